What follows belongs to an exercise in optimizing a design on an open flow for a short achievable clock period and few clock cycles; a production flow would make more cautious choices.
In this exercise RTL edits were held to simulation tests only and were not proved equivalent to the original.
Order is by start time. A run may have started before the one above it ended, and the first run may already hold edits.
The series may have gaps, and a smaller design here may also do less where the tests do not look.
Power is estimated from default activity; no workload was simulated.

<file path="config.mk">
export PLATFORM = sky130hd
export DESIGN_NAME = icache_top
export DESIGN_NICKNAME = icache_top
export VERILOG_FILES = /design/flow/design.v
export SDC_FILE = /design/flow/constraint.sdc
export NUM_CORES = 4
export LEC_CHECK = 0
export CAP_MARGIN = 20
export CORE_MARGIN = 2
export CORE_UTILIZATION = 40
export SLEW_MARGIN = 20
</file>
<file path="constraint.sdc">
create_clock -name core_clock -period 8.0 [get_ports {clk}]
set_input_delay 1.6000 -clock core_clock [delete_from_list [all_inputs] [get_ports {clk}]]
set_output_delay 1.6000 -clock core_clock [all_outputs]
set_load 0.01 [all_outputs]
</file>
<file path="design.v">
package icache_pkg;
    localparam int offset_bits = 5;
    typedef logic [31:0] addr_t;
    typedef logic [31:0] word_t;
    typedef logic [255:0] line_t;
    typedef struct packed {
        logic [1:0] fill_way;
        logic       load_lru;
        logic       lru_in;
    } icache_ctrl_t;
    typedef struct packed {
        logic [1:0] hit;
        logic       lru_way;
    } icache_status_t;
endpackage
`timescale 1ns/1ps
module icache_way
#(
    parameter int num_sets = 8
) (
    input  logic                                           clk,
    input  logic                                           arst_n,
    input  logic [$clog2(num_sets)-1:0]                    index,
    input  logic [31-icache_pkg::offset_bits-$clog2(num_sets):0]       tag_in,
    input  logic                                           fill,
    input  icache_pkg::line_t                                          line_in,
    output logic                                           valid,
    output logic [31-icache_pkg::offset_bits-$clog2(num_sets):0]       tag_out,
    output icache_pkg::line_t                                          line_out
);
    localparam int index_bits = $clog2(num_sets);
    localparam int tag_bits   = 32 - icache_pkg::offset_bits - index_bits;
    logic [num_sets-1:0] valid_q;
    logic [tag_bits-1:0] tag_array [num_sets];
    icache_pkg::line_t line_array [num_sets];
    always_ff @(posedge clk or negedge arst_n) begin
        if (!arst_n) begin
            valid_q <= '0;
        end else if (fill) begin
            valid_q[index] <= 1'b1;
        end
    end
    always_ff @(posedge clk) begin
        if (fill) begin
            tag_array[index]  <= tag_in;
            line_array[index] <= line_in;
        end
    end
    always_comb begin
        valid    = valid_q[index];
        tag_out  = tag_array[index];
        line_out = line_array[index];
    end
endmodule
`timescale 1ns/1ps
module icache_datapath
#(
    parameter int num_sets = 8
) (
    input  logic           clk,
    input  logic           arst_n,
    input  icache_pkg::addr_t          mem_address,
    input  icache_pkg::icache_ctrl_t   ctrl,
    input  icache_pkg::line_t          pmem_rdata,
    output icache_pkg::icache_status_t status,
    output icache_pkg::word_t          mem_rdata,
    output icache_pkg::addr_t          pmem_address
);
    localparam int index_bits = $clog2(num_sets);
    localparam int tag_bits   = 32 - icache_pkg::offset_bits - index_bits;
    localparam int byte_bits  = 2;
    localparam int word_bits  = icache_pkg::offset_bits - byte_bits;
    logic [index_bits-1:0] index;
    logic [tag_bits-1:0]   tag;
    logic [word_bits-1:0]  word_sel;
    logic                  valid0;
    logic                  valid1;
    logic [tag_bits-1:0]   tag0;
    logic [tag_bits-1:0]   tag1;
    icache_pkg::line_t                 line0;
    icache_pkg::line_t                 line1;
    icache_pkg::line_t                 hit_line;
    logic [num_sets-1:0]   lru_q;
    assign tag      = mem_address[31 -: tag_bits];
    assign index    = mem_address[icache_pkg::offset_bits +: index_bits];
    assign word_sel = mem_address[byte_bits +: word_bits];
    assign pmem_address = {mem_address[31:icache_pkg::offset_bits], {icache_pkg::offset_bits{1'b0}}};
    icache_way #(
        .num_sets (num_sets)
    ) way0_i (
        .clk      (clk),
        .arst_n   (arst_n),
        .index    (index),
        .tag_in   (tag),
        .fill     (ctrl.fill_way[0]),
        .line_in  (pmem_rdata),
        .valid    (valid0),
        .tag_out  (tag0),
        .line_out (line0)
    );
    icache_way #(
        .num_sets (num_sets)
    ) way1_i (
        .clk      (clk),
        .arst_n   (arst_n),
        .index    (index),
        .tag_in   (tag),
        .fill     (ctrl.fill_way[1]),
        .line_in  (pmem_rdata),
        .valid    (valid1),
        .tag_out  (tag1),
        .line_out (line1)
    );
    always_ff @(posedge clk or negedge arst_n) begin
        if (!arst_n) begin
            lru_q <= '0;
        end else if (ctrl.load_lru) begin
            lru_q[index] <= ctrl.lru_in;
        end
    end
    always_comb begin
        status.hit[0] = valid0 && (tag0 == tag);
        status.hit[1] = valid1 && (tag1 == tag);
        status.lru_way = lru_q[index];
    end
    assign hit_line  = status.hit[1] ? line1 : line0;
    assign mem_rdata = hit_line[word_sel*32 +: 32];
endmodule
`timescale 1ns/1ps
module icache_control
(
    input  logic           clk,
    input  logic           arst_n,
    input  logic           mem_read,
    input  icache_pkg::icache_status_t status,
    input  logic           pmem_resp,
    output icache_pkg::icache_ctrl_t   ctrl,
    output logic           mem_resp,
    output logic           pmem_read
);
    typedef enum logic {
        lookup,
        fill
    } state_t;
    state_t state;
    state_t next_state;
    always_comb begin
        ctrl      = '0;
        mem_resp  = 1'b0;
        pmem_read = 1'b0;
        unique case (state)
            lookup: begin
                if (mem_read && (status.hit != 2'b00)) begin
                    mem_resp      = 1'b1;
                    ctrl.load_lru = 1'b1;
                    ctrl.lru_in   = status.hit[0];
                end
            end
            fill: begin
                pmem_read = 1'b1;
                if (pmem_resp) begin
                    ctrl.fill_way[status.lru_way] = 1'b1;
                    ctrl.load_lru = 1'b1;
                    ctrl.lru_in   = ~status.lru_way;
                end
            end
            default: begin
                ctrl = '0;
            end
        endcase
    end
    always_comb begin
        next_state = state;
        unique case (state)
            lookup: begin
                if (mem_read && (status.hit == 2'b00)) begin
                    next_state = fill;
                end
            end
            fill: begin
                if (pmem_resp) begin
                    next_state = lookup;
                end
            end
            default: begin
                next_state = lookup;
            end
        endcase
    end
    always_ff @(posedge clk or negedge arst_n) begin
        if (!arst_n) begin
            state <= lookup;
        end else begin
            state <= next_state;
        end
    end
endmodule
`timescale 1ns/1ps
module icache_top
#(
    parameter int num_sets = 8
) (
    input  logic  clk,
    input  logic  arst_n,
    input  logic  mem_read,
    input  icache_pkg::addr_t mem_address,
    output icache_pkg::word_t mem_rdata,
    output logic  mem_resp,
    output logic  pmem_read,
    output icache_pkg::addr_t pmem_address,
    input  icache_pkg::line_t pmem_rdata,
    input  logic  pmem_resp
);
    icache_pkg::icache_ctrl_t   ctrl;
    icache_pkg::icache_status_t status;
    icache_control control_i (
        .clk       (clk),
        .arst_n    (arst_n),
        .mem_read  (mem_read),
        .status    (status),
        .pmem_resp (pmem_resp),
        .ctrl      (ctrl),
        .mem_resp  (mem_resp),
        .pmem_read (pmem_read)
    );
    icache_datapath #(
        .num_sets (num_sets)
    ) datapath_i (
        .clk          (clk),
        .arst_n       (arst_n),
        .mem_address  (mem_address),
        .ctrl         (ctrl),
        .pmem_rdata   (pmem_rdata),
        .status       (status),
        .mem_rdata    (mem_rdata),
        .pmem_address (pmem_address)
    );
endmodule
</file>
<file path="run.sh">
#!/bin/bash
# synth_recipe.tcl (not shown) runs the flow's synth.tcl, then flattens the netlist and writes it again
# the make line also repeats each setting of config.mk as NAME=value (left out here)
make -C /OpenROAD-flow-scripts/flow DESIGN_CONFIG=/design/flow/config.mk WORK_HOME=/design/flow/orfs CLKGATE_MAP_FILE= SYNTH_SCRIPT=/design/flow/synth_recipe.tcl finish
</file>
==> results by group, run 1 <==
Run status
  – Status: finished clean

Drt
  – Via count: 100.5k
  – DR top layer: met5
  – Initial DRC Count: between 10k and 15k
  – DR vias/cell: between 6 and 7
  – DRC viols: 0
  – Wire length on met2: between 200,000 and 300,000 µm
  – Final wirelength: ~570,000 µm
  – Met1 wire length: around 220,000 µm
  – Pre-antenna DRT Iters: 8
  – Routed Antenna Nets: 0
  – Met3 wire len: 60,220 µm
  – WL per Instance: around 35 µm

Placement
  – Cell Area, Placed: 0.1846 mm²
  – HPWL Detailed: approximately 320,000 µm
  – IO Port Bufs: 350
  – Gpl congestion: 0.8351

Timing
  – Tcrit/Tclk final: 98.39%
  – Relative slew margins: 27.73%
  – Worst-Margin Slew: 1.084 ns
  – Max Freq: between 100 and 150 MHz
  – Max Clock Skew: 0.07759 ns
  – Max Transition Viols Final: 0
  – Worst hold slack: ~0.47 ns
  – Final Setup Violations: 0
  – Minimum clock period: approximately 7.9 ns
  – RSZ-0062 raised after global routing: no
  – Final hold vios: 0

Synthesis
  – Synth warnings: 3
  – Post-synth EDFFs: 4,480
  – Distinct cell type count after synthesis: 83
  – Simple-gate share of the synthesized area: approximately 2.4%
  – Synth area leader: edfxtp_1
  – Compound-Gate Fraction of Synth Area: under 10%
  – Post-synthesis cell area: 0.1714 mm²
  – Post-synthesis register bit count: between 4k and 5k
  – Post-synthesis mux area share: 6.893%
  – Post-synthesis sequential area ratio: between 70% and 80%
  – Largest family of logic cells by synthesized area: compound AO/OA/AOI/OAI gates
  – Synth top area share: around 78%
  – Mapped Cells: between 9k and 10k
  – Mapped Avg Cell Area: 18.12 µm²
  – Share of synthesized flip-flops with an asynchronous set or reset: less than 1%
  – Ranking of synthesized cells by area: edfxtp_1 (78%), mux2i_1 (2.9%), mux4_2 (2.2%)
  – Main flop type after synthesis: edfxtp_1
  – Area share of fa/ha/maj cells after synthesis: less than 1%
  – Post-synthesis xor/xnor area fraction: less than 1%

Die
  – Core Region: roughly 0.43 mm²
  – IO Pins: around 360
  – Initial Utilization: between 40% and 50%
  – Die W: ~660 µm
  – Die height: around 660 µm
  – Core Rows: between 200 and 250
  – Die ar.: ~0.43 mm²

Global routing
  – Global route overflow: 0
  – Pin count of the biggest net entering global routing: between 100 and 150
  – Number of global-route vias before repair: 96.60k
  – Initial antenna violation count: around 150
  – First-pass GRT wire length: between 700,000 and 800,000 µm
  – Total GRT Usage: 25.54%

CTS
  – CTS HTree Levels: 5
  – Root Buffer Master: clkbuf_16
  – Post-CTS setup buffers: 0
  – Clock Sinks: between 4k and 5k
  – Latest clock arrival within the worst-skew pair: 1.02 ns
  – Clock buffer count from CTS: around 430
  – Clk buf depth: 4
  – TritonCTS clock tree: done
  – CTS clk-pin slew, worst paths: 0.06 ns

Setup path
  – Crit. Startpoint: mem_address[5]
  – CP startpoint kind: input pin
  – R2R cell count: 5
  – FF-to-FF End: datapath_i.way0_i.line_array[4][170]
  – CP arrival: 6.27 ns
  – Critical Path Fanout Max: 25
  – Critical path's largest stage delay: roughly 0.55 ns
  – Crit. End Element: output port
  – Critical Path End: mem_rdata[28]
  – Worst Path Required: around 6.4 ns
  – Critical-path cell list: buf_8 > buf_4 > mux4_2 > mux2i_1 > xor2_1 > nor4b_1 > nand2_1 > nor4_4 > buf_12 > buf_12 > inv_2 > buf_4 > o21ai_0 > a211o_1 > buf_4
  – RR Startpoint: datapath_i.lru_q[7]
  – Slowest CP cell: nor4_4
  – CP Class: in -> out
  – Cell repeated most along the worst path: buf_4
  – Setup slack, reg-to-reg: between 4 and 5 ns

Power
  – Total power: between 40,000 and 50,000 µW
  – Pwr per Cell Area: approximately 250 mW/mm²
  – Peak VDD IR: ~0.17 mV
  – Pleak: between 0.06 and 0.07 µW

Hold path
  – Min-delay worst type: reg -> reg

Final layout
  – Commonest non-fill, non-tap cell in the layout: edfxtp_1
  – Nets: 10.37k
  – Final instance area: between 0.15 and 0.2 mm²
  – Share of cells above drive strength 1: between 15 and 20%
  – Most frequent cells in the layout: edfxtp_1 (4,480), a21oi_1 (508), mux2i_1 (493)
  – Area Growth Syn to Fin: 15.70%

Job
  – Max Cap Viol: 0
state kept, by name, indices dropped and copies added (netlist names):
name,count
control_i.state,1
datapath_i.lru_q,8
datapath_i.way0_i.line_array,2048
datapath_i.way0_i.tag_array,192
datapath_i.way0_i.valid_q,8
datapath_i.way1_i.line_array,2048
datapath_i.way1_i.tag_array,192
datapath_i.way1_i.valid_q,8
through the flow:
step	setup TNS (ns)	std cells	util, %	worst slack [ns]
6_report	0	16180	46.45	0.1291
5_1_grt	0	16150	46.43	0.01037
4_1_cts	0	16110	46.40	0.07489
3_5_place_dp	0	15330	43.23	0.08342
3_3_place_gp	0	15320	43.22	0.08039
2_1_floorplan	-2002.82	9463	-	-2.729
power breakdown:
part / switching (µW) / internal, µW
logic: 2280 / 1030
registers: 88.5 / 26300
clock network: 8740 / 11100
total: 11100 / 38500
synthesized netlist by cell type, types with 64 or more instances:
cell	number
a221o_1	67
clkbuf_1	305
a31oi_1	87
mux4_2	170
nand3_1	77
mux2i_1	493
a21oi_1	508
edfxtp_1	4480
mux2_2	256
buf_2	128
a22o_1	121
nor2_1	382
o21ai_0	298
a22oi_1	480
buf_1	126
a221oi_1	422
buf_4	92
nand2_1	277
o211ai_1	64
worst max-delay path: cells and delay by family:
kind	cells	cell delay [ns]
simple gates	3	1.03
mux	2	0.72
buf+inv	7	1.92
xor+xnor	1	0.19
compound gates	2	0.64
metal layers:
metal / up-vias / track usage, %
li1: 40350 / -
met4: 76 / 10.15
met5: - / 0
met3: 985 / 5.567
met1: 52950 / 34.47
met2: 6115 / 40.41
cell families (layout without fill, tap and decap cells):
| group | count (synthesis) | count (layout) |
|---|---|---|
| DFF | 4505 | 4505 |
| AOI/OAI and AO/OA | 2384 | 2384 |
| muxes | 929 | 929 |
| and+or+nand+nor | 921 | 921 |
| buffers and inverters | 678 | 1637 |
| xor gates and xnor gates | 37 | 37 |
| adders and majority gates | 4 | 4 |
| other | 1 | 77 |
timing repair:
action / CTS / global route
hold buffers: 0 / 0
resized for setup: 0 / 1
setup endpoints to repair: 0 / 3
how the worst min path moves through the flow:
stage                                  from                      endpoint  cells after the start
2_1_floorplan  datapath_i.way1_i.valid_q[6]  datapath_i.way1_i.valid_q[6]                      2
3_3_place_gp   datapath_i.way1_i.valid_q[6]  datapath_i.way1_i.valid_q[6]                      2
3_5_place_dp   datapath_i.way1_i.valid_q[6]  datapath_i.way1_i.valid_q[6]                      2
4_1_cts        datapath_i.way1_i.valid_q[6]  datapath_i.way1_i.valid_q[6]                      2
5_1_grt        datapath_i.way1_i.valid_q[6]  datapath_i.way1_i.valid_q[6]                      2
6_report       datapath_i.way1_i.valid_q[6]  datapath_i.way1_i.valid_q[6]                      2
area by class of cell:
cell class / count / area, µm²
Fill cell: 35770 / 228700
Sequential cell: 4505 / 135200
Multi-Input combinational cell: 4280 / 33420
Clock buffer: 531 / 11350
Timing Repair Buffer: 842 / 8872
Tap cell: 5687 / 7116
Clock inverter: 253 / 2186
Antenna cell: 72 / 180.2
Inverter: 11 / 60.06
Testbench counts, summed over its fixed seeds: cycles 58,549.
==> run 2, diff against run 1 <==
==> design.v (replaced) <==
package icache_pkg;
    localparam int offset_bits = 5;
    typedef logic [31:0] addr_t;
    typedef logic [31:0] word_t;
    typedef logic [255:0] line_t;
    typedef struct packed {
        logic [1:0] fill_way;
        logic       load_lru;
        logic       lru_in;
    } icache_ctrl_t;
    typedef struct packed {
        logic [1:0] hit;
        logic       lru_way;
    } icache_status_t;
endpackage
`timescale 1ns/1ps
module icache_top
#(
    parameter int num_sets = 8
) (
    input  logic  clk,
    input  logic  arst_n,
    input  logic  mem_read,
    input  icache_pkg::addr_t mem_address,
    output icache_pkg::word_t mem_rdata,
    output logic  mem_resp,
    output logic  pmem_read,
    output icache_pkg::addr_t pmem_address,
    input  icache_pkg::line_t pmem_rdata,
    input  logic  pmem_resp
);
    localparam int index_bits = $clog2(num_sets);
    localparam int tag_bits   = 32 - icache_pkg::offset_bits - index_bits;
    logic [num_sets-1:0] valid0_q, valid1_q;
    logic [num_sets-1:0] lru_q;
    logic [tag_bits-1:0] tag0_q [num_sets];
    logic [tag_bits-1:0] tag1_q [num_sets];
    icache_pkg::line_t   line0_q [num_sets];
    icache_pkg::line_t   line1_q [num_sets];
    logic fill_q;
    logic [index_bits-1:0] index;
    logic [tag_bits-1:0]   tag;
    logic [2:0]            word_sel;
    assign tag      = mem_address[31 -: tag_bits];
    assign index    = mem_address[icache_pkg::offset_bits +: index_bits];
    assign word_sel = mem_address[4:2];
    assign pmem_address = {mem_address[31:icache_pkg::offset_bits], {icache_pkg::offset_bits{1'b0}}};
    logic [num_sets-1:0] lh0, lh1;
    logic                hit0, hit1, hit;
    always_comb begin
        for (int s = 0; s < num_sets; s++) begin
            lh0[s] = (index == s[index_bits-1:0]) && valid0_q[s] && (tag0_q[s] == tag);
            lh1[s] = (index == s[index_bits-1:0]) && valid1_q[s] && (tag1_q[s] == tag);
        end
        hit0 = |lh0;
        hit1 = |lh1;
        hit  = hit0 | hit1;
    end
    logic [31:0] hit_word;
    always_comb begin
        hit_word = '0;
        for (int s = 0; s < num_sets; s++) begin
            hit_word = hit_word
                     | ({32{lh0[s]}} & line0_q[s][word_sel*32 +: 32])
                     | ({32{lh1[s]}} & line1_q[s][word_sel*32 +: 32]);
        end
    end
    assign mem_rdata = fill_q ? pmem_rdata[word_sel*32 +: 32] : hit_word;
    assign mem_resp  = fill_q ? pmem_resp : (mem_read && hit);
    assign pmem_read = fill_q | (mem_read && !hit);
    logic victim;
    assign victim = lru_q[index];
    logic do_fill;
    assign do_fill = fill_q && pmem_resp;
    always_ff @(posedge clk or negedge arst_n) begin
        if (!arst_n) begin
            fill_q   <= 1'b0;
            valid0_q <= '0;
            valid1_q <= '0;
            lru_q    <= '0;
        end else begin
            if (fill_q) begin
                if (pmem_resp) begin
                    fill_q <= 1'b0;
                    if (victim) valid1_q[index] <= 1'b1;
                    else        valid0_q[index] <= 1'b1;
                    lru_q[index] <= ~victim;
                end
            end else if (mem_read) begin
                if (hit) begin
                    lru_q[index] <= hit0;
                end else begin
                    fill_q <= 1'b1;
                end
            end
        end
    end
    always_ff @(posedge clk) begin
        if (do_fill && !victim) begin
            tag0_q[index]  <= tag;
            line0_q[index] <= pmem_rdata;
        end
        if (do_fill && victim) begin
            tag1_q[index]  <= tag;
            line1_q[index] <= pmem_rdata;
        end
    end
endmodule
==> run 2 against run 1 <==
Largest power group unchanged; clock power is 5% higher; still clean; highest routed layer unchanged; sequential share of layout area down 1.4 points; maximum frequency grew 3.6%; critical path type unchanged; core utilization up 0.13 points; power rose by 0.90%; design area grew 2.0%; setup slack improved by 0.27 ns; global-route usage fell by 6.1 points; first-iteration DRC count shrank 39%; die area up 1.9%; worst hold slack got worse by 0.017 ns; final cell count down 10%.
==> results by group, run 2 <==
Global routing
  – Number of global-route vias before repair: 84.90k (-12%)
  – Pin count of the biggest net entering global routing: 118 (+9.3%)
  – First-pass GRT wire length: 624,700 µm (-20%)
  – Global route overflow: 0 (unchanged)
  – Initial antenna violation count: 99 (-35%)
  – Total GRT Usage: 19.43% (-6.1 points)

Die
  – Die height: 664.8 µm (+0.94%)
  – IO Pins: 358 (unchanged)
  – Die ar.: 0.4420 mm² (+1.9%)
  – Core Rows: 242 (+0.83%)
  – Die W: 664.8 µm (+0.94%)
  – Core Region: 0.4345 mm² (+1.8%)
  – Initial Utilization: 40.20% (+0.057 points)

Drt
  – Routed Antenna Nets: 0 (unchanged)
  – Via count: 82.12k (-18%)
  – DRC viols: 0 (unchanged)
  – Pre-antenna DRT Iters: 5 (-3)
  – DR vias/cell: 5.639 (-9.2%)
  – Initial DRC Count: 8,816 (-39%)
  – Final wirelength: 436,200 µm (-23%)
  – WL per Instance: 29.95 µm (-15%)

Placement
  – Cell Area, Placed: 0.1878 mm² (+1.7%)
  – Gpl congestion: 0.7653 (-8.4%)
  – IO Port Bufs: 350 (unchanged)
  – HPWL Detailed: 249,200 µm (-23%)

Power
  – Pwr per Cell Area: 247.1 mW/mm² (-1.1%)
  – Peak VDD IR: 0.2167 mV (+25%)
  – Pleak: 0.06404 µW (+2.5%)

Synthesis
  – Mapped Avg Cell Area: 22.65 µm² (+25%)
  – Most common cell in the netlist: edfxtp_1
  – Share of synthesized flip-flops with an asynchronous set or reset: 0.5549% (unchanged)
  – Distinct cell type count after synthesis: 43 (-48%)
  – Synth area leader: edfxtp_1
  – Post-synthesis register bit count: 4,505 (unchanged)
  – Post-synthesis cell area: 0.1747 mm² (+1.9%)
  – Main flop type after synthesis: edfxtp_1
  – Ranking of synthesized cells by area: edfxtp_1 (77%), mux4_2 (14%), mux2i_1 (3.1%)
  – Post-synth EDFFs: 4,480 (unchanged)
  – Synth warnings: 1 (-2)
  – Synth cell count leaders: edfxtp_1 (4,480), mux4_2 (1,088), mux2i_1 (546)
  – Mapped Cells: 7,711 (-18%)
  – Post-synthesis sequential area ratio: 77.37% (-1.5 points)
  – Synth top area share: 77.02% (-1.5 points)

Timing
  – Worst-Margin Slew: 1.144 ns (+0.05970 ns)
  – Final Setup Violations: 0 (unchanged)
  – Setup TNS: 0 ns (unchanged)
  – Max Freq: 131.6 MHz (+3.6%)
  – Max Transition Viols Final: 0 (unchanged)
  – Tcrit/Tclk final: 94.96% (-3.4 points)
  – Final hold vios: 0 (unchanged)
  – Relative slew margins: 23.57% (-4.2 points)
  – RSZ-0062 raised after global routing: no
  – Minimum clock period: 7.597 ns (-0.2744 ns)
  – Max Clock Skew: 0.05689 ns (-0.02069 ns)

Final layout
  – Largest registers: line0_q (2048), line1_q (2048)
  – Share of cells above drive strength 1: 24.32% (+8.9 points)
  – Commonest non-fill, non-tap cell in the layout: edfxtp_1
  – Final instance area: 0.2024 mm² (+2.0%)
  – Most frequent cells in the layout: edfxtp_1 (4,480), mux4_2 (1,088), mux2i_1 (546)
  – Final core utilization: 46.57% (+0.13 points)
  – Area Growth Syn to Fin: 15.85%
  – Nets: 8,732 (-16%)

CTS
  – TritonCTS clock tree: done
  – Hold buffers post-CTS: 0 (unchanged)
  – Clock buffer count from CTS: 457 (+6.0%)
  – CTS HTree Levels: 5 (unchanged)
  – Post-CTS setup buffers: 0 (unchanged)
  – Clock Sinks: 4,505 (unchanged)
  – CTS clk-pin slew, worst paths: 0.06 ns (about the same)
  – Latest clock arrival within the worst-skew pair: 1.01 ns (about the same)
  – Gates resized, CTS repair: 0 (unchanged)
  – Clk buf depth: 4 (unchanged)
  – Root Buffer Master: clkbuf_16

Setup path
  – CP arrival: 6.00 ns (-0.27 ns)
  – CP startpoint kind: input pin
  – CP Class: in -> out
  – Crit. End Element: output port
  – Worst Path Required: 6.40 ns (about the same)
  – Critical Path Fanout Max: 10 (-60%)

Job
  – Max Cap Viol: 0 (unchanged)

Hold path
  – Min-delay worst type: reg -> reg

Run status
  – Status: finished clean
==> run 2: changes by cell type after synthesis, sizes merged, moves of 121 or more <==
cell	change
a22o	-121
mux4	+915
a22oi	-480
a21oi	-507
o22ai	+202
mux2	-262
a221oi	-422
nand2	-229
o21ai	-290
xnor2	+179
nor2	-238
xor2	+168
==> run 2: metal layers <==
layer / part of all wire [%] / vias up / global-route usage (%)
met5: 0.039 / - / 0
met4: 1.9 / 28 / 4.136
met3: 6.6 / 614 / 3.122
met2: 50 / 2933 / 32.84
met1: 41 / 44480 / 26.68
li1: - / 34070 / -
==> run 2: logic make-up (layout without fill, tap and decap cells) <==
logic type               Yosys count  count (layout)  share of synthesized area [%]
XOR/XNOR                         384             384                          1.925
buffers and inverters            459            1540                          1.121
adder cells (fa/ha/maj)            7               7                        0.05014
AND/OR/NAND/NOR                  391             391                          1.126
AO/OA/AOI/OAI                    330             330                          1.244
flip-flops                      4505            4505                          77.37
multiplexers                    1634            1634                          17.16
other                              1              39                       0.002147
==> run 2: path summary, 6_finish.rpt <==
kind                           startpoint         endpoint  slack, ns  depth (start not counted)
setup / recovery           mem_address[5]         mem_resp       0.40                         13
hold / removal                valid0_q[4]      valid0_q[4]       0.45                          1
setup reg to reg                   fill_q  line1_q[2][212]       3.50                          5
hold reg to reg               valid0_q[4]      valid0_q[4]       0.45                          1
max in group asynchronous          arst_n           fill_q       6.66                          2
min in group asynchronous          arst_n      valid1_q[5]       1.02                          2
==> run 2: power breakdown <==
part	total (µW)	internal [µW]	leakage, µW	switching [µW]
clock network	20800	12000	0.00708	8850
registers	26500	26300	0.0407	105
logic	2750	1140	0.0163	1610
==> run 2: final cells by class <==
cell class,count,area (µm²)
antenna,34,85.08
clock buffer,542,11880
clock inverter,280,2618
fill,35150,232100
inverter,8,35.03
multi-input combinational,2751,37770
sequential,4505,135200
tap,5734,7174
timing repair buffer,710,7645
==> run 2: metrics by stage <==
| stage | setup WS, ns | instances | hold WS [ns] | power (µW) |
|---|---|---|---|---|
| floorplan | -2.616 | 7715 | 0.4203 | 28490 |
| global placement | 0.4690 | 13710 | 0.4401 | 29700 |
| detailed placement | 0.4034 | 13710 | 0.4397 | 29760 |
| CTS | 0.3909 | 14530 | 0.4537 | 50470 |
| global route | 0.3077 | 14540 | 0.4764 | 51520 |
| finish | 0.4035 | 14560 | 0.4540 | 50010 |
==> run 2: critical path, cell delays in order <==
cell	delay (ns)
clkdlybuf4s50_1	0.80
buf_4	0.25
ha_1	0.17
buf_4	0.16
and4_1	0.19
nand4_1	0.22
or4_4	0.84
buf_4	0.33
and4_4	0.24
and4_1	0.23
o21ai_0	0.23
buf_4	0.18
clkdlybuf4s50_1	0.53
Testbench counts for the RTL of run 2, summed over its fixed seeds: cycles 46,771.
==> run 3, diff against run 2 <==
--- a/config.mk
+++ b/config.mk
@@ -10,2 +10,3 @@
 export CORE_UTILIZATION = 40
+export SETUP_SLACK_MARGIN = 3.5
 export SLEW_MARGIN = 20
==> run 3 against run 2 <==
Register-to-register slack improved by 0.84 ns; sequential share of layout area decreased by 0.95 points; still clean; core utilization increased by 0.67 points; die area unchanged; wire length increased by 3.4%; worst hold slack improved by 0.0088 ns; setup slack improved by 1.4 ns; synthesized cell count unchanged; maximum frequency increased by 23%; critical endpoint is now mem_rdata[24]; sequential power about the same; via count increased by 1.2%; combinational power increased by 5%.
==> results by group, run 3 <==
Setup path
  – CP startpoint kind: input pin
  – Critical-path cell list: clkdlybuf4s15_2 > clkinv_2 > buf_6 > and4_1 > nand4_1 > or4_4 > buf_12 > buf_12 > buf_16 > buf_16 > o22ai_4 > nor2_1 > nand4_1 > o21a_1 > buf_2
  – Critical Path Fanout Max: 7 (-3)
  – Critical path's largest stage delay: 0.62 ns (-0.22 ns)
  – CP arrival: 4.58 ns (-1.42 ns)
  – R2R cell count: 6 (+1)
  – CP Class: in -> out
  – Worst Path Required: 6.40 ns (about the same)
  – Crit. End Element: output port
  – Slowest CP cell: or4_4
  – Setup slack, reg-to-reg: 4.34 ns (+0.84 ns)
  – RR Startpoint: fill_q
  – FF-to-FF End: line1_q[6][20]

Drt
  – Via count: 83.10k (+1.2%)
  – Initial DRC Count: 9,948 (+13%)
  – WL per Instance: 30.77 µm (+2.7%)
  – Routed Antenna Nets: 0 (unchanged)
  – Pre-antenna DRT Iters: 6 (+1)
  – DR vias/cell: 5.668 (+0.53%)
  – Final wirelength: 451,100 µm (+3.4%)
  – DRC viols: 0 (unchanged)

Synthesis
  – Post-synthesis sequential area ratio: 77.37% (unchanged)
  – Mapped Avg Cell Area: 22.65 µm² (unchanged)
  – Main flop type after synthesis: edfxtp_1
  – Ranking of synthesized cells by area: edfxtp_1 (77%), mux4_2 (14%), mux2i_1 (3.1%)
  – Distinct cell type count after synthesis: 43 (unchanged)
  – Synth cell count leaders: edfxtp_1 (4,480), mux4_2 (1,088), mux2i_1 (546)
  – Post-synthesis register bit count: 4,505 (unchanged)
  – Synth top area share: 77.02% (unchanged)
  – Most common cell in the netlist: edfxtp_1
  – Synth area leader: edfxtp_1
  – Mapped Cells: 7,711 (unchanged)
  – Share of synthesized flip-flops with an asynchronous set or reset: 0.5549% (unchanged)
  – Post-synthesis cell area: 0.1747 mm² (unchanged)
  – Post-synth EDFFs: 4,480 (unchanged)
  – Synth warnings: 1 (unchanged)

Timing
  – Max Clock Skew: 0.03825 ns (-0.01864 ns)
  – Worst-Margin Slew: 1.314 ns (+0.1699 ns)
  – Setup TNS: 0 ns (unchanged)
  – Minimum clock period: 6.183 ns (-1.414 ns)
  – Tcrit/Tclk final: 77.28% (-18 points)
  – Final Setup Violations: 0 (unchanged)
  – Max Transition Viols Final: 0 (unchanged)
  – Relative slew margins: 12.42% (-11 points)
  – Max Freq: 161.7 MHz (+23%)
  – Final hold vios: 0 (unchanged)
  – PnR worst setup slack: 1.817 ns (+1.414 ns)
  – RSZ-0062 raised after global routing: yes

Job
  – Max Cap Viol: 0 (unchanged)

Die
  – Core Region: 0.4345 mm² (unchanged)
  – Core Rows: 242 (unchanged)
  – IO Pins: 358 (unchanged)
  – Die height: 664.8 µm (unchanged)
  – Die W: 664.8 µm (unchanged)
  – Die ar.: 0.4420 mm² (unchanged)
  – Initial Utilization: 40.20% (unchanged)

Global routing
  – Initial antenna violation count: 90 (-9.1%)
  – Total GRT Usage: 19.81% (+0.38 points)
  – Pin count of the biggest net entering global routing: 134 (+14%)
  – Number of global-route vias before repair: 84.89k (-0.011%)
  – First-pass GRT wire length: 631,400 µm (+1.1%)
  – Global route overflow: 0 (unchanged)

CTS
  – Clock Sinks: 4,505 (unchanged)
  – Hold buffers post-CTS: 0 (unchanged)
  – Clock buffer count from CTS: 456 (-0.22%)
  – Latest clock arrival within the worst-skew pair: 1.00 ns (about the same)
  – CTS clk-pin slew, worst paths: 0.06 ns (about the same)
  – TritonCTS clock tree: done
  – CTS HTree Levels: 5 (unchanged)
  – Root Buffer Master: clkbuf_16
  – Clk buf depth: 4 (unchanged)

Placement
  – HPWL Detailed: 246,400 µm (-1.2%)
  – IO Port Bufs: 350 (unchanged)
  – Gpl congestion: 0.7636 (-0.22%)
  – Pre-CTS setup slack: 0.4015 ns (-0.001842 ns)

Hold path
  – Min-Delay Endpoint: valid1_q[6]
  – HP Start: valid1_q[6]
  – Worst Hold Depth: 1 (unchanged)
  – Min-delay worst type: reg -> reg

Final layout
  – FF+latch area: 0.1352 mm² (unchanged)
  – Commonest non-fill, non-tap cell in the layout: edfxtp_1
  – Fill count: 35.13k (-0.063%)
  – Largest registers: line0_q (2048), line1_q (2048)
  – Nets: 8,824 (+1.1%)
  – Multi-input logic area: 0.03887 mm² (+2.9%)
  – Most frequent cells in the layout: edfxtp_1 (4,480), mux4_2 (1,088), mux2i_1 (546)
  – Share of cells above drive strength 1: 26.98% (+2.7 points)
  – Area Growth Syn to Fin: 17.52%

Power
  – Peak VDD IR: 0.2152 mV (-0.66%)
  – Pleak: 0.06525 µW (+1.9%)
  – Pwr per Cell Area: 243.9 mW/mm² (-1.3%)

Run status
  – Status: finished clean
==> run 3: changes by cell type in the layout (fill, tap and decap cells not counted), moves of 20 or more <==
cell	previous run	this run
buf_12	122	142
buf_6	0	62
clkbuf_1	79	100
clkdlybuf4s50_1	322	286
clkinv_1	119	98
o22ai_1	254	193
o22ai_2	0	33
o22ai_4	0	28
==> run 3: cell families (layout without fill, tap and decap cells) <==
family	Yosys count	count (layout)	share of synthesized area, %
xor+xnor	384	384	1.925
compound gates	330	330	1.244
buf+inv	459	1635	1.121
flops	4505	4505	77.37
other cells	1	39	0.002147
fa+ha+maj	7	7	0.05014
simple gates	391	392	1.126
mux	1634	1634	17.16
==> run 3: worst max path at each step <==
| stage | endpoint | from | depth (start not counted) | slack (ns) |
|---|---|---|---|---|
| after CTS | mem_rdata[27] | mem_address[23] | 13 | 1.84 |
| after detailed placement | mem_resp | mem_address[6] | 11 | 0.40 |
| after global placement | mem_rdata[22] | mem_address[5] | 13 | 0.43 |
| after floorplan | line0_q[0][0] | mem_address[5] | 7 | -1.61 |
| after global routing | mem_rdata[26] | mem_address[2] | 10 | 1.76 |
| final | mem_rdata[24] | mem_address[7] | 15 | 1.82 |
==> run 3: area by class of cell <==
| cell class | instances | area share, % |
|---|---|---|
| inverter | 8 | 0.01889 |
| multi-input combinational | 2752 | 18.94 |
| clock buffer | 566 | 5.841 |
| tap | 5734 | 3.495 |
| timing repair buffer | 802 | 4.621 |
| antenna | 34 | 0.04145 |
| clock inverter | 259 | 1.208 |
| sequential | 4505 | 65.84 |
==> run 3: timing repair <==
action                     in CTS  in global routing
pin swaps                     106                 65
setup endpoints to repair    2229                275
setup buffers                  72                 44
cloned                         10                  7
gates resized for setup       444                 95
==> run 3: worst max-delay path, delay by kind of cell <==
family | cells | cell delay, ns
buf+inv | 8 | 1.32
compound gates | 2 | 0.34
simple gates | 5 | 1.26
==> run 3: routing by layer <==
metal	vias to the layer above	routed length [µm]	track usage [%]
li1	34290	-	-
met1	45080	182500	27.08
met2	3091	226800	33.48
met3	622	31710	3.154
met4	18	9970	4.570
met5	-	124	0
==> run 3: where the power goes <==
group          switching (µW)  internal, µW  total [µW]
Clock                    8850         11900       20700
Combinational            1680          1200        2880
Sequential                100         26400       26500
Total                   10600         39400       50100
==> run 3: metrics by stage <==
step	std cells	hold slack, ns	instance area, µm²	util (%)	power (µW)
final	14660	0.4629	205300	47.25	50070
after global routing	14640	0.4845	205200	47.23	51550
after CTS	14580	0.4614	204100	46.97	50470
after detailed placement	13670	0.4481	187300	43.11	29750
after global placement	13670	0.4382	187300	43.11	29690
after floorplan	7715	0.4203	174900	-	28460
==> run 4, diff against run 3 <==
==> design.v (replaced) <==
package icache_pkg;
    localparam int offset_bits = 5;
    typedef logic [31:0] addr_t;
    typedef logic [31:0] word_t;
    typedef logic [255:0] line_t;
    typedef struct packed {
        logic [1:0] fill_way;
        logic       load_lru;
        logic       lru_in;
    } icache_ctrl_t;
    typedef struct packed {
        logic [1:0] hit;
        logic       lru_way;
    } icache_status_t;
endpackage
`timescale 1ns/1ps
module g_inv   (input logic a, output logic y);                         assign y = ~a;                          endmodule
module g_xnor2 (input logic a, b, output logic y);                      assign y = ~(a ^ b);                    endmodule
module g_nand2 (input logic a, b, output logic y);                      assign y = ~(a & b);                    endmodule
module g_nand3 (input logic a, b, c, output logic y);                   assign y = ~(a & b & c);                endmodule
module g_nand4 (input logic a, b, c, d, output logic y);                assign y = ~(a & b & c & d);            endmodule
module g_nor3  (input logic a, b, c, output logic y);                   assign y = ~(a | b | c);                endmodule
module g_nor4  (input logic a, b, c, d, output logic y);                assign y = ~(a | b | c | d);            endmodule
module g_and3  (input logic a, b, c, output logic y);                   assign y = a & b & c;                   endmodule
module g_and4  (input logic a, b, c, d, output logic y);                assign y = a & b & c & d;               endmodule
module g_a22oi (input logic a1, a2, b1, b2, output logic y);            assign y = ~((a1 & a2) | (b1 & b2));    endmodule
module g_o21ai (input logic a1, a2, b1, output logic y);                assign y = ~((a1 | a2) & b1);           endmodule
module ic_match29 (
    input  logic [25:0] a,
    input  logic [25:0] b,
    input  logic [2:0]  x,
    output logic        g1,
    output logic        g2
);
    logic [28:0] e;
    logic [7:0]  n;
    for (genvar i = 0; i < 26; i++) begin : g_x
        g_xnor2 x_i (.a(a[i]), .b(b[i]), .y(e[i]));
    end
    assign e[28:26] = x;
    g_nand4 n0 (.a(e[0]),  .b(e[1]),  .c(e[2]),  .d(e[3]),  .y(n[0]));
    g_nand4 n1 (.a(e[4]),  .b(e[5]),  .c(e[6]),  .d(e[7]),  .y(n[1]));
    g_nand4 n2 (.a(e[8]),  .b(e[9]),  .c(e[10]), .d(e[11]), .y(n[2]));
    g_nand4 n3 (.a(e[12]), .b(e[13]), .c(e[14]), .d(e[15]), .y(n[3]));
    g_nand4 n4 (.a(e[16]), .b(e[17]), .c(e[18]), .d(e[19]), .y(n[4]));
    g_nand4 n5 (.a(e[20]), .b(e[21]), .c(e[22]), .d(e[23]), .y(n[5]));
    g_nand3 n6 (.a(e[24]), .b(e[25]), .c(e[26]),            .y(n[6]));
    g_nand2 n7 (.a(e[27]), .b(e[28]),                        .y(n[7]));
    g_nor4  r0 (.a(n[0]), .b(n[1]), .c(n[2]), .d(n[3]), .y(g1));
    g_nor4  r1 (.a(n[4]), .b(n[5]), .c(n[6]), .d(n[7]), .y(g2));
endmodule
module ic_match22 (
    input  logic [20:0] a,
    input  logic [20:0] b,
    input  logic        x,
    output logic        g1,
    output logic        g2
);
    logic [21:0] e;
    logic [5:0]  n;
    for (genvar i = 0; i < 21; i++) begin : g_x
        g_xnor2 x_i (.a(a[i]), .b(b[i]), .y(e[i]));
    end
    assign e[21] = x;
    g_nand4 n0 (.a(e[0]),  .b(e[1]),  .c(e[2]),  .d(e[3]),  .y(n[0]));
    g_nand4 n1 (.a(e[4]),  .b(e[5]),  .c(e[6]),  .d(e[7]),  .y(n[1]));
    g_nand4 n2 (.a(e[8]),  .b(e[9]),  .c(e[10]), .d(e[11]), .y(n[2]));
    g_nand4 n3 (.a(e[12]), .b(e[13]), .c(e[14]), .d(e[15]), .y(n[3]));
    g_nand4 n4 (.a(e[16]), .b(e[17]), .c(e[18]), .d(e[19]), .y(n[4]));
    g_nand2 n5 (.a(e[20]), .b(e[21]),                        .y(n[5]));
    g_nor3  r0 (.a(n[0]), .b(n[1]), .c(n[2]), .y(g1));
    g_nor3  r1 (.a(n[3]), .b(n[4]), .c(n[5]), .y(g2));
endmodule
module ic_wdec (
    input  logic [3:0]  a,       
    output logic [15:0] en
);
    logic [3:0] na;
    for (genvar i = 0; i < 4; i++) begin : g_i
        g_inv inv_i (.a(a[i]), .y(na[i]));
    end
    for (genvar k = 0; k < 16; k++) begin : g_k
        g_and4 and_i (
            .a(k[0] ? a[0] : na[0]),
            .b(k[1] ? a[1] : na[1]),
            .c(k[2] ? a[2] : na[2]),
            .d(k[3] ? a[3] : na[3]),
            .y(en[k])
        );
    end
endmodule
module ic_obit (
    input  logic [15:0] en,
    input  logic [15:0] d,
    input  logic [7:0]  fen,
    input  logic [7:0]  fd,
    output logic        y
);
    logic [11:0] t;
    logic [2:0]  u;
    for (genvar k = 0; k < 8; k++) begin : g_k
        g_a22oi t_i (.a1(en[k]), .a2(d[k]), .b1(en[8 + k]), .b2(d[8 + k]), .y(t[k]));
    end
    for (genvar k = 0; k < 4; k++) begin : g_f
        g_a22oi f_i (.a1(fen[2*k]), .a2(fd[2*k]), .b1(fen[2*k + 1]), .b2(fd[2*k + 1]), .y(t[8 + k]));
    end
    g_and4 u0 (.a(t[0]), .b(t[1]), .c(t[2]),  .d(t[3]),  .y(u[0]));
    g_and4 u1 (.a(t[4]), .b(t[5]), .c(t[6]),  .d(t[7]),  .y(u[1]));
    g_and4 u2 (.a(t[8]), .b(t[9]), .c(t[10]), .d(t[11]), .y(u[2]));
    g_nand3 o  (.a(u[0]), .b(u[1]), .c(u[2]), .y(y));
endmodule
module ic_lowhit (
    input  logic [2:0]  index,
    input  logic [2:0]  tlo,
    input  logic [7:0]  uv0,
    input  logic [7:0]  uv1,
    input  logic [23:0] lo0,
    input  logic [23:0] lo1,
    output logic [3:0]  x
);
    logic [2:0] ni;
    logic [7:0] ds, hs;
    for (genvar i = 0; i < 3; i++) begin : g_i
        g_inv inv_i (.a(index[i]), .y(ni[i]));
    end
    for (genvar s = 0; s < 8; s++) begin : g_s
        logic [2:0] e0, e1;
        logic       n0, n1;
        for (genvar i = 0; i < 3; i++) begin : g_b
            g_xnor2 x0_i (.a(tlo[i]), .b(lo0[s*3 + i]), .y(e0[i]));
            g_xnor2 x1_i (.a(tlo[i]), .b(lo1[s*3 + i]), .y(e1[i]));
        end
        g_nand4 m0 (.a(e0[0]), .b(e0[1]), .c(e0[2]), .d(uv0[s]), .y(n0));
        g_nand4 m1 (.a(e1[0]), .b(e1[1]), .c(e1[2]), .d(uv1[s]), .y(n1));
        g_nand2 h  (.a(n0), .b(n1), .y(hs[s]));
        g_and3  d  (
            .a(s[0] ? index[0] : ni[0]),
            .b(s[1] ? index[1] : ni[1]),
            .c(s[2] ? index[2] : ni[2]),
            .y(ds[s])
        );
    end
    for (genvar j = 0; j < 4; j++) begin : g_j
        g_a22oi a_i (.a1(ds[2*j]), .a2(hs[2*j]), .b1(ds[2*j + 1]), .b2(hs[2*j + 1]), .y(x[j]));
    end
endmodule
`timescale 1ns/1ps
module icache_top
#(
    parameter int num_sets = 8
) (
    input  logic  clk,
    input  logic  arst_n,
    input  logic  mem_read,
    input  icache_pkg::addr_t mem_address,
    output icache_pkg::word_t mem_rdata,
    output logic  mem_resp,
    output logic  pmem_read,
    output icache_pkg::addr_t pmem_address,
    input  icache_pkg::line_t pmem_rdata,
    input  logic  pmem_resp
);
    localparam int index_bits = 3;
    localparam int tag_bits   = 24;
    localparam int lo_bits    = 3;                     
    localparam int hi_bits    = tag_bits - lo_bits;    
    localparam int line_bits  = 27;                    
    logic [num_sets-1:0] valid0_q, valid1_q;
    logic [num_sets-1:0] lru_q;
    logic [tag_bits-1:0] tag0_q [num_sets];
    logic [tag_bits-1:0] tag1_q [num_sets];
    icache_pkg::line_t   line0_q [num_sets];
    icache_pkg::line_t   line1_q [num_sets];
    logic [hi_bits-1:0]  rg_q;
    logic [num_sets-1:0] uv0_q, uv1_q;
    logic [1:0]          cp_v_q;
    logic [25:0]         cp_a_q [2];
    logic [1:0]          cp_w_q;
    icache_pkg::line_t   cp_d_q [2];
    logic                 last_v_q;
    logic [line_bits-1:0] last_a_q;
    logic fill_q;
    logic [index_bits-1:0] index;
    logic [tag_bits-1:0]   tag;
    logic [line_bits-1:0]  line_a;
    logic                  odd;
    assign tag    = mem_address[31:8];
    assign index  = mem_address[7:5];
    assign line_a = mem_address[31:5];
    assign odd    = mem_address[5];
    assign pmem_address = {mem_address[31:5], 5'b0};
    logic nfill;
    assign nfill = ~fill_q;
    logic [1:0] rv;
    assign rv = cp_v_q & {2{nfill}};
    logic na5;
    logic g1e, g2e, g1o, g2o;
    logic not_fast;      
    logic not_arrive;
    g_inv inv_a5_i (.a(odd), .y(na5));
    ic_match29 m_even_i (.a(mem_address[31:6]), .b(cp_a_q[0]), .x({na5, mem_read, rv[0]}), .g1(g1e), .g2(g2e));
    ic_match29 m_odd_i  (.a(mem_address[31:6]), .b(cp_a_q[1]), .x({odd, mem_read, rv[1]}), .g1(g1o), .g2(g2o));
    g_a22oi resp_a_i (.a1(g1e), .a2(g2e), .b1(g1o), .b2(g2o), .y(not_fast));
    g_nand2 resp_b_i (.a(fill_q), .b(pmem_resp), .y(not_arrive));
    g_nand2 resp_i   (.a(not_fast), .b(not_arrive), .y(mem_resp));
    logic [7:0] fs_q;
    logic [15:0] en [4];
    for (genvar j = 0; j < 4; j++) begin : g_dec
        ic_wdec wdec_i (.a(mem_address[5:2]), .en(en[j]));
    end
    for (genvar b = 0; b < 32; b++) begin : g_out
        logic [15:0] d;
        logic [7:0]  fd;
        for (genvar k = 0; k < 8; k++) begin : g_k
            assign d[k]     = cp_d_q[0][k*32 + b] & nfill;
            assign d[8 + k] = cp_d_q[1][k*32 + b] & nfill;
            assign fd[k]    = pmem_rdata[k*32 + b];
        end
        ic_obit obit_i (.en(en[b / 8]), .d(d), .fen(fs_q), .fd(fd), .y(mem_rdata[b]));
    end
    logic [23:0] lo0, lo1;
    always_comb begin
        for (int s = 0; s < num_sets; s++) begin
            lo0[s*3 +: 3] = tag0_q[s][lo_bits-1:0];
            lo1[s*3 +: 3] = tag1_q[s][lo_bits-1:0];
        end
    end
    logic ra, rb;
    logic [3:0] lx;
    logic m1n, m2n;
    ic_match22 m_region_i (.a(mem_address[31:11]), .b(rg_q), .x(mem_read), .g1(ra), .g2(rb));
    ic_lowhit lowhit_i (
        .index (index),
        .tlo   (mem_address[10:8]),
        .uv0   (uv0_q),
        .uv1   (uv1_q),
        .lo0   (lo0),
        .lo1   (lo1),
        .x     (lx)
    );
    g_nand3 miss_a_i (.a(ra), .b(rb), .c(lx[0]), .y(m1n));
    g_nand3 miss_b_i (.a(lx[1]), .b(lx[2]), .c(lx[3]), .y(m2n));
    g_o21ai preq_i   (.a1(m1n), .a2(m2n), .b1(nfill), .y(pmem_read));
    logic miss;
    assign miss = !m1n && !m2n && nfill;
    logic in_region;
    assign in_region = (mem_address[31:11] == rg_q);
    logic [num_sets-1:0] lh0, lh1;
    logic                hit0, hit1, hit;
    always_comb begin
        for (int s = 0; s < num_sets; s++) begin
            lh0[s] = (index == s[index_bits-1:0]) && valid0_q[s] && (tag0_q[s] == tag);
            lh1[s] = (index == s[index_bits-1:0]) && valid1_q[s] && (tag1_q[s] == tag);
        end
        hit0 = |lh0;
        hit1 = |lh1;
        hit  = hit0 | hit1;
    end
    icache_pkg::line_t hit_line;
    always_comb begin
        hit_line = '0;
        for (int s = 0; s < num_sets; s++) begin
            hit_line = hit_line | ({256{lh0[s]}} & line0_q[s]) | ({256{lh1[s]}} & line1_q[s]);
        end
    end
    logic [line_bits-1:0]  pf_a;
    logic [index_bits-1:0] pf_index;
    logic [tag_bits-1:0]   pf_tag;
    logic                  pf_hit0, pf_hit1;
    icache_pkg::line_t     pf_line;
    assign pf_a     = last_a_q + 1'b1;
    assign pf_index = pf_a[index_bits-1:0];
    assign pf_tag   = pf_a[line_bits-1:index_bits];
    always_comb begin
        pf_hit0 = 1'b0;
        pf_hit1 = 1'b0;
        pf_line = '0;
        for (int s = 0; s < num_sets; s++) begin
            if (pf_index == s[index_bits-1:0]) begin
                pf_hit0 = valid0_q[s] && (tag0_q[s] == pf_tag);
                pf_hit1 = valid1_q[s] && (tag1_q[s] == pf_tag);
                pf_line = pf_hit1 ? line1_q[s] : line0_q[s];
            end
        end
    end
    logic [num_sets-1:0] rmatch0, rmatch1;
    always_comb begin
        for (int s = 0; s < num_sets; s++) begin
            rmatch0[s] = valid0_q[s] && (tag0_q[s][tag_bits-1:lo_bits] == mem_address[31:11]);
            rmatch1[s] = valid1_q[s] && (tag1_q[s][tag_bits-1:lo_bits] == mem_address[31:11]);
        end
    end
    logic victim;
    assign victim = lru_q[index];
    logic lookup_req;    
    logic done_fast;     
    logic load_cp;       
    logic do_fill;       
    assign lookup_req = mem_read && !fill_q;
    assign done_fast  = !not_fast;
    assign load_cp    = lookup_req && not_fast && hit;
    assign do_fill    = fill_q && pmem_resp;
    logic req_writes_cp;
    logic pf_write;
    assign req_writes_cp = load_cp || do_fill;
    assign pf_write      = last_v_q && (pf_hit0 || pf_hit1) && !(req_writes_cp && (odd == pf_a[0]));
    always_ff @(posedge clk or negedge arst_n) begin
        if (!arst_n) begin
            fill_q   <= 1'b0;
            valid0_q <= '0;
            valid1_q <= '0;
            lru_q    <= '0;
            uv0_q    <= '0;
            uv1_q    <= '0;
            rg_q     <= '0;
            cp_v_q   <= '0;
            last_v_q <= 1'b0;
            fs_q     <= '0;
        end else begin
            if (lookup_req && !in_region) begin
                rg_q  <= mem_address[31:11];
                uv0_q <= rmatch0;
                uv1_q <= rmatch1;
            end
            if (miss) begin
                fill_q <= 1'b1;
                for (int k = 0; k < 8; k++) begin
                    fs_q[k] <= (mem_address[4:2] == k[2:0]);
                end
            end
            if (done_fast) begin
                lru_q[index] <= ~cp_w_q[odd];
            end
            if (done_fast || req_writes_cp) begin
                last_v_q <= 1'b1;
            end
            if (pf_write) begin
                cp_v_q[pf_a[0]] <= 1'b1;
            end
            if (req_writes_cp) begin
                cp_v_q[odd] <= 1'b1;
            end
            if (do_fill) begin
                fill_q <= 1'b0;
                fs_q   <= '0;
                if (victim) begin
                    valid1_q[index] <= 1'b1;
                    uv1_q[index]    <= 1'b1;
                end else begin
                    valid0_q[index] <= 1'b1;
                    uv0_q[index]    <= 1'b1;
                end
                lru_q[index] <= ~victim;
            end
        end
    end
    always_ff @(posedge clk) begin
        if (do_fill && !victim) begin
            tag0_q[index]  <= tag;
            line0_q[index] <= pmem_rdata;
        end
        if (do_fill && victim) begin
            tag1_q[index]  <= tag;
            line1_q[index] <= pmem_rdata;
        end
        if (done_fast || req_writes_cp) begin
            last_a_q <= line_a;
        end
        if (pf_write) begin
            cp_a_q[pf_a[0]] <= pf_a[line_bits-1:1];
            cp_w_q[pf_a[0]] <= pf_hit1;
            cp_d_q[pf_a[0]] <= pf_line;
        end
        if (do_fill) begin
            cp_a_q[odd] <= line_a[line_bits-1:1];
            cp_w_q[odd] <= victim;
            cp_d_q[odd] <= pmem_rdata;
        end else if (load_cp) begin
            cp_a_q[odd] <= line_a[line_bits-1:1];
            cp_w_q[odd] <= hit1;
            cp_d_q[odd] <= hit_line;
        end
    end
endmodule
--- a/config.mk
+++ b/config.mk
@@ -12 +12,2 @@
 export SLEW_MARGIN = 20
+export SYNTH_HIERARCHICAL = 1
==> run 4 against run 3 <==
Still clean; via count grew to 2.5 times the previous value; register-to-register slack lost 1.7 ns; area after synthesis grew 41%; setup slack improved by 0.79 ns; combinational power down 35%; critical path depth shrank 6; sequential share of layout area fell by 15 points; count of clock-buffer cells in the layout increased by 125.
==> results by group, run 4 <==
Synthesis
  – Synth top area share: 61.78% (-15 points)
  – Post-synthesis sequential area ratio: 62.53% (-15 points)
  – Mapped Avg Cell Area: 12.97 µm² (-43%)
  – Post-synth EDFFs: 5,071 (+13%)
  – Most common cell in the netlist: edfxtp_1
  – Ranking of synthesized cells by area: edfxtp_1 (62%), mux2i_1 (4.2%), a22oi_1 (3.2%)
  – Post-synthesis xor/xnor area fraction: 3.469% (+1.5 points)
  – Post-synthesis register bit count: 5,146 (+14%)
  – Distinct cell type count after synthesis: 99 (+130%)
  – Post-synthesis cell area: 0.2465 mm² (+41%)
  – Simple-gate share of the synthesized area: 9.749% (+8.6 points)
  – Largest family of logic cells by synthesized area: compound AO/OA/AOI/OAI gates
  – Synth cell count leaders: edfxtp_1 (5,071), nand2_1 (1,475), clkbuf_1 (1,202)
  – Compound-Gate Fraction of Synth Area: 16.86% (+16 points)
  – Area share of fa/ha/maj cells after synthesis: 0.05583% (+0.0057 points)
  – Synth warnings: 8 (+7)
  – Post-synthesis mux area share: 4.617% (-13 points)
  – Main flop type after synthesis: edfxtp_1
  – Mapped Cells: 19.00k (+150%)
  – Synth area leader: edfxtp_1
  – Share of synthesized flip-flops with an asynchronous set or reset: 1.419% (+0.86 points)

Setup path
  – Critical path's largest stage delay: 0.53 ns (-0.09 ns)
  – CP delay by family, top: simple AND/OR/NAND/NOR gates
  – CP Class: in -> out
  – Slowest CP cell: a22oi_2
  – Worst Path Required: 6.40 ns (about the same)
  – CP arrival: 3.79 ns (-0.79 ns)
  – CP startpoint kind: input pin
  – Crit. End Element: output port
  – Critical Path Fanout Max: 7 (unchanged)
  – Critical-path cell list: buf_16 > buf_12 > clkinvlp_4 > and4_4 > buf_6 > a22oi_2 > and4_4 > nand3_4 > buf_6
  – Worst path bufs/invs: 5 (-3)

Final layout
  – Share of cells above drive strength 1: 20.01% (-7.0 points)
  – FF+latch area: 0.1542 mm² (+14%)
  – Largest registers: line0_q (2048), line1_q (2048), cp_d_q (512)
  – Fill count: 51.77k (+47%)
  – Multi-input logic area: 0.09132 mm² (+130%)
  – Final core utilization: 49.72% (+2.5 points)
  – Commonest non-fill, non-tap cell in the layout: edfxtp_1
  – Area Growth Syn to Fin: 23.91%
  – Fin cells: 28.99k (+98%)
  – Most frequent cells in the layout: edfxtp_1 (5,071), nand2_1 (1,423), a22oi_1 (1,042)
  – Nets: 20.51k (+130%)

Timing
  – Setup TNS: 0 ns (unchanged)
  – Minimum clock period: 5.388 ns (-0.7947 ns)
  – Final Setup Violations: 0 (unchanged)
  – Max Freq: 185.6 MHz (+15%)
  – Final hold vios: 0 (unchanged)
  – RSZ-0062 raised after global routing: yes
  – Relative slew margins: 9.607% (-2.8 points)
  – Max Transition Viols Final: 0 (unchanged)
  – Max Clock Skew: 0.09601 ns (+0.05776 ns)
  – Tcrit/Tclk final: 67.35% (-9.9 points)
  – Worst-Margin Slew: 1.356 ns (+0.04224 ns)

Die
  – Initial Utilization: 40.12% (-0.080 points)
  – Core Region: 0.6144 mm² (+41%)
  – Die W: 789.0 µm (+19%)
  – IO Pins: 358 (unchanged)
  – Die height: 789.0 µm (+19%)
  – Core Rows: 288 (+19%)
  – Die ar.: 0.6225 mm² (+41%)

Global routing
  – Global route overflow: 0 (unchanged)
  – Pin count of the biggest net entering global routing: 119 (-11%)
  – Initial antenna violation count: 230 (+160%)
  – Total GRT Usage: 38.36% (+19 points)
  – Number of global-route vias before repair: 193.2k (+130%)
  – First-pass GRT wire length: 1,662,000 µm (+160%)

Drt
  – Routed Antenna Nets: 0 (unchanged)
  – DRC viols: 0 (unchanged)
  – WL per Instance: 43.33 µm (+41%)
  – Pre-antenna DRT Iters: 19 (+13)
  – Initial DRC Count: 40.70k (+310%)
  – Via count: 209.4k (+150%)
  – Final wirelength: 1,256,000 µm (+180%)
  – DR vias/cell: 7.223 (+27%)

Power
  – Pleak: 0.1002 µW (+54%)
  – Total power: 57,660 µW (+15%)
  – Peak VDD IR: 0.2315 mV (+7.6%)
  – Pwr per Cell Area: 188.8 mW/mm² (-23%)

CTS
  – CTS HTree Levels: 6 (+1)
  – Clock Sinks: 5,146 (+14%)
  – Clk buf depth: 4 (unchanged)
  – Latest clock arrival within the worst-skew pair: 1.18 ns (+0.18 ns)
  – Clock buffer count from CTS: 558 (+22%)
  – Hold buffers post-CTS: 0 (unchanged)
  – TritonCTS clock tree: done
  – Root Buffer Master: clkbuf_16
  – CTS clk-pin slew, worst paths: 0.07 ns (about the same)

Placement
  – HPWL Detailed: 654,200 µm (+170%)
  – IO Port Bufs: 350 (unchanged)
  – Gpl congestion: 0.9836 (+29%)
  – Dpl cells: 26.70k (+95%)

Run status
  – Status: finished clean

Job
  – Max Cap Viol: 0 (unchanged)

Hold path
  – Min-delay worst type: in -> async
[run 4: changes by cell type after synthesis, sizes merged, moves of 431 or more]
cell / previous run / this run
mux2i: 546 / 1038
o21ai: 10 / 441
clkbuf: 197 / 1204
nand3: 16 / 890
a22oi: 0 / 1431
a221oi: 0 / 585
mux4: 1088 / 0
edfxtp: 4480 / 5071
nand2: 48 / 1476
nor2: 144 / 950
a22o: 0 / 671
a21oi: 1 / 588
nor2b: 3 / 534
[run 4: final timing paths]
path | startpoint | end | slack [ns] | depth (start not counted)
worst max register to register | last_a_q[4] | cp_d_q[1][169] | 2.66 | 21
worst min-delay path | arst_n | rg_q[19] | 0.33 | 1
worst max-delay path | mem_address[4] | mem_rdata[25] | 2.61 | 9
min in group core_clock | cp_v_q[1] | cp_v_q[1] | 0.49 | 1
max in group asynchronous | arst_n | fs_q[2] | 6.34 | 2
worst min register to register | cp_v_q[1] | cp_v_q[1] | 0.49 | 1
[run 4: power breakdown]
group	internal, µW	switching, µW	total [µW]
Combinational	650	1220	1870
Clock	14500	11600	26100
Sequential	29600	30.8	29600
Total	44800	12900	57700
[run 4: layout make-up]
class                      instances  share of cell area [%]
antenna                          199                  0.1630
sequential                      5146                   50.48
multi-input combinational      12240                   29.90
inverter                          60                 0.09380
clock inverter                   334                   1.040
tap                             8120                   3.326
timing repair buffer            2201                   10.15
clock buffer                     691                   4.852
[run 4: stage by stage]
| step | hold slack [ns] | setup slack [ns] | instance area, µm² |
|---|---|---|---|
| after floorplan | 0.4290 | -1.756 | 246700 |
| after global placement | 0.4414 | 1.166 | 263600 |
| after detailed placement | 0.4652 | 1.240 | 263600 |
| after CTS | 0.3022 | 2.841 | 300400 |
| after global routing | 0.3748 | 2.685 | 305200 |
| final | 0.3299 | 2.612 | 305400 |
[run 4: per-layer routing]
| metal | up-vias | global-route usage (%) | share of wire [%] |
|---|---|---|---|
| li1 | 78730 | - | - |
| met1 | 102800 | 47.48 | 33 |
| met2 | 22020 | 53.32 | 40 |
| met3 | 5741 | 16.08 | 18 |
| met4 | 120 | 28.48 | 9.4 |
| met5 | - | 0.1755 | 0.079 |
[run 4: modules after synthesis, one instance, submodules excluded, a selection]
module,area (µm²),times used,cells,flops+latches
g_nor3,10.01,2,1,0
g_nor4,12.51,4,1,0
icache_top,238500,1,18220,5146
g_xnor2,8.758,121,1,0
g_nand3,5.005,36,1,0
g_and4,8.758,160,1,0
g_a22oi,12.51,389,1,0
g_nand4,6.256,33,1,0
g_nand2,3.754,13,1,0
g_o21ai,5.005,1,1,0
g_inv,3.754,20,1,0
g_and3,6.256,8,1,0
[run 4: repair_timing]
action / in CTS / in global routing
gates cloned: 189 / 19
setup buffers: 677 / 180
pin swaps: 831 / 507
gates resized for setup: 2180 / 556
hold endpoints to repair: 0 / 0
setup endpoints to repair: 4522 / 1426
[run 4: kinds of logic after synthesis]
logic type	after synthesis
DFF	5146
xor gates and xnor gates	853
AOI/OAI and AO/OA	5386
adders and majority gates	11
buffers and inverters	1630
other	1
and+or+nand+nor	4851
muxes	1126
[run 4: worst reg2reg max path: cells and delay by family, from the launching register on]
family	cells	cell delay (ns)
DFF	1	0.50
and+or+nand+nor	7	2.15
AOI/OAI and AO/OA	4	0.68
muxes	1	0.21
buffers and inverters	9	1.47
Testbench counts for the RTL of run 4, summed over its fixed seeds: cycles 49,022.
==> run 5, diff against run 4 <==
--- a/design.v
+++ b/design.v
@@ -21,8 +21,10 @@
 module g_nand4 (input logic a, b, c, d, output logic y);                assign y = ~(a & b & c & d);            endmodule
+module g_nor2  (input logic a, b, output logic y);                      assign y = ~(a | b);                    endmodule
 module g_nor3  (input logic a, b, c, output logic y);                   assign y = ~(a | b | c);                endmodule
-module g_nor4  (input logic a, b, c, d, output logic y);                assign y = ~(a | b | c | d);            endmodule
 module g_and3  (input logic a, b, c, output logic y);                   assign y = a & b & c;                   endmodule
-module g_and4  (input logic a, b, c, d, output logic y);                assign y = a & b & c & d;               endmodule
 module g_a22oi (input logic a1, a2, b1, b2, output logic y);            assign y = ~((a1 & a2) | (b1 & b2));    endmodule
 module g_o21ai (input logic a1, a2, b1, output logic y);                assign y = ~((a1 | a2) & b1);           endmodule
+module g_dec2 #(parameter logic [1:0] P = 2'd0) (input logic a, b, output logic y);
+    assign y = ({a, b} == P);
+endmodule
 module ic_match29 (
@@ -31,4 +33,3 @@
     input  logic [2:0]  x,
-    output logic        g1,
-    output logic        g2
+    output logic        hit_n
 );
@@ -36,2 +37,3 @@
     logic [7:0]  n;
+    logic [3:0]  r;
     for (genvar i = 0; i < 26; i++) begin : g_x
@@ -48,4 +50,6 @@
     g_nand2 n7 (.a(e[27]), .b(e[28]),                        .y(n[7]));
-    g_nor4  r0 (.a(n[0]), .b(n[1]), .c(n[2]), .d(n[3]), .y(g1));
-    g_nor4  r1 (.a(n[4]), .b(n[5]), .c(n[6]), .d(n[7]), .y(g2));
+    for (genvar j = 0; j < 4; j++) begin : g_r
+        g_nor2 r_i (.a(n[2*j]), .b(n[2*j + 1]), .y(r[j]));
+    end
+    g_nand4 h (.a(r[0]), .b(r[1]), .c(r[2]), .d(r[3]), .y(hit_n));
 endmodule
@@ -74,17 +78,9 @@
 module ic_wdec (
-    input  logic [3:0]  a,       
-    output logic [15:0] en
+    input  logic [3:0] a,       
+    output logic [3:0] p,
+    output logic [3:0] q
 );
-    logic [3:0] na;
-    for (genvar i = 0; i < 4; i++) begin : g_i
-        g_inv inv_i (.a(a[i]), .y(na[i]));
-    end
-    for (genvar k = 0; k < 16; k++) begin : g_k
-        g_and4 and_i (
-            .a(k[0] ? a[0] : na[0]),
-            .b(k[1] ? a[1] : na[1]),
-            .c(k[2] ? a[2] : na[2]),
-            .d(k[3] ? a[3] : na[3]),
-            .y(en[k])
-        );
+    for (genvar j = 0; j < 4; j++) begin : g_j
+        g_dec2 #(.P(j)) p_i (.a(a[1]), .b(a[0]), .y(p[j]));
+        g_dec2 #(.P(j)) q_i (.a(a[3]), .b(a[2]), .y(q[j]));
     end
@@ -92,4 +88,5 @@
 module ic_obit (
-    input  logic [15:0] en,
-    input  logic [15:0] d,
+    input  logic [3:0]  p,
+    input  logic [3:0]  q,
+    input  logic [15:0] d,       
     input  logic [7:0]  fen,
@@ -98,14 +95,19 @@
 );
-    logic [11:0] t;
-    logic [2:0]  u;
-    for (genvar k = 0; k < 8; k++) begin : g_k
-        g_a22oi t_i (.a1(en[k]), .a2(d[k]), .b1(en[8 + k]), .b2(d[8 + k]), .y(t[k]));
-    end
-    for (genvar k = 0; k < 4; k++) begin : g_f
-        g_a22oi f_i (.a1(fen[2*k]), .a2(fd[2*k]), .b1(fen[2*k + 1]), .b2(fd[2*k + 1]), .y(t[8 + k]));
-    end
-    g_and4 u0 (.a(t[0]), .b(t[1]), .c(t[2]),  .d(t[3]),  .y(u[0]));
-    g_and4 u1 (.a(t[4]), .b(t[5]), .c(t[6]),  .d(t[7]),  .y(u[1]));
-    g_and4 u2 (.a(t[8]), .b(t[9]), .c(t[10]), .d(t[11]), .y(u[2]));
-    g_nand3 o  (.a(u[0]), .b(u[1]), .c(u[2]), .y(y));
+    logic [23:0] t;
+    logic [5:0]  o;
+    logic [1:0]  z;
+    for (genvar j = 0; j < 4; j++) begin : g_j
+        for (genvar i = 0; i < 4; i++) begin : g_i
+            g_nand3 t_i (.a(q[j]), .b(p[i]), .c(d[j*4 + i]), .y(t[j*4 + i]));
+        end
+    end
+    for (genvar k = 0; k < 8; k++) begin : g_f
+        g_nand2 f_i (.a(fen[k]), .b(fd[k]), .y(t[16 + k]));
+    end
+    for (genvar g = 0; g < 6; g++) begin : g_o
+        g_nand4 o_i (.a(t[4*g]), .b(t[4*g + 1]), .c(t[4*g + 2]), .d(t[4*g + 3]), .y(o[g]));
+    end
+    g_nor3  z0 (.a(o[0]), .b(o[1]), .c(o[2]), .y(z[0]));
+    g_nor3  z1 (.a(o[3]), .b(o[4]), .c(o[5]), .y(z[1]));
+    g_nand2 yo (.a(z[0]), .b(z[1]), .y(y));
 endmodule
@@ -146,2 +148,33 @@
 endmodule
+module ic_linelook (
+    input  logic [2:0]  index,
+    input  logic [2:0]  tlo,
+    input  logic [7:0]  uv0,
+    input  logic [7:0]  uv1,
+    input  logic [23:0] lo0,
+    input  logic [23:0] lo1,
+    output logic [7:0]  lh0,
+    output logic [7:0]  lh1
+);
+    always_comb begin
+        for (int s = 0; s < 8; s++) begin
+            lh0[s] = (index == s[2:0]) && uv0[s] && (lo0[s*3 +: 3] == tlo);
+            lh1[s] = (index == s[2:0]) && uv1[s] && (lo1[s*3 +: 3] == tlo);
+        end
+    end
+endmodule
+module ic_linesel (
+    input  logic [7:0]       lh0,
+    input  logic [7:0]       lh1,
+    input  logic [8*256-1:0] l0,
+    input  logic [8*256-1:0] l1,
+    output logic [255:0]     y
+);
+    always_comb begin
+        y = '0;
+        for (int s = 0; s < 8; s++) begin
+            y = y | ({256{lh0[s]}} & l0[s*256 +: 256]) | ({256{lh1[s]}} & l1[s*256 +: 256]);
+        end
+    end
+endmodule
 `timescale 1ns/1ps
@@ -176,2 +209,4 @@
     logic [1:0]          cp_v_q;
+    logic [1:0]          cpr_q;      
+    logic [1:0]          rv_q;       
     logic [25:0]         cp_a_q [2];
@@ -179,5 +214,7 @@
     icache_pkg::line_t   cp_d_q [2];
+    icache_pkg::line_t   cpm_q [2];    
     logic                 last_v_q;
     logic [line_bits-1:0] last_a_q;
-    logic fill_q;
+    logic       fill_q;
+    logic [7:0] fs_q;
     logic [index_bits-1:0] index;
@@ -191,20 +228,16 @@
     assign pmem_address = {mem_address[31:5], 5'b0};
-    logic nfill;
-    assign nfill = ~fill_q;
-    logic [1:0] rv;
-    assign rv = cp_v_q & {2{nfill}};
     logic na5;
-    logic g1e, g2e, g1o, g2o;
-    logic not_fast;      
+    logic hit_even_n, hit_odd_n;
     logic not_arrive;
+    logic done_fast;
     g_inv inv_a5_i (.a(odd), .y(na5));
-    ic_match29 m_even_i (.a(mem_address[31:6]), .b(cp_a_q[0]), .x({na5, mem_read, rv[0]}), .g1(g1e), .g2(g2e));
-    ic_match29 m_odd_i  (.a(mem_address[31:6]), .b(cp_a_q[1]), .x({odd, mem_read, rv[1]}), .g1(g1o), .g2(g2o));
-    g_a22oi resp_a_i (.a1(g1e), .a2(g2e), .b1(g1o), .b2(g2o), .y(not_fast));
+    ic_match29 m_even_i (.a(mem_address[31:6]), .b(cp_a_q[0]), .x({na5, mem_read, rv_q[0]}), .hit_n(hit_even_n));
+    ic_match29 m_odd_i  (.a(mem_address[31:6]), .b(cp_a_q[1]), .x({odd, mem_read, rv_q[1]}), .hit_n(hit_odd_n));
     g_nand2 resp_b_i (.a(fill_q), .b(pmem_resp), .y(not_arrive));
-    g_nand2 resp_i   (.a(not_fast), .b(not_arrive), .y(mem_resp));
-    logic [7:0] fs_q;
-    logic [15:0] en [4];
-    for (genvar j = 0; j < 4; j++) begin : g_dec
-        ic_wdec wdec_i (.a(mem_address[5:2]), .en(en[j]));
+    g_nand3 resp_i   (.a(hit_even_n), .b(hit_odd_n), .c(not_arrive), .y(mem_resp));
+    g_nand2 fast_i   (.a(hit_even_n), .b(hit_odd_n), .y(done_fast));
+    logic [3:0] dp [8];
+    logic [3:0] dq [8];
+    for (genvar c = 0; c < 8; c++) begin : g_dec
+        ic_wdec wdec_i (.a(mem_address[5:2]), .p(dp[c]), .q(dq[c]));
     end
@@ -213,8 +246,11 @@
         logic [7:0]  fd;
+        for (genvar j = 0; j < 4; j++) begin : g_j
+            for (genvar i = 0; i < 4; i++) begin : g_i
+                assign d[j*4 + i] = cpm_q[j / 2][((j % 2) * 4 + i) * 32 + b];
+            end
+        end
         for (genvar k = 0; k < 8; k++) begin : g_k
-            assign d[k]     = cp_d_q[0][k*32 + b] & nfill;
-            assign d[8 + k] = cp_d_q[1][k*32 + b] & nfill;
-            assign fd[k]    = pmem_rdata[k*32 + b];
+            assign fd[k] = pmem_rdata[k*32 + b];
         end
-        ic_obit obit_i (.en(en[b / 8]), .d(d), .fen(fs_q), .fd(fd), .y(mem_rdata[b]));
+        ic_obit obit_i (.p(dp[b / 4]), .q(dq[b / 4]), .d(d), .fen(fs_q), .fd(fd), .y(mem_rdata[b]));
     end
@@ -227,2 +263,3 @@
     end
+    logic nfill;
     logic ra, rb;
@@ -230,2 +267,3 @@
     logic m1n, m2n;
+    g_inv inv_fill_i (.a(fill_q), .y(nfill));
     ic_match22 m_region_i (.a(mem_address[31:11]), .b(rg_q), .x(mem_read), .g1(ra), .g2(rb));
@@ -243,24 +281,27 @@
     g_o21ai preq_i   (.a1(m1n), .a2(m2n), .b1(nfill), .y(pmem_read));
-    logic miss;
-    assign miss = !m1n && !m2n && nfill;
-    logic in_region;
-    assign in_region = (mem_address[31:11] == rg_q);
+    logic lookup_req;    
+    logic in_region;     
+    logic in_copy;       
+    logic slow_hit;      
+    logic miss;          
+    logic rg_chg;        
+    logic do_fill;       
+    assign lookup_req = mem_read && !fill_q;
+    assign in_region  = ra && rb;
+    assign in_copy    = cpr_q[odd] && (cp_a_q[odd][4:0] == mem_address[10:6]);
+    assign miss       = !m1n && !m2n && !fill_q;
+    assign slow_hit   = lookup_req && in_region && !(&lx) && !in_copy;
+    assign rg_chg     = lookup_req && !in_region;
+    assign do_fill    = fill_q && pmem_resp;
     logic [num_sets-1:0] lh0, lh1;
-    logic                hit0, hit1, hit;
-    always_comb begin
-        for (int s = 0; s < num_sets; s++) begin
-            lh0[s] = (index == s[index_bits-1:0]) && valid0_q[s] && (tag0_q[s] == tag);
-            lh1[s] = (index == s[index_bits-1:0]) && valid1_q[s] && (tag1_q[s] == tag);
-        end
-        hit0 = |lh0;
-        hit1 = |lh1;
-        hit  = hit0 | hit1;
-    end
-    icache_pkg::line_t hit_line;
-    always_comb begin
-        hit_line = '0;
-        for (int s = 0; s < num_sets; s++) begin
-            hit_line = hit_line | ({256{lh0[s]}} & line0_q[s]) | ({256{lh1[s]}} & line1_q[s]);
-        end
-    end
+    ic_linelook linelook_i (
+        .index (index),
+        .tlo   (mem_address[10:8]),
+        .uv0   (uv0_q),
+        .uv1   (uv1_q),
+        .lo0   (lo0),
+        .lo1   (lo1),
+        .lh0   (lh0),
+        .lh1   (lh1)
+    );
     logic [line_bits-1:0]  pf_a;
@@ -268,4 +309,3 @@
     logic [tag_bits-1:0]   pf_tag;
-    logic                  pf_hit0, pf_hit1;
-    icache_pkg::line_t     pf_line;
+    logic [num_sets-1:0]   ph0, ph1;
     assign pf_a     = last_a_q + 1'b1;
@@ -274,13 +314,23 @@
     always_comb begin
-        pf_hit0 = 1'b0;
-        pf_hit1 = 1'b0;
-        pf_line = '0;
         for (int s = 0; s < num_sets; s++) begin
-            if (pf_index == s[index_bits-1:0]) begin
-                pf_hit0 = valid0_q[s] && (tag0_q[s] == pf_tag);
-                pf_hit1 = valid1_q[s] && (tag1_q[s] == pf_tag);
-                pf_line = pf_hit1 ? line1_q[s] : line0_q[s];
-            end
+            ph0[s] = (pf_index == s[index_bits-1:0]) && valid0_q[s] && (tag0_q[s] == pf_tag);
+            ph1[s] = (pf_index == s[index_bits-1:0]) && valid1_q[s] && (tag1_q[s] == pf_tag);
         end
     end
+    logic pf_hit, pf_hit1, pf_in_region;
+    assign pf_hit       = |{ph0, ph1};
+    assign pf_hit1      = |ph1;
+    assign pf_in_region = (pf_a[line_bits-1:6] == rg_q);
+    logic [num_sets-1:0] sel0, sel1;
+    assign sel0 = slow_hit ? lh0 : ph0;
+    assign sel1 = slow_hit ? lh1 : ph1;
+    icache_pkg::line_t port_line;
+    logic [8*256-1:0]  l0_flat, l1_flat;
+    always_comb begin
+        for (int s = 0; s < num_sets; s++) begin
+            l0_flat[s*256 +: 256] = line0_q[s];
+            l1_flat[s*256 +: 256] = line1_q[s];
+        end
+    end
+    ic_linesel linesel_i (.lh0(sel0), .lh1(sel1), .l0(l0_flat), .l1(l1_flat), .y(port_line));
     logic [num_sets-1:0] rmatch0, rmatch1;
@@ -294,14 +344,37 @@
     assign victim = lru_q[index];
-    logic lookup_req;    
-    logic done_fast;     
-    logic load_cp;       
-    logic do_fill;       
-    assign lookup_req = mem_read && !fill_q;
-    assign done_fast  = !not_fast;
-    assign load_cp    = lookup_req && not_fast && hit;
-    assign do_fill    = fill_q && pmem_resp;
-    logic req_writes_cp;
     logic pf_write;
-    assign req_writes_cp = load_cp || do_fill;
-    assign pf_write      = last_v_q && (pf_hit0 || pf_hit1) && !(req_writes_cp && (odd == pf_a[0]));
+    assign pf_write = last_v_q && pf_hit && !slow_hit && !rg_chg && !(do_fill && (odd == pf_a[0]));
+    logic [1:0] cp_v_n;
+    logic [1:0] cpr_n;
+    logic       fill_n;
+    icache_pkg::line_t cp_d_n [2];
+    always_comb begin
+        for (int c = 0; c < 2; c++) begin
+            cp_d_n[c] = cp_d_q[c];
+        end
+        cp_v_n = cp_v_q;
+        cpr_n  = cpr_q;
+        if (rg_chg) begin
+            for (int c = 0; c < 2; c++) begin
+                cpr_n[c] = cp_v_q[c] && (cp_a_q[c][25:5] == mem_address[31:11]);
+            end
+        end
+        if (pf_write) begin
+            cp_d_n[pf_a[0]] = port_line;
+            cp_v_n[pf_a[0]] = 1'b1;
+            cpr_n[pf_a[0]]  = pf_in_region;
+        end
+        if (do_fill) begin
+            cp_d_n[odd] = pmem_rdata;
+            cp_v_n[odd] = 1'b1;
+            cpr_n[odd]  = 1'b1;
+        end else if (slow_hit) begin
+            cp_d_n[odd] = port_line;
+            cp_v_n[odd] = 1'b1;
+            cpr_n[odd]  = 1'b1;
+        end
+        fill_n = fill_q;
+        if (miss)     fill_n = 1'b1;
+        if (do_fill)  fill_n = 1'b0;
+    end
     always_ff @(posedge clk or negedge arst_n) begin
@@ -309,2 +382,3 @@
             fill_q   <= 1'b0;
+            fs_q     <= '0;
             valid0_q <= '0;
@@ -316,6 +390,11 @@
             cp_v_q   <= '0;
+            cpr_q    <= '0;
+            rv_q     <= '0;
             last_v_q <= 1'b0;
-            fs_q     <= '0;
         end else begin
-            if (lookup_req && !in_region) begin
+            fill_q <= fill_n;
+            cp_v_q <= cp_v_n;
+            cpr_q  <= cpr_n;
+            rv_q   <= cp_v_n & {2{!fill_n}};
+            if (rg_chg) begin
                 rg_q  <= mem_address[31:11];
@@ -325,3 +404,2 @@
             if (miss) begin
-                fill_q <= 1'b1;
                 for (int k = 0; k < 8; k++) begin
@@ -333,14 +411,7 @@
             end
-            if (done_fast || req_writes_cp) begin
+            if (done_fast || slow_hit || do_fill) begin
                 last_v_q <= 1'b1;
             end
-            if (pf_write) begin
-                cp_v_q[pf_a[0]] <= 1'b1;
-            end
-            if (req_writes_cp) begin
-                cp_v_q[odd] <= 1'b1;
-            end
             if (do_fill) begin
-                fill_q <= 1'b0;
-                fs_q   <= '0;
+                fs_q <= '0;
                 if (victim) begin
@@ -365,5 +436,9 @@
         end
-        if (done_fast || req_writes_cp) begin
+        if (done_fast || slow_hit || do_fill) begin
             last_a_q <= line_a;
         end
+        for (int c = 0; c < 2; c++) begin
+            cp_d_q[c] <= cp_d_n[c];
+            cpm_q[c]  <= fill_n ? '0 : cp_d_n[c];
+        end
         if (pf_write) begin
@@ -371,3 +446,2 @@
             cp_w_q[pf_a[0]] <= pf_hit1;
-            cp_d_q[pf_a[0]] <= pf_line;
         end
@@ -376,7 +450,5 @@
             cp_w_q[odd] <= victim;
-            cp_d_q[odd] <= pmem_rdata;
-        end else if (load_cp) begin
+        end else if (slow_hit) begin
             cp_a_q[odd] <= line_a[line_bits-1:1];
-            cp_w_q[odd] <= hit1;
-            cp_d_q[odd] <= hit_line;
+            cp_w_q[odd] <= |lh1;
         end
==> run 5 against run 4 <==
Maximum frequency down 4.2%; still clean; worst hold slack better by 0.11 ns; register-to-register slack worse by 0.05 ns; critical endpoint is now mem_rdata[7]; clock skew down 0.023 ns; area after synthesis down 12%; largest cell class unchanged; clock power up 5%; non-clock buffer count up 565; die area down 12%; largest power group unchanged; sequential power up 8.8%.
==> results by group, run 5 <==
Hold path
  – Min-delay worst type: in -> async

Drt
  – Pre-antenna DRT Iters: 13 (-6)
  – Routed Antenna Nets: 0 (unchanged)
  – DR top layer: met5
  – DRC viols: 0 (unchanged)
  – Via count: 158.9k (-24%)
  – Wire length on met2: 404,500 µm (-19%)
  – Final wirelength: 956,800 µm (-24%)
  – Met1 wire length: 330,300 µm (-20%)
  – DR vias/cell: 6.513 (-9.8%)
  – Met3 wire len: 144,400 µm (-35%)
  – WL per Instance: 39.23 µm (-9.5%)
  – Initial DRC Count: 28.96k (-29%)

Power
  – Clk pwr share: 44.2% (-1.1 points)
  – Reg power frac: 52.1% (+0.7 points)
  – Pleak: 0.1023 µW (+2.1%)
  – Pint: 48,110 µW (+7.5%)
  – Pwr per Cell Area: 216.2 mW/mm² (+15%)
  – Comb pwr share: 3.6% (+0.4 points)
  – Switching Power: 13,760 µW (+6.9%)
  – Peak VDD IR: 0.2426 mV (+4.8%)
  – Total power: 61,880 µW (+7.3%)
  – Sw Share: 22.24% (-0.098 points)

Timing
  – Setup TNS: 0 ns (unchanged)
  – Max Clock Skew: 0.07326 ns (-0.02275 ns)
  – Minimum clock period: 5.625 ns (+0.2369 ns)
  – Worst-Margin Slew: 1.297 ns (-0.05905 ns)
  – RSZ-0062 raised after global routing: yes
  – Final hold vios: 0 (unchanged)
  – Max Freq: 177.8 MHz (-4.2%)
  – Tcrit/Tclk final: 70.31% (+3.0 points)
  – Final Setup Violations: 0 (unchanged)
  – Worst hold slack: 0.4395 ns (+0.1096 ns)
  – Max Transition Viols Final: 0 (unchanged)
  – Relative slew margins: 13.54% (+3.9 points)

Synthesis
  – Mapped Cells: 14.04k (-26%)
  – Post-synth EDFFs: 4,559 (-10%)
  – Post-synthesis sequential area ratio: 73.62% (+11 points)
  – Post-synthesis register bit count: 5,662 (+10%)
  – Post-synthesis cell area: 0.2165 mm² (-12%)
  – Share of synthesized flip-flops with an asynchronous set or reset: 1.360% (-0.059 points)
  – Most common cell in the netlist: edfxtp_1
  – Main flop type after synthesis: edfxtp_1
  – Synth top area share: 63.24% (+1.5 points)
  – Synth warnings: 17 (+9)
  – Distinct cell type count after synthesis: 96 (-3.0%)
  – Synth area leader: edfxtp_1
  – Mapped Avg Cell Area: 15.42 µm² (+19%)
  – Synth cell count leaders: edfxtp_1 (4,559), a22o_1 (1,027), dfxtp_1 (1,026)
  – Ranking of synthesized cells by area: edfxtp_1 (63%), dfxtp_1 (9.5%), a22o_1 (4.2%)

Setup path
  – Cell repeated most along the worst path: buf_6
  – CP startpoint kind: input pin
  – Critical path's largest stage delay: 0.62 ns (+0.09 ns)
  – R2R cell count: 26 (+24%)
  – Crit. End Element: output port
  – Worst path bufs/invs: 5 (unchanged)
  – Critical-path cell list: buf_16 > buf_12 > and2_4 > buf_4 > buf_6 > nand3_2 > nand4_1 > nor3_4 > nand2_4 > buf_6
  – Critical Path Fanout Max: 8 (+1)
  – FF-to-FF End: cpm_q[1][180]
  – CP Class: in -> out
  – Worst Path Required: 6.40 ns (about the same)
  – Slowest CP cell: nor3_4
  – RR Startpoint: last_a_q[1]
  – CP delay by family, top: simple AND/OR/NAND/NOR gates
  – CP arrival: 4.02 ns (+0.23 ns)
  – Setup slack, reg-to-reg: 2.61 ns (-0.05 ns)

Final layout
  – Commonest non-fill, non-tap cell in the layout: edfxtp_1
  – Area Growth Syn to Fin: 32.22%
  – Most frequent cells in the layout: edfxtp_1 (4,559), buf_4 (1,149), dfxtp_1 (1,026)
  – Largest registers: line0_q (2048), line1_q (2048)
  – Share of cells above drive strength 1: 29.45% (+9.4 points)
  – Fin cells: 24.39k (-16%)
  – Nets: 16.86k (-18%)

Global routing
  – Global route overflow: 0 (unchanged)
  – Pin count of the biggest net entering global routing: 133 (+12%)
  – First-pass GRT wire length: 1,244,000 µm (-25%)
  – Number of global-route vias before repair: 144.3k (-25%)
  – Initial antenna violation count: 191 (-17%)
  – Total GRT Usage: 32.78% (-5.6 points)

CTS
  – Root Buffer Master: clkbuf_16
  – CTS clk-pin slew, worst paths: 0.06 ns (about the same)
  – Hold buffers post-CTS: 0 (unchanged)
  – TritonCTS clock tree: done
  – Clock Sinks: 5,662 (+10%)
  – Clk buf depth: 4 (unchanged)
  – Clock buffer count from CTS: 593 (+6.3%)
  – Latest clock arrival within the worst-skew pair: 1.14 ns (-0.04 ns)
  – CTS HTree Levels: 6 (unchanged)

Placement
  – IO Port Bufs: 350 (unchanged)
  – HPWL Detailed: 522,100 µm (-20%)
  – Dpl cells: 21.62k (-19%)
  – Gpl congestion: 0.9823 (-0.13%)

Die
  – Core Region: 0.5398 mm² (-12%)
  – Core Rows: 270 (-6.3%)
  – Initial Utilization: 40.10% (about the same)
  – IO Pins: 358 (unchanged)
  – Die ar.: 0.5471 mm² (-12%)
  – Die height: 739.7 µm (-6.3%)
  – Die W: 739.7 µm (-6.3%)

Run status
  – Status: finished clean

Job
  – Max Cap Viol: 0 (unchanged)
==> run 5: cell count changes after synthesis, moves of 333 or more <==
cell	delta
edfxtp_1	-512
nand4_1	+437
nor2b_1	-517
o22ai_1	-355
a221oi_1	+440
mux2i_1	-1032
a22o_1	+356
a22oi_1	-790
nor2_1	-558
a22oi_2	-385
dfxtp_1	+1024
clkbuf_1	-854
nand2_1	-531
a31oi_1	-333
==> run 5: worst max path at each step <==
stage	cells past startpoint	end	from	slack [ns]
after detailed placement	14	cpm_q[1][236]	mem_read	1.10
after global routing	9	mem_rdata[4]	mem_address[3]	2.57
after floorplan	7	valid0_q[0]	mem_address[7]	0.60
after global placement	14	cpm_q[1][236]	mem_read	1.16
after CTS	9	mem_rdata[6]	mem_address[3]	2.68
final	10	mem_rdata[7]	mem_address[3]	2.38
==> run 5: cell families (layout without fill, tap and decap cells) <==
kind of cell	after synthesis	after routing	synth area share, %
multiplexers	45	63	0.2306
other	1	145	0.001732
flip-flops	5662	5662	73.62
buffers and inverters	1160	4134	2.571
adder cells (fa/ha/maj)	9	9	0.05202
AO/OA/AOI/OAI	3133	3133	11.96
AND/OR/NAND/NOR	3055	3062	7.305
XOR/XNOR	974	974	4.270
==> run 5: final cells by class <==
type,instances,area [µm²]
diodes,140,350.3
repair buffers,2766,36470
well taps,7208,9019
multi-input cells,7246,60900
clock buffers,794,16100
inverters,288,1109
fillers,43000,253600
clock inverters,286,2917
flip-flops and latches,5662,159400
==> run 5: power groups by stage <==
stage	clock [µW]	combinational, µW	sequential (µW)
global route	28500	2290	32300
finish	27400	2250	32200
floorplan	0	625	32800
detailed placement	0	1770	32800
CTS	27300	2040	32200
global placement	0	1740	32800
==> run 5: worst reg2reg max path: cells and delay by family (launching register included) <==
kind	cells	cell delay [ns]
xor+xnor	2	0.29
flops	1	0.48
compound gates	2	0.58
buf+inv	14	2.26
simple gates	8	1.66
==> run 5: layer usage <==
metal / GRT usage [%] / vias up
met2: 47.52 / 13140
met5: 0.008735 / -
met3: 10.97 / 2859
met1: 42.09 / 80890
li1: - / 61920
met4: 21.14 / 60
==> run 5: through the flow <==
step	utilization [%]	setup WS [ns]	instance area, µm²
2_1_floorplan	-	0.6017	216800
3_3_place_gp	43.53	1.155	235000
3_5_place_dp	43.55	1.101	235100
4_1_cts	51.61	2.684	278600
5_1_grt	53.00	2.570	286100
6_report	53.02	2.375	286200
==> run 5: modules after synthesis (local to each module, per instance), excerpt <==
| module | copies in the design | area (µm²) | cells inside |
|---|---|---|---|
| g_xnor2 | 121 | 8.758 | 1 |
| g_a22oi | 4 | 12.51 | 1 |
| ic_linelook | 1 | 718.2 | 89 |
| g_nor3 | 66 | 10.01 | 1 |
| g_nand3 | 517 | 5.005 | 1 |
| g_nand2 | 301 | 3.754 | 1 |
| g_nor2 | 8 | 3.754 | 1 |
| icache_top | 1 | 186100 | 9876 |
| g_o21ai | 1 | 5.005 | 1 |
==> run 5: timing repair <==
item | 4_1_cts | 5_1_grt
pin swaps | 1260 | 844
cloned | 235 | 48
setup buffers | 908 | 350
setup endpoints to repair | 1384 | 1120
resized for setup | 2725 | 730
Testbench counts for the RTL of run 5, summed over its fixed seeds: cycles 49,021.
==> run 6, diff against run 5 <==
--- a/design.v
+++ b/design.v
@@ -215,4 +215,2 @@
     icache_pkg::line_t   cpm_q [2];    
-    logic                 last_v_q;
-    logic [line_bits-1:0] last_a_q;
     logic       fill_q;
@@ -306,22 +304,21 @@
     );
-    logic [line_bits-1:0]  pf_a;
-    logic [index_bits-1:0] pf_index;
-    logic [tag_bits-1:0]   pf_tag;
-    logic [num_sets-1:0]   ph0, ph1;
-    assign pf_a     = last_a_q + 1'b1;
-    assign pf_index = pf_a[index_bits-1:0];
-    assign pf_tag   = pf_a[line_bits-1:index_bits];
+    logic [5:0]          nx;         
+    logic                nx_wrap;
+    logic [num_sets-1:0] ph0, ph1;
+    assign nx      = mem_address[10:5] + 1'b1;
+    assign nx_wrap = &mem_address[10:5];
     always_comb begin
         for (int s = 0; s < num_sets; s++) begin
-            ph0[s] = (pf_index == s[index_bits-1:0]) && valid0_q[s] && (tag0_q[s] == pf_tag);
-            ph1[s] = (pf_index == s[index_bits-1:0]) && valid1_q[s] && (tag1_q[s] == pf_tag);
+            ph0[s] = (nx[2:0] == s[index_bits-1:0]) && uv0_q[s] && (tag0_q[s][lo_bits-1:0] == nx[5:3]);
+            ph1[s] = (nx[2:0] == s[index_bits-1:0]) && uv1_q[s] && (tag1_q[s][lo_bits-1:0] == nx[5:3]);
         end
     end
-    logic pf_hit, pf_hit1, pf_in_region;
-    assign pf_hit       = |{ph0, ph1};
-    assign pf_hit1      = |ph1;
-    assign pf_in_region = (pf_a[line_bits-1:6] == rg_q);
+    logic                 ph_v_q;      
+    logic [num_sets-1:0]  ph0_q, ph1_q;
+    logic [line_bits-1:0] ph_a_q;      
+    logic port_req;
+    assign port_req = mem_read && !fill_q && (|{lh0, lh1}) && !in_copy;
     logic [num_sets-1:0] sel0, sel1;
-    assign sel0 = slow_hit ? lh0 : ph0;
-    assign sel1 = slow_hit ? lh1 : ph1;
+    assign sel0 = port_req ? lh0 : ph0_q;
+    assign sel1 = port_req ? lh1 : ph1_q;
     icache_pkg::line_t port_line;
@@ -345,3 +342,3 @@
     logic pf_write;
-    assign pf_write = last_v_q && pf_hit && !slow_hit && !rg_chg && !(do_fill && (odd == pf_a[0]));
+    assign pf_write = ph_v_q && !port_req && !rg_chg && !(do_fill && (odd == ph_a_q[0]));
     logic [1:0] cp_v_n;
@@ -362,5 +359,5 @@
         if (pf_write) begin
-            cp_d_n[pf_a[0]] = port_line;
-            cp_v_n[pf_a[0]] = 1'b1;
-            cpr_n[pf_a[0]]  = pf_in_region;
+            cp_d_n[ph_a_q[0]] = port_line;
+            cp_v_n[ph_a_q[0]] = 1'b1;
+            cpr_n[ph_a_q[0]]  = 1'b1;
         end
@@ -392,3 +389,3 @@
             rv_q     <= '0;
-            last_v_q <= 1'b0;
+            ph_v_q   <= 1'b0;
         end else begin
@@ -412,3 +409,5 @@
             if (done_fast || slow_hit || do_fill) begin
-                last_v_q <= 1'b1;
+                ph_v_q <= in_region && !nx_wrap && (|{ph0, ph1});
+            end else if (pf_write || rg_chg) begin
+                ph_v_q <= 1'b0;
             end
@@ -437,3 +436,5 @@
         if (done_fast || slow_hit || do_fill) begin
-            last_a_q <= line_a;
+            ph0_q  <= ph0;
+            ph1_q  <= ph1;
+            ph_a_q <= {mem_address[31:11], nx};
         end
@@ -444,4 +445,4 @@
         if (pf_write) begin
-            cp_a_q[pf_a[0]] <= pf_a[line_bits-1:1];
-            cp_w_q[pf_a[0]] <= pf_hit1;
+            cp_a_q[ph_a_q[0]] <= ph_a_q[line_bits-1:1];
+            cp_w_q[ph_a_q[0]] <= |ph1_q;
         end
--- a/config.mk
+++ b/config.mk
@@ -9,3 +9,3 @@
 export CORE_MARGIN = 2
-export CORE_UTILIZATION = 40
+export CORE_UTILIZATION = 50
 export SETUP_SLACK_MARGIN = 3.5
==> run 6 against run 5 <==
Now fails the layout checks on max-capacitance violations, max-slew violations; sequential share of layout area increased by 2.9 points; core utilization increased by 11 points; global-route usage increased by 5.8 points; wire length decreased by 4.8%; largest cell class unchanged.
==> results by group, run 6 <==
Global routing
  – Initial antenna violation count: 144 (-25%)
  – Pin count of the biggest net entering global routing: 201 (+51%)
  – Total GRT Usage: 38.58% (+5.8 points)
  – Number of global-route vias before repair: 138.1k (-4.3%)
  – Global route overflow: 0 (unchanged)
  – First-pass GRT wire length: 1,148,000 µm (-7.7%)

Drt
  – DR vias/cell: 7.102 (+9.0%)
  – Routed Antenna Nets: 0 (unchanged)
  – Final wirelength: 910,700 µm (-4.8%)
  – WL per Instance: 42.66 µm (+8.7%)
  – Initial DRC Count: 27.95k (-3.5%)
  – DRC viols: 0 (unchanged)
  – Via count: 151.6k (-4.6%)
  – Pre-antenna DRT Iters: 13 (unchanged)

Synthesis
  – Ranking of synthesized cells by area: edfxtp_1 (65%), dfxtp_1 (9.7%), a221oi_1 (4.2%)
  – Mapped Cells: 13.25k (-5.6%)
  – Synth cell count leaders: edfxtp_1 (4,575), dfxtp_1 (1,026), a221oi_1 (1,024), a22o_1 (1,024), nand3_1 (561)
  – Distinct cell type count after synthesis: 66 (-31%)
  – Post-synthesis sequential area ratio: 75.31% (+1.7 points)
  – Post-synthesis register bit count: 5,678 (+0.28%)
  – Share of synthesized flip-flops with an asynchronous set or reset: 1.356% (-0.0038 points)
  – Mapped Avg Cell Area: 16.02 µm² (+3.9%)
  – Synth area leader: edfxtp_1
  – Main flop type after synthesis: edfxtp_1
  – Synth warnings: 17 (unchanged)
  – Most common cell in the netlist: edfxtp_1
  – Synth top area share: 64.72% (+1.5 points)
  – Post-synth EDFFs: 4,575 (+0.35%)
  – Post-synthesis cell area: 0.2123 mm² (-2.0%)

Timing
  – Relative slew margins: -5.781% (-19 points)
  – Max Freq: 181.4 MHz (+2.1%)
  – Setup TNS: 0 ns (unchanged)
  – RSZ-0062 raised after global routing: yes
  – Worst-Margin Slew: 1.587 ns (+0.2899 ns)
  – Final Setup Violations: 0 (unchanged)
  – Minimum clock period: 5.512 ns (-0.1131 ns)
  – Final hold vios: 0 (unchanged)
  – Max Transition Viols Final: 177 (+177)
  – Tcrit/Tclk final: 68.90% (-1.4 points)
  – Max Clock Skew: 0.07080 ns (-0.002460 ns)
  – Worst hold slack: 0.4421 ns (+0.002594 ns)

Setup path
  – Worst Path Required: 6.40 ns (about the same)
  – Crit. End Element: output port
  – CP Class: in -> out
  – Critical Path Fanout Max: 8 (unchanged)
  – CP arrival: 3.91 ns (-0.11 ns)
  – CP startpoint kind: input pin

Die
  – Initial Utilization: 50.16% (+10 points)
  – IO Pins: 358 (unchanged)
  – Die height: 655.6 µm (-11%)
  – Die ar.: 0.4298 mm² (-21%)
  – Core Region: 0.4231 mm² (-22%)
  – Die W: 655.6 µm (-11%)
  – Core Rows: 239 (-11%)

Final layout
  – FF+latch area: 0.1599 mm² (+0.30%)
  – Largest registers: line0_q (2048), line1_q (2048)
  – Fill count: 28.97k (-33%)
  – Multi-input logic area: 0.05822 mm² (-4.4%)
  – Share of cells above drive strength 1: 27.28% (-2.2 points)
  – Commonest non-fill, non-tap cell in the layout: edfxtp_1
  – Most frequent cells in the layout: edfxtp_1 (4,575), dfxtp_1 (1,026), a22o_1 (989)
  – Area Growth Syn to Fin: 28.61%
  – Nets: 15.35k (-9.0%)
  – Final instance area: 0.2730 mm² (-4.6%)
  – Fin cells: 21.35k (-12%)

Power
  – Total power: 61,750 µW (-0.20%)
  – Clk pwr share: 43.7% (-0.5 points)
  – Pwr per Cell Area: 226.2 mW/mm² (+4.6%)
  – Switching Power: 13,420 µW (-2.5%)
  – Comb pwr share: 3.7% (about the same)
  – Reg power frac: 52.6% (+0.5 points)
  – Pint: 48,340 µW (+0.46%)
  – Peak VDD IR: 0.2306 mV (-4.9%)
  – Pleak: 0.09694 µW (-5.3%)
  – Sw Share: 21.72% (-0.52 points)

CTS
  – Latest clock arrival within the worst-skew pair: 1.14 ns (about the same)
  – Clk buf depth: 4 (unchanged)
  – CTS HTree Levels: 6 (unchanged)
  – TritonCTS clock tree: done
  – CTS clk-pin slew, worst paths: 0.06 ns (about the same)
  – Clock buffer count from CTS: 580 (-2.2%)
  – Clock Sinks: 5,678 (+0.28%)
  – Root Buffer Master: clkbuf_16
  – Hold buffers post-CTS: 0 (unchanged)

Placement
  – Dpl cells: 18.99k (-12%)
  – IO Port Bufs: 350 (unchanged)
  – Gpl congestion: 0.9745 (-0.79%)
  – Cell Area, Placed: 0.2248 mm² (-4.4%)
  – HPWL Detailed: 439,900 µm (-16%)

Run status
  – SO Faults: max-capacitance violations, max-slew violations
  – Status: finished with violations

Job
  – Max Cap Viol: 1 (+1)

Hold path
  – Min-delay worst type: in -> async
## run 6: cell types whose count changed after synthesis, sizes merged, moves of 50 or more
cell	previous run	this run
mux2	39	89
a221o	13	264
a21oi	324	542
nor2	391	559
and3	41	265
nand4	619	560
xnor2	644	444
o21ai	85	14
a22oi	256	5
xor2	282	147
nand2	945	338
## run 6: critical path, cell delays in order
cell and delay, ns:
buf_16 0.14, buf_16 0.16, buf_12 0.16, nor2b_4 0.17
nand3_2 0.09, nand4_1 0.59, nor3_4 0.58, nand2_2 0.18
buf_6 0.16
## run 6: layer usage
metal	track usage, %	up-vias	routed length [µm]
li1	-	58030	-
met1	49.20	77110	301800
met2	56.64	13170	384000
met3	11.15	3241	134400
met4	27.70	47	90130
met5	0	-	437
## run 6: through the flow
| stage | utilization (%) | worst slack, ns |
|---|---|---|
| final | 64.52 | 2.488 |
| after CTS | 61.17 | 2.812 |
| after global placement | 53.09 | 0.9040 |
| after global routing | 64.48 | 2.642 |
| after floorplan | - | -3.909 |
| after detailed placement | 53.13 | 0.8452 |
## run 6: per-module statistics from Yosys (local to each module, per instance), a selection
| module | flops+latches | copies in the design |
|---|---|---|
| g_inv | 0 | 5 |
| ic_linesel | 0 | 1 |
| ic_linelook | 0 | 1 |
| g_nand4 | 0 | 227 |
| g_o21ai | 0 | 1 |
| g_a22oi | 0 | 4 |
| g_and3 | 0 | 8 |
| g_nand2 | 0 | 301 |
| g_nor3 | 0 | 66 |
## run 6: repair_timing
| action | 4_1_cts | 5_1_grt |
|---|---|---|
| cloned | 156 | 123 |
| setup buffers | 589 | 274 |
| pin swaps | 667 | 1492 |
| endpoints found under the setup margin | 1161 | 1072 |
| resized for setup | 1613 | 1572 |
## run 6: power groups by stage
stage	clock network [µW]	logic (µW)	registers (µW)
after floorplan	0	748	33000
after global placement	0	1820	33100
after detailed placement	0	1880	33100
after CTS	26900	2160	32500
after global routing	28000	2360	32500
final	27000	2320	32500
## run 6: cell type report
cell class | instances | share of cell area (%)
flip-flops and latches | 5678 | 58.56
multi-input cells | 6481 | 21.33
repair buffers | 2035 | 10.17
clock buffers | 785 | 5.927
well taps | 5663 | 2.595
clock inverters | 273 | 0.9015
inverters | 272 | 0.3767
diodes | 160 | 0.1467
## run 6: worst paths after layout
kind | cells after the start | slack [ns] | startpoint | endpoint
min in group core_clock | 1 | 0.47 | valid0_q[1] | valid0_q[1]
max in group asynchronous | 2 | 6.29 | arst_n | fs_q[2]
min reg2reg | 1 | 0.47 | valid0_q[1] | valid0_q[1]
max reg2reg | 20 | 3.08 | tag0_q[1][0] | cpm_q[1][52]
max | 9 | 2.49 | mem_address[4] | mem_rdata[28]
min | 1 | 0.44 | arst_n | valid0_q[0]
## run 6: cell families after synthesis
| kind of cell | count (synthesis) | share of synthesized area, % |
|---|---|---|
| XOR/XNOR | 607 | 2.624 |
| adder cells (fa/ha/maj) | 6 | 0.03537 |
| flip-flops | 5678 | 75.31 |
| AND/OR/NAND/NOR | 2543 | 6.374 |
| multiplexers | 98 | 0.5146 |
| buffers and inverters | 1148 | 2.750 |
| AO/OA/AOI/OAI | 3168 | 12.39 |
| other | 1 | 0.001767 |
Testbench counts for the RTL of run 6, summed over its fixed seeds: cycles 49,021.
==> run 7, diff against run 6 <==
==> flow/run.sh (new file) <==
#!/bin/bash
# The standard layout (standard.sh, unchanged synthesis and steps),
# with one difference: the processor-side ports (mem_*, pmem_read,
# pmem_resp, pmem_address) are kept together on the top edge of the die and
# the 256 pmem_rdata ports on the other three edges, through ORFS's
# IO_CONSTRAINTS hook (flow/io.tcl), which the floorplan step reads and the
# pin placer honours. Every port still gets its buffer from the standard flow.
set -e
export IO_CONSTRAINTS="$PWD/flow/io.tcl"
bash standard.sh > standard.log 2>&1
==> flow/io.tcl (new file) <==
# processor-side pins together on the top edge, memory data on the other edges
set_io_pin_constraint -pin_names {mem_address[0] mem_address[1] mem_address[2] mem_address[3] mem_address[4] mem_address[5] mem_address[6] mem_address[7] mem_address[8] mem_address[9] mem_address[10] mem_address[11] mem_address[12] mem_address[13] mem_address[14] mem_address[15] mem_address[16] mem_address[17] mem_address[18] mem_address[19] mem_address[20] mem_address[21] mem_address[22] mem_address[23] mem_address[24] mem_address[25] mem_address[26] mem_address[27] mem_address[28] mem_address[29] mem_address[30] mem_address[31] mem_rdata[0] mem_rdata[1] mem_rdata[2] mem_rdata[3] mem_rdata[4] mem_rdata[5] mem_rdata[6] mem_rdata[7] mem_rdata[8] mem_rdata[9] mem_rdata[10] mem_rdata[11] mem_rdata[12] mem_rdata[13] mem_rdata[14] mem_rdata[15] mem_rdata[16] mem_rdata[17] mem_rdata[18] mem_rdata[19] mem_rdata[20] mem_rdata[21] mem_rdata[22] mem_rdata[23] mem_rdata[24] mem_rdata[25] mem_rdata[26] mem_rdata[27] mem_rdata[28] mem_rdata[29] mem_rdata[30] mem_rdata[31] mem_resp mem_read pmem_read pmem_resp pmem_address[0] pmem_address[1] pmem_address[2] pmem_address[3] pmem_address[4] pmem_address[5] pmem_address[6] pmem_address[7] pmem_address[8] pmem_address[9] pmem_address[10] pmem_address[11] pmem_address[12] pmem_address[13] pmem_address[14] pmem_address[15] pmem_address[16] pmem_address[17] pmem_address[18] pmem_address[19] pmem_address[20] pmem_address[21] pmem_address[22] pmem_address[23] pmem_address[24] pmem_address[25] pmem_address[26] pmem_address[27] pmem_address[28] pmem_address[29] pmem_address[30] pmem_address[31]} -region top:*
set_io_pin_constraint -pin_names {pmem_rdata[0] pmem_rdata[1] pmem_rdata[2] pmem_rdata[3] pmem_rdata[4] pmem_rdata[5] pmem_rdata[6] pmem_rdata[7] pmem_rdata[8] pmem_rdata[9] pmem_rdata[10] pmem_rdata[11] pmem_rdata[12] pmem_rdata[13] pmem_rdata[14] pmem_rdata[15] pmem_rdata[16] pmem_rdata[17] pmem_rdata[18] pmem_rdata[19] pmem_rdata[20] pmem_rdata[21] pmem_rdata[22] pmem_rdata[23] pmem_rdata[24] pmem_rdata[25] pmem_rdata[26] pmem_rdata[27] pmem_rdata[28] pmem_rdata[29] pmem_rdata[30] pmem_rdata[31] pmem_rdata[32] pmem_rdata[33] pmem_rdata[34] pmem_rdata[35] pmem_rdata[36] pmem_rdata[37] pmem_rdata[38] pmem_rdata[39] pmem_rdata[40] pmem_rdata[41] pmem_rdata[42] pmem_rdata[43] pmem_rdata[44] pmem_rdata[45] pmem_rdata[46] pmem_rdata[47] pmem_rdata[48] pmem_rdata[49] pmem_rdata[50] pmem_rdata[51] pmem_rdata[52] pmem_rdata[53] pmem_rdata[54] pmem_rdata[55] pmem_rdata[56] pmem_rdata[57] pmem_rdata[58] pmem_rdata[59] pmem_rdata[60] pmem_rdata[61] pmem_rdata[62] pmem_rdata[63] pmem_rdata[64] pmem_rdata[65] pmem_rdata[66] pmem_rdata[67] pmem_rdata[68] pmem_rdata[69] pmem_rdata[70] pmem_rdata[71] pmem_rdata[72] pmem_rdata[73] pmem_rdata[74] pmem_rdata[75] pmem_rdata[76] pmem_rdata[77] pmem_rdata[78] pmem_rdata[79] pmem_rdata[80] pmem_rdata[81] pmem_rdata[82] pmem_rdata[83] pmem_rdata[84] pmem_rdata[85]} -region left:*
set_io_pin_constraint -pin_names {pmem_rdata[86] pmem_rdata[87] pmem_rdata[88] pmem_rdata[89] pmem_rdata[90] pmem_rdata[91] pmem_rdata[92] pmem_rdata[93] pmem_rdata[94] pmem_rdata[95] pmem_rdata[96] pmem_rdata[97] pmem_rdata[98] pmem_rdata[99] pmem_rdata[100] pmem_rdata[101] pmem_rdata[102] pmem_rdata[103] pmem_rdata[104] pmem_rdata[105] pmem_rdata[106] pmem_rdata[107] pmem_rdata[108] pmem_rdata[109] pmem_rdata[110] pmem_rdata[111] pmem_rdata[112] pmem_rdata[113] pmem_rdata[114] pmem_rdata[115] pmem_rdata[116] pmem_rdata[117] pmem_rdata[118] pmem_rdata[119] pmem_rdata[120] pmem_rdata[121] pmem_rdata[122] pmem_rdata[123] pmem_rdata[124] pmem_rdata[125] pmem_rdata[126] pmem_rdata[127] pmem_rdata[128] pmem_rdata[129] pmem_rdata[130] pmem_rdata[131] pmem_rdata[132] pmem_rdata[133] pmem_rdata[134] pmem_rdata[135] pmem_rdata[136] pmem_rdata[137] pmem_rdata[138] pmem_rdata[139] pmem_rdata[140] pmem_rdata[141] pmem_rdata[142] pmem_rdata[143] pmem_rdata[144] pmem_rdata[145] pmem_rdata[146] pmem_rdata[147] pmem_rdata[148] pmem_rdata[149] pmem_rdata[150] pmem_rdata[151] pmem_rdata[152] pmem_rdata[153] pmem_rdata[154] pmem_rdata[155] pmem_rdata[156] pmem_rdata[157] pmem_rdata[158] pmem_rdata[159] pmem_rdata[160] pmem_rdata[161] pmem_rdata[162] pmem_rdata[163] pmem_rdata[164] pmem_rdata[165] pmem_rdata[166] pmem_rdata[167] pmem_rdata[168] pmem_rdata[169] pmem_rdata[170] pmem_rdata[171]} -region bottom:*
set_io_pin_constraint -pin_names {pmem_rdata[172] pmem_rdata[173] pmem_rdata[174] pmem_rdata[175] pmem_rdata[176] pmem_rdata[177] pmem_rdata[178] pmem_rdata[179] pmem_rdata[180] pmem_rdata[181] pmem_rdata[182] pmem_rdata[183] pmem_rdata[184] pmem_rdata[185] pmem_rdata[186] pmem_rdata[187] pmem_rdata[188] pmem_rdata[189] pmem_rdata[190] pmem_rdata[191] pmem_rdata[192] pmem_rdata[193] pmem_rdata[194] pmem_rdata[195] pmem_rdata[196] pmem_rdata[197] pmem_rdata[198] pmem_rdata[199] pmem_rdata[200] pmem_rdata[201] pmem_rdata[202] pmem_rdata[203] pmem_rdata[204] pmem_rdata[205] pmem_rdata[206] pmem_rdata[207] pmem_rdata[208] pmem_rdata[209] pmem_rdata[210] pmem_rdata[211] pmem_rdata[212] pmem_rdata[213] pmem_rdata[214] pmem_rdata[215] pmem_rdata[216] pmem_rdata[217] pmem_rdata[218] pmem_rdata[219] pmem_rdata[220] pmem_rdata[221] pmem_rdata[222] pmem_rdata[223] pmem_rdata[224] pmem_rdata[225] pmem_rdata[226] pmem_rdata[227] pmem_rdata[228] pmem_rdata[229] pmem_rdata[230] pmem_rdata[231] pmem_rdata[232] pmem_rdata[233] pmem_rdata[234] pmem_rdata[235] pmem_rdata[236] pmem_rdata[237] pmem_rdata[238] pmem_rdata[239] pmem_rdata[240] pmem_rdata[241] pmem_rdata[242] pmem_rdata[243] pmem_rdata[244] pmem_rdata[245] pmem_rdata[246] pmem_rdata[247] pmem_rdata[248] pmem_rdata[249] pmem_rdata[250] pmem_rdata[251] pmem_rdata[252] pmem_rdata[253] pmem_rdata[254] pmem_rdata[255]} -region right:*
==> standard.sh (new file) <==
#!/bin/bash
# synth_recipe.tcl (not shown) runs the flow's synth.tcl, then flattens the netlist and writes it again
# the make line also repeats each setting of config.mk as NAME=value (left out here)
make -C /OpenROAD-flow-scripts/flow DESIGN_CONFIG=/design/flow/config.mk WORK_HOME=/design/flow/orfs CLKGATE_MAP_FILE= SYNTH_SCRIPT=/design/flow/synth_recipe.tcl "${@:-finish}"
--- a/config.mk
+++ b/config.mk
@@ -7,7 +7,8 @@
 export LEC_CHECK = 0
-export CAP_MARGIN = 20
+export CAP_MARGIN = 30
 export CORE_MARGIN = 2
-export CORE_UTILIZATION = 50
+export CORE_UTILIZATION = 45
 export SETUP_SLACK_MARGIN = 3.5
-export SLEW_MARGIN = 20
+export SLEW_MARGIN = 30
 export SYNTH_HIERARCHICAL = 1
+export TNS_END_PERCENT = 10
removed: run.sh
==> run 7 against run 6 <==
Now clean on timing, DRC and antenna; power up 0.32%; area after synthesis unchanged; clock power about the same; maximum frequency up 5.1%; combinational power up 4%; largest cell class unchanged.
==> results by group, run 7 <==
Synthesis
  – Distinct cell type count after synthesis: 66 (unchanged)
  – Post-synthesis cell area: 0.2123 mm² (unchanged)
  – Post-synth EDFFs: 4,575 (unchanged)
  – Ranking of synthesized cells by area: edfxtp_1 (65%), dfxtp_1 (9.7%), a221oi_1 (4.2%)
  – Synth cell count leaders: edfxtp_1 (4,575), dfxtp_1 (1,026), a221oi_1 (1,024), a22o_1 (1,024), nand3_1 (561)
  – Post-synthesis register bit count: 5,678 (unchanged)
  – Post-synthesis sequential area ratio: 75.31% (unchanged)
  – Synth area leader: edfxtp_1
  – Most common cell in the netlist: edfxtp_1
  – Mapped Avg Cell Area: 16.02 µm² (unchanged)
  – Share of synthesized flip-flops with an asynchronous set or reset: 1.356% (unchanged)
  – Main flop type after synthesis: edfxtp_1
  – Mapped Cells: 13.25k (unchanged)
  – Synth top area share: 64.72% (unchanged)
  – Synth warnings: 17 (unchanged)

Final layout
  – Fin cells: 21.49k (+0.67%)
  – Final instance area: 0.2580 mm² (-5.5%)
  – Nets: 14.95k (-2.6%)
  – Largest registers: line0_q (2048), line1_q (2048)
  – Area Growth Syn to Fin: 21.55%
  – Most frequent cells in the layout: edfxtp_1 (4,575), dfxtp_1 (1,026), a22o_1 (1,022)
  – Share of cells above drive strength 1: 19.60% (-7.7 points)
  – Commonest non-fill, non-tap cell in the layout: edfxtp_1

Run status
  – Status: finished clean

Die
  – Die height: 690.8 µm (+5.4%)
  – Core Region: 0.4704 mm² (+11%)
  – Die W: 690.8 µm (+5.4%)
  – Core Rows: 252 (+5.4%)
  – Initial Utilization: 45.12% (-5.0 points)
  – Die ar.: 0.4772 mm² (+11%)
  – IO Pins: 358 (unchanged)

Setup path
  – Worst path bufs/invs: 2 (-2)
  – Setup slack, reg-to-reg: 3.12 ns (+0.04 ns)
  – CP delay by family, top: simple AND/OR/NAND/NOR gates
  – R2R cell count: 15 (-25%)
  – Worst Path Required: 6.40 ns (about the same)
  – Critical-path cell list: buf_2 > nand2_1 > nand4_1 > nor3_4 > nand2_4 > buf_6
  – CP arrival: 3.64 ns (-0.27 ns)
  – CP startpoint kind: input pin
  – FF-to-FF End: cpm_q[1][122]
  – Slowest CP cell: nor3_4
  – CP Class: in -> out
  – Critical path's largest stage delay: 0.64 ns (+0.05 ns)
  – RR Startpoint: uv1_q[0]
  – Crit. End Element: output port
  – Critical Path Fanout Max: 5 (-3)

Placement
  – Dpl cells: 19.68k (+3.6%)
  – Cell Area, Placed: 0.2265 mm² (+0.73%)
  – IO Port Bufs: 350 (unchanged)
  – HPWL Detailed: 470,200 µm (+6.9%)
  – Gpl congestion: 0.9540 (-2.1%)

Drt
  – Met1 wire length: 297,700 µm (-1.3%)
  – DR top layer: met5
  – Initial DRC Count: 24.88k (-11%)
  – Met3 wire len: 124,600 µm (-7.3%)
  – DR vias/cell: 6.670 (-6.1%)
  – Via count: 143.3k (-5.5%)
  – WL per Instance: 39.08 µm (-8.4%)
  – Wire length on met2: 348,700 µm (-9.2%)
  – Final wirelength: 839,900 µm (-7.8%)
  – DRC viols: 0 (unchanged)
  – Routed Antenna Nets: 0 (unchanged)
  – Pre-antenna DRT Iters: 17 (+4)

Timing
  – Final Setup Violations: 0 (unchanged)
  – Relative slew margins: 14.90% (+21 points)
  – RSZ-0062 raised after global routing: yes
  – Worst-Margin Slew: 1.276 ns (-0.3102 ns)
  – Max Freq: 190.7 MHz (+5.1%)
  – Setup TNS: 0 ns (unchanged)
  – Minimum clock period: 5.244 ns (-0.2674 ns)
  – Final hold vios: 0 (unchanged)
  – Tcrit/Tclk final: 65.56% (-3.3 points)
  – Max Clock Skew: 0.09612 ns (+0.02532 ns)
  – Max Transition Viols Final: 0 (-100%)

Global routing
  – Pin count of the biggest net entering global routing: 160 (-20%)
  – Number of global-route vias before repair: 130.3k (-5.7%)
  – Total GRT Usage: 33.23% (-5.4 points)
  – First-pass GRT wire length: 1,102,000 µm (-4.0%)
  – Initial antenna violation count: 191 (+33%)
  – Global route overflow: 0 (unchanged)

CTS
  – CTS HTree Levels: 6 (unchanged)
  – Root Buffer Master: clkbuf_16
  – Clock Sinks: 5,678 (unchanged)
  – Hold buffers post-CTS: 0 (unchanged)
  – Clk buf depth: 4 (unchanged)
  – Latest clock arrival within the worst-skew pair: 1.14 ns (about the same)
  – CTS clk-pin slew, worst paths: 0.06 ns (about the same)
  – TritonCTS clock tree: done
  – Clock buffer count from CTS: 583 (+0.52%)

Job
  – Max Cap Viol: 0 (-1)

Power
  – Pleak: 0.09119 µW (-5.9%)
  – Total power: 61,950 µW (+0.32%)
  – Peak VDD IR: 0.2365 mV (+2.5%)
  – Pwr per Cell Area: 240.1 mW/mm² (+6.1%)

Hold path
  – Min-delay worst type: in -> async
## run 7: cell types whose count changed in the layout (fill, tap and decap cells not counted), sizes merged, moves of 6 or more
cell           before   now
clkdlybuf4s15      16    43
bufbuf             26    17
buf              1655  1370
clkinv            208   227
clkdlybuf4s50     145    82
diode             160   138
mux2              132   109
dlygate4sd2        95   112
bufinv             31    37
clkbuf            879   799
## run 7: repair_timing
item,in CTS,in global routing
resized for setup,1309,417
endpoints found under the setup margin,1606,1060
cloned,81,35
hold endpoints to repair,0,0
pin swaps,334,262
setup buffers,350,142
## run 7: metrics by stage
stage / hold WS [ns] / setup WS, ns / utilization [%]
after global placement: 0.4425 / 0.9599 / 48.12
after CTS: 0.3439 / 2.982 / 53.94
final: 0.3624 / 2.756 / 54.85
after floorplan: 0.4274 / -3.910 / -
after detailed placement: 0.4454 / 1.021 / 48.14
after global routing: 0.3662 / 2.910 / 54.80
## run 7: power breakdown
group,internal [µW],switching [µW]
Combinational,849,1560
Clock,15400,11700
Sequential,32300,196
## run 7: cells by family after synthesis
logic type | synth area share, %
compound gates | 12.39
xor+xnor | 2.624
fa+ha+maj | 0.03537
buf+inv | 2.750
flops | 75.31
mux | 0.5146
other cells | 0.001767
simple gates | 6.374
## run 7: per-module statistics from Yosys, one instance, submodules excluded, a selection
module	cell area [µm²]	cells	flops+latches	times used
g_and3	6.256	1	0	8
g_nand3	5.005	1	0	517
g_nand4	6.256	1	0	227
g_nor2	3.754	1	0	8
g_nor3	10.01	1	0	66
g_o21ai	5.005	1	0	1
g_xnor2	8.758	1	0	121
ic_linelook	718.2	89	0	1
ic_linesel	22050	2752	0	1
## run 7: worst max-delay path by stage
stage                               start            end  depth (start not counted)
after floorplan            mem_address[6]  line0_q[0][0]                          8
after global placement     mem_address[5]   cpm_q[1][79]                         14
after detailed placement   mem_address[5]  cpm_q[1][114]                         17
after CTS                  mem_address[2]  mem_rdata[21]                          7
after global routing       mem_address[3]  mem_rdata[21]                          9
final                     pmem_rdata[117]  mem_rdata[21]                          6
## run 7: area by class of cell
class                           count  area, µm²
Clock inverter                    296       2735
Clock buffer                      770      16080
Multi-Input combinational cell   6459      50390
Inverter                          272       1028
Timing Repair Buffer             1653      19790
Sequential cell                  5678     159900
Antenna cell                      138      345.3
Tap cell                         6223       7786
Fill cell                       37020     212400
## run 7: per-layer routing
layer  vias to the layer above  global-route usage [%]
met4                        68                   22.29
met2                     10500                   46.92
li1                      57070                       -
met3                      2252                   11.40
met5                         -                       0
met1                     73430                   43.34
==> run 8, diff against run 7 <==
--- a/config.mk
+++ b/config.mk
@@ -9,3 +9,3 @@
 export CORE_MARGIN = 2
-export CORE_UTILIZATION = 45
+export CORE_UTILIZATION = 55
 export SETUP_SLACK_MARGIN = 3.5
==> run 8 against run 7 <==
Still clean on timing, DRC and antenna; register-to-register slack got worse by 0.06 ns; flip-flop and latch count did not move; setup slack got worse by 0.32 ns; design area is essentially flat; sequential share of layout area barely moved; wire length grew 1.8%; area after synthesis unchanged; sequential power is essentially flat; combinational power is essentially flat; maximum frequency down 5.8%; critical path type unchanged; highest routed layer unchanged.
==> results by group, run 8 <==
Synthesis
  – Post-synthesis xor/xnor area fraction: 2.624% (unchanged)
  – Area share of fa/ha/maj cells after synthesis: 0.03537% (unchanged)
  – Post-synthesis register bit count: 5,678 (unchanged)
  – Ranking of synthesized cells by area: edfxtp_1 (65%), dfxtp_1 (9.7%), a221oi_1 (4.2%)
  – Compound-Gate Fraction of Synth Area: 12.39% (unchanged)
  – Largest family of logic cells by synthesized area: compound AO/OA/AOI/OAI gates
  – Main flop type after synthesis: edfxtp_1
  – Post-synthesis cell area: 0.2123 mm² (unchanged)
  – Synth area leader: edfxtp_1
  – Distinct cell type count after synthesis: 66 (unchanged)
  – Post-synthesis mux area share: 0.5146% (unchanged)
  – Post-synthesis sequential area ratio: 75.31% (unchanged)
  – Mapped Cells: 13.25k (unchanged)
  – Synth cell count leaders: edfxtp_1 (4,575), dfxtp_1 (1,026), a221oi_1 (1,024), a22o_1 (1,024), nand3_1 (561)
  – Most common cell in the netlist: edfxtp_1
  – Simple-gate share of the synthesized area: 6.374% (unchanged)
  – Synth warnings: 17 (unchanged)
  – Mapped Avg Cell Area: 16.02 µm² (unchanged)
  – Share of synthesized flip-flops with an asynchronous set or reset: 1.356% (unchanged)
  – Synth top area share: 64.72% (unchanged)
  – Post-synth EDFFs: 4,575 (unchanged)

Global routing
  – Global route overflow: 0 (unchanged)
  – Total GRT Usage: 42.24% (+9.0 points)
  – Initial antenna violation count: 173 (-9.4%)
  – Number of global-route vias before repair: 135.5k (+4.0%)
  – First-pass GRT wire length: 1,128,000 µm (+2.4%)
  – Pin count of the biggest net entering global routing: 198 (+24%)

Drt
  – Pre-antenna DRT Iters: 14 (-3)
  – Routed Antenna Nets: 0 (unchanged)
  – Via count: 145.2k (+1.3%)
  – Initial DRC Count: 25.78k (+3.6%)
  – Final wirelength: 855,400 µm (+1.8%)
  – WL per Instance: 41.90 µm (+7.2%)
  – DR vias/cell: 7.112 (+6.6%)
  – DRC viols: 0 (unchanged)

Final layout
  – Area Growth Syn to Fin: 21.58% (about the same)
  – Largest registers: line0_q (2048), line1_q (2048)
  – Final instance area: 0.2581 mm² (about the same)
  – Commonest non-fill, non-tap cell in the layout: edfxtp_1
  – Nets: 15.04k (+0.64%)
  – Final core utilization: 67.06% (+12 points)
  – Most frequent cells in the layout: edfxtp_1 (4,575), dfxtp_1 (1,026), a22o_1 (1,023)
  – Share of cells above drive strength 1: 19.86% (+0.26 points)

Power
  – Peak VDD IR: 0.2398 mV (+1.4%)
  – Total power: 61,560 µW (-0.62%)
  – Pwr per Cell Area: 238.6 mW/mm² (-0.64%)
  – Pleak: 0.09169 µW (+0.55%)

Setup path
  – Slowest CP cell: nand4_1
  – Crit. End Element: output port
  – Critical Path Fanout Max: 16 (+11)
  – Critical path's largest stage delay: 0.76 ns (+0.12 ns)
  – CP Class: in -> out
  – CP startpoint kind: input pin
  – RR Startpoint: uv0_q[0]
  – FF-to-FF End: cpm_q[1][226]
  – R2R cell count: 17 (+2)
  – Setup slack, reg-to-reg: 3.06 ns (-0.06 ns)
  – CP arrival: 3.97 ns (+0.33 ns)
  – Worst Path Required: 6.40 ns (about the same)
  – Critical-path cell list: buf_16 > nor2_2 > buf_12 > nand3_2 > nand4_1 > nor3_4 > nand2_4 > buf_6

Die
  – Core Region: 0.3848 mm² (-18%)
  – Die ar.: 0.3909 mm² (-18%)
  – Core Rows: 228 (-9.5%)
  – Die W: 625.2 µm (-9.5%)
  – Initial Utilization: 55.16% (+10 points)
  – IO Pins: 358 (unchanged)
  – Die height: 625.2 µm (-9.5%)

Timing
  – Minimum clock period: 5.566 ns (+0.3215 ns)
  – Final hold vios: 0 (unchanged)
  – Max Freq: 179.7 MHz (-5.8%)
  – Final Setup Violations: 0 (unchanged)
  – Max Clock Skew: 0.04697 ns (-0.04915 ns)
  – Tcrit/Tclk final: 69.57% (+4.0 points)
  – RSZ-0062 raised after global routing: yes
  – Relative slew margins: 20.17% (+5.3 points)
  – Worst-Margin Slew: 1.197 ns (-0.07898 ns)
  – Setup TNS: 0 ns (unchanged)
  – Max Transition Viols Final: 0 (unchanged)

Hold path
  – Min-delay worst type: reg -> reg
  – Worst Hold Depth: 1
  – HP Start: valid0_q[3]
  – Min-Delay Endpoint: valid0_q[3]

CTS
  – CTS HTree Levels: 6 (unchanged)
  – TritonCTS clock tree: done
  – Clock buffer count from CTS: 580 (-0.51%)
  – CTS clk-pin slew, worst paths: 0.05 ns (about the same)
  – Clk buf depth: 4 (unchanged)
  – Latest clock arrival within the worst-skew pair: 1.09 ns (-0.05 ns)
  – Clock Sinks: 5,678 (unchanged)
  – Root Buffer Master: clkbuf_16

Run status
  – Status: finished clean

Job
  – Max Cap Viol: 0 (unchanged)

Placement
  – Cell Area, Placed: 0.2255 mm² (-0.44%)
  – IO Port Bufs: 350 (unchanged)
  – HPWL Detailed: 482,100 µm (+2.5%)
  – Gpl congestion: 0.9599 (+0.62%)
## run 8: cell families after synthesis
| family | count (synthesis) |
|---|---|
| XOR/XNOR | 607 |
| AND/OR/NAND/NOR | 2543 |
| buffers and inverters | 1148 |
| other | 1 |
| adder cells (fa/ha/maj) | 6 |
| AO/OA/AOI/OAI | 3168 |
| flip-flops | 5678 |
| multiplexers | 98 |
## run 8: where the power goes
part           internal [µW]  switching (µW)
Sequential             32300             205
Clock                  15300           11400
Combinational            828            1550
Total                  48400           13100
## run 8: repair_timing
item | 4_1_cts | 5_1_grt
endpoints found under the setup margin | 1171 | 1065
pin swaps | 335 | 191
hold buffers | 0 | 0
setup buffers | 378 | 154
gates cloned | 98 | 37
resized for setup | 1255 | 386
## run 8: how the worst max path moves through the flow
stage	start	to	slack (ns)
6_report	mem_address[2]	mem_rdata[22]	2.43
3_3_place_gp	mem_address[7]	cpm_q[1][131]	0.86
3_5_place_dp	mem_address[5]	cpm_q[1][57]	0.91
5_1_grt	mem_address[3]	mem_rdata[21]	2.71
4_1_cts	mem_address[12]	pmem_read	2.81
2_1_floorplan	mem_address[6]	line0_q[0][0]	-3.91
## run 8: worst max-delay path, delay by kind of cell
family | cells | cell delay, ns
buf+inv | 3 | 0.49
simple gates | 5 | 1.83
## run 8: per-layer routing
| metal | vias to the layer above | GRT usage, % | share of wire, % |
|---|---|---|---|
| li1 | 57300 | - | - |
| met5 | - | 0 | 0.073 |
| met3 | 2212 | 13.96 | 14 |
| met4 | 88 | 28.93 | 8.3 |
| met2 | 11040 | 60.90 | 43 |
| met1 | 74550 | 54.34 | 35 |
## run 8: cell type report
cell class / instances / area (µm²)
Timing Repair Buffer: 1746 / 21210
Inverter: 272 / 1028
Fill cell: 26160 / 126800
Sequential cell: 5678 / 159900
Clock inverter: 270 / 2346
Multi-Input combinational cell: 6464 / 50800
Clock buffer: 778 / 16130
Tap cell: 5060 / 6331
Antenna cell: 147 / 367.9
## run 8: Yosys stat by module (local to each module, per instance), excerpt
| module | cells inside | flops+latches |
|---|---|---|
| g_xnor2 | 1 | 0 |
| g_nor3 | 1 | 0 |
| g_nor2 | 1 | 0 |
| g_o21ai | 1 | 0 |
| g_nand4 | 1 | 0 |
| g_nand2 | 1 | 0 |
| g_inv | 1 | 0 |
## run 8: metrics by stage
stage / std cells / setup slack (ns) / hold slack, ns
6_report: 20420 / 2.434 / 0.4638
5_1_grt: 20290 / 2.707 / 0.4720
4_1_cts: 20070 / 2.815 / 0.4627
3_5_place_dp: 18550 / 0.9089 / 0.4449
3_3_place_gp: 18540 / 0.8594 / 0.4427
2_1_floorplan: 13250 / -3.910 / 0.4274
==> run 9, diff against run 8 <==
--- a/config.mk
+++ b/config.mk
@@ -9,3 +9,4 @@
 export CORE_MARGIN = 2
-export CORE_UTILIZATION = 55
+export CORE_UTILIZATION = 45
+export PLACE_DENSITY = 0.7
 export SETUP_SLACK_MARGIN = 3.5
==> run 9 against run 8 <==
Now fails the layout checks on max-capacitance violations, max-slew violations; maximum frequency is 0.93% higher; core utilization down 12 points; clock power is 1% lower; register-to-register slack worse by 0.30 ns; largest cell class unchanged; largest power group unchanged.
==> results by group, run 9 <==
CTS
  – Clk buf depth: 4 (unchanged)
  – TritonCTS clock tree: done
  – Latest clock arrival within the worst-skew pair: 1.17 ns (+0.08 ns)
  – CTS clk-pin slew, worst paths: 0.07 ns (+0.02 ns)
  – Root Buffer Master: clkbuf_16
  – Clock buffer count from CTS: 567 (-2.2%)
  – CTS HTree Levels: 6 (unchanged)
  – Clock Sinks: 5,678 (unchanged)
  – Hold buffers post-CTS: 0 (unchanged)

Setup path
  – CP arrival: 3.91 ns (-0.06 ns)
  – CP Class: reg -> out
  – Critical path's largest stage delay: 0.80 ns (+0.04 ns)
  – Worst Path Required: 6.40 ns (about the same)
  – Crit. End Element: output port
  – CP delay by family, top: simple AND/OR/NAND/NOR gates
  – RR Startpoint: uv0_q[0]
  – Crit. Startpoint: fs_q[2]
  – Critical-path cell list: buf_12 > nand2_4 > nand4_1 > nor3_4 > nand2_4 > buf_6
  – Worst path bufs/invs: 2 (-1)
  – Critical Path Fanout Max: 4 (-12)
  – Slowest CP cell: nor3_4
  – CP startpoint kind: flip-flop
  – Setup slack, reg-to-reg: 2.76 ns (-0.30 ns)
  – FF-to-FF End: cpm_q[1][126]
  – R2R cell count: 17 (unchanged)
  – Cell repeated most along the worst path: nand2_4

Global routing
  – First-pass GRT wire length: 1,087,000 µm (-3.6%)
  – Pin count of the biggest net entering global routing: 206 (+4.0%)
  – Total GRT Usage: 32.44% (-9.8 points)
  – Number of global-route vias before repair: 133.5k (-1.5%)
  – Initial antenna violation count: 202 (+17%)
  – Global route overflow: 0 (unchanged)

Placement
  – Gpl congestion: 0.9581 (-0.19%)
  – IO Port Bufs: 350 (unchanged)
  – HPWL Detailed: 433,400 µm (-10%)

Final layout
  – Commonest non-fill, non-tap cell in the layout: edfxtp_1
  – Area Growth Syn to Fin: 21.57% (about the same)
  – Final core utilization: 54.85% (-12 points)
  – Multi-input logic area: 0.05100 mm² (+0.40%)
  – Fill count: 35.43k (+35%)
  – Share of cells above drive strength 1: 18.80% (-1.1 points)
  – Nets: 14.87k (-1.1%)
  – Largest registers: line0_q (2048), line1_q (2048)
  – Most frequent cells in the layout: edfxtp_1 (4,575), dfxtp_1 (1,026), a22o_1 (1,023)
  – FF+latch area: 0.1599 mm² (about the same)

Synthesis
  – Synth cell count leaders: edfxtp_1 (4,575), dfxtp_1 (1,026), a221oi_1 (1,024), a22o_1 (1,024), nand3_1 (561)
  – Ranking of synthesized cells by area: edfxtp_1 (65%), dfxtp_1 (9.7%), a221oi_1 (4.2%)
  – Mapped Avg Cell Area: 16.02 µm² (unchanged)
  – Post-synth EDFFs: 4,575 (unchanged)
  – Share of synthesized flip-flops with an asynchronous set or reset: 1.356% (unchanged)
  – Distinct cell type count after synthesis: 66 (unchanged)
  – Synth area leader: edfxtp_1
  – Main flop type after synthesis: edfxtp_1
  – Synth top area share: 64.72% (unchanged)
  – Most common cell in the netlist: edfxtp_1
  – Post-synthesis cell area: 0.2123 mm² (unchanged)
  – Synth warnings: 17 (unchanged)
  – Post-synthesis sequential area ratio: 75.31% (unchanged)
  – Post-synthesis register bit count: 5,678 (unchanged)
  – Mapped Cells: 13.25k (unchanged)

Power
  – Reg power frac: 53.2% (+0.5 points)
  – Switching Power: 13,530 µW (+3.0%)
  – Clk pwr share: 43.1% (-0.3 points)
  – Pwr per Cell Area: 236.3 mW/mm² (-0.92%)
  – Peak VDD IR: 0.2789 mV (+16%)
  – Comb pwr share: 3.7% (-0.2 points)
  – Pleak: 0.09086 µW (-0.91%)
  – Sw Share: 22.18% (+0.84 points)
  – Pint: 47,460 µW (-2.0%)

Die
  – Die height: 690.8 µm (+10%)
  – Die ar.: 0.4772 mm² (+22%)
  – Die W: 690.8 µm (+10%)
  – Core Rows: 252 (+11%)
  – Initial Utilization: 45.12% (-10 points)
  – IO Pins: 358 (unchanged)
  – Core Region: 0.4704 mm² (+22%)

Drt
  – DRC viols: 0 (unchanged)
  – Routed Antenna Nets: 0 (unchanged)
  – Pre-antenna DRT Iters: 14 (unchanged)
  – Via count: 148.4k (+2.2%)
  – WL per Instance: 38.97 µm (-7.0%)
  – Final wirelength: 838,600 µm (-2.0%)
  – DR vias/cell: 6.896 (-3.0%)
  – Initial DRC Count: 29.72k (+15%)

Timing
  – Setup TNS: 0 ns (unchanged)
  – Tcrit/Tclk final: 68.93% (-0.64 points)
  – Max Freq: 181.3 MHz (+0.93%)
  – Max Transition Viols Final: 8 (+8)
  – Max Clock Skew: 0.1109 ns (+0.06389 ns)
  – RSZ-0062 raised after global routing: yes
  – Minimum clock period: 5.515 ns (-0.05109 ns)
  – Final hold vios: 0 (unchanged)
  – Final Setup Violations: 0 (unchanged)
  – Relative slew margins: -28.76% (-49 points)
  – Worst-Margin Slew: 1.931 ns (+0.7340 ns)

Job
  – Max Cap Viol: 1 (+1)

Hold path
  – Min-delay worst type: in -> async

Run status
  – Status: finished with violations
  – SO Faults: max-capacitance violations, max-slew violations
run 9: per-module statistics from Yosys, one instance, submodules excluded, a selection:
module       copies in the design  flops+latches
g_o21ai                         1              0
ic_linelook                     1              0
g_nor3                         66              0
g_a22oi                         4              0
ic_linesel                      1              0
g_inv                           5              0
g_xnor2                       121              0
g_nor2                          8              0
g_nand4                       227              0
g_and3                          8              0
icache_top                      1           5678
g_nand3                       517              0
g_nand2                       301              0
run 9: area by class of cell:
class / count / area share [%]
Tap cell: 6223 / 3.017
Antenna cell: 255 / 0.2473
Sequential cell: 5678 / 61.95
Timing Repair Buffer: 1575 / 7.562
Clock inverter: 268 / 1.058
Multi-Input combinational cell: 6480 / 19.76
Clock buffer: 770 / 6.000
Inverter: 272 / 0.3986
run 9: metal layers:
layer	global-route usage, %	vias up	wire length (µm)
met5	0	-	843
met4	22.92	90	75140
met3	13.28	3043	149000
met2	45.84	14240	345000
met1	40.39	73970	268700
li1	-	57060	-
run 9: worst reg2reg max path, stage by stage (launching register included):
cell,delay [ns]
dfrtp_1,0.54
or4b_4,0.54
nor4_4,0.34
nor4_4,0.12
nand4_1,0.29
o211ai_4,0.15
buf_6,0.16
buf_12,0.12
buf_16,0.15
buf_12,0.14
mux2_8,0.37
buf_12,0.17
buf_16,0.16
a22o_1,0.43
a221oi_1,0.23
nand4_1,0.55
a222oi_1,0.53
nor2_1,0.10
run 9: kinds of logic after synthesis:
| kind of cell | share of synthesized area (%) |
|---|---|
| flip-flops | 75.31 |
| AO/OA/AOI/OAI | 12.39 |
| AND/OR/NAND/NOR | 6.374 |
| buffers and inverters | 2.750 |
| XOR/XNOR | 2.624 |
| multiplexers | 0.5146 |
| adder cells (fa/ha/maj) | 0.03537 |
| other | 0.001767 |
run 9: stage by stage:
| step | instance area, µm² | hold slack [ns] | total power [µW] | worst slack (ns) | instances |
|---|---|---|---|---|---|
| floorplan | 212500 | 0.4274 | 33750 | -3.910 | 13250 |
| global placement | 225000 | 0.4385 | 34870 | 1.001 | 19480 |
| detailed placement | 225000 | 0.4476 | 34930 | 0.9446 | 19480 |
| CTS | 252100 | 0.3564 | 60590 | 2.713 | 20980 |
| global route | 257700 | 0.3820 | 62130 | 2.636 | 21400 |
| finish | 258000 | 0.3656 | 60990 | 2.485 | 21520 |
run 9: worst max-delay path by stage:
stage	to	slack (ns)	cells past startpoint
after floorplan	line0_q[0][0]	-3.91	8
after global placement	cpm_q[1][62]	1.00	15
after detailed placement	cpm_q[1][62]	0.94	15
after CTS	mem_rdata[3]	2.71	7
after global routing	cpm_q[1][108]	2.64	20
final	mem_rdata[20]	2.49	6
run 9: power by group through the flow:
stage / logic [µW] / registers, µW / clock network (µW)
after floorplan: 748 / 33000 / 0
after global placement: 1810 / 33100 / 0
after detailed placement: 1860 / 33100 / 0
after CTS: 2050 / 32400 / 26100
after global routing: 2310 / 32500 / 27400
final: 2260 / 32500 / 26300
run 9: what timing repair did:
action                                  4_1_cts  5_1_grt
setup buffers                               352      225
pin swaps                                   344      262
endpoints found under the setup margin     1537     1065
cloned                                      107       55
gates resized for setup                    1140      466

[port drivers added, routing unchanged]
Ports are ideal in the flow. The routed layouts listed here were re-timed in OpenROAD. Step 1: set_driving_cell puts a clkbuf_16 on clk and a buf_2 on each other input, an assumption about the parent block. Step 2 times the ports against the registers' clock, not the clock port: input delays grow and output delays shrink by t, the midpoint of the rising clock arrivals with the driver on. Three values: ideal, step 1, step 2; two values: the first two.
run | t, ns | setup slack, ns | worst data-port slew with drivers (ns)
run 1 | 1.099 | 0.129 / 0.070 / 0.070 | 0.31
run 2 | 1.092 | 0.403 / 0.376 / 0.376 | 0.22
run 3 | 1.083 | 1.817 / 1.733 / 1.733 | 0.22
run 4 | 1.279 | 2.612 / 2.156 / 1.451 | 0.59
run 5 | 1.226 | 2.375 / 2.089 / 1.552 | 0.53
run 6 | 1.232 | 2.488 / 2.221 / 1.349 | 0.60
run 7 | 1.220 | 2.756 / 2.371 / 1.386 | 0.54
run 8 | 1.194 | 2.434 / 2.054 / 1.443 | 0.53
run 9 | 1.245 | 2.485 / 2.038 / 1.222 | 0.69
For run 7, which loses most, drivers alone change the setup slack by -0.385 ns; drivers and shift together by -1.370 ns.
